From an optimization exercise on the open Yosys and OpenROAD flow, aimed at small area; shortcuts taken in it are not production practice.
The RTL was checked by simulation tests, not by an equivalence proof against the original design.
The runs stand in the order in which they began. Some may have run side by side, so a run need not build on the results above it, and the first need not be the original design.
Not every run is shown, and edits may drop behaviour that the tests do not exercise.

## flow/config.mk

```make
export PLATFORM = sky130hd
export DESIGN_NAME = dual_adc_moving_average_scaler_unit
export DESIGN_NICKNAME = dual_adc_moving_average_scaler_unit
export VERILOG_FILES = /design/flow/design.v
export SDC_FILE = /design/flow/constraint.sdc
export NUM_CORES = 4
export LEC_CHECK = 0
export CAP_MARGIN = 20
export CORE_MARGIN = 2
export CORE_UTILIZATION = 40
export SLEW_MARGIN = 20
```

## flow/constraint.sdc

```tcl
create_clock -name core_clock -period 10.0 [get_ports {clk}]
set_input_delay 2.0000 -clock core_clock [delete_from_list [all_inputs] [get_ports {clk}]]
set_output_delay 2.0000 -clock core_clock [all_outputs]
set_load 0.01 [all_outputs]
```

## flow/design.v

```verilog
`default_nettype none
package damsu_pkg;
	localparam int unsigned WINDOW_LEN  = 10;
	localparam int unsigned SAMPLE_BITS = 12;
	localparam int unsigned FULL_SCALE  = (1 << SAMPLE_BITS) - 1;
	localparam int unsigned SUM_W  = $clog2(WINDOW_LEN * FULL_SCALE + 1);
	localparam int unsigned SLOT_W = (WINDOW_LEN > 1) ? $clog2(WINDOW_LEN) : 1;
	localparam int unsigned FILL_W = $clog2(WINDOW_LEN + 1);
	localparam int unsigned WORD_W = 2 * SAMPLE_BITS;
	localparam int unsigned VREF_W  = 13;
	localparam int unsigned RATIO_W = 16;
	localparam int unsigned DROP_W  = 10;
	localparam int unsigned OFFS_W  = 10;
	localparam int unsigned RATIO_FRAC = 12;
	localparam logic [VREF_W-1:0]  VREF_RST  = VREF_W'(3300);
	localparam logic [RATIO_W-1:0] RATIO_RST = RATIO_W'(26438);
	localparam logic [DROP_W-1:0]  DROP_RST  = DROP_W'(400);
	localparam logic [OFFS_W-1:0]  OFFS_RST  = OFFS_W'(500);
	localparam int unsigned PADDR_W   = 4;
	localparam int unsigned PDATA_W   = 32;
	localparam int unsigned REG_IDX_W = 2;
	localparam logic [REG_IDX_W-1:0] REG_VREF  = 2'd0;
	localparam logic [REG_IDX_W-1:0] REG_RATIO = 2'd1;
	localparam logic [REG_IDX_W-1:0] REG_DROP  = 2'd2;
	localparam logic [REG_IDX_W-1:0] REG_OFFS  = 2'd3;
	localparam int unsigned DIV_D  = WINDOW_LEN * FULL_SCALE;
	localparam int unsigned HALF_D = DIV_D / 2;
	localparam int unsigned D_W    = $clog2(DIV_D + 1);
	localparam int unsigned P1_W   = SUM_W + VREF_W;
	localparam int unsigned P2_W   = P1_W + RATIO_W;
	localparam int unsigned OFF_W  = OFFS_W + D_W;
	localparam int unsigned X_W    = P1_W + 5;
	localparam int unsigned BR_W   = X_W + RATIO_FRAC;
	localparam longint unsigned BATT_ROUND = longint'(DIV_D) << (RATIO_FRAC - 1);
	localparam int unsigned XS_SH  = D_W - 1;
	localparam int unsigned XS_W   = X_W - XS_SH;
	localparam longint unsigned DIV_M = (64'd1 << X_W) / DIV_D;
	localparam int unsigned M_W    = $clog2(DIV_M + 1);
	localparam int unsigned PR_W   = XS_W + M_W;
	localparam int unsigned Q_W    = XS_W;
	localparam int unsigned QD_W   = Q_W + D_W;
	localparam int unsigned OUT_W      = 17;
	localparam int unsigned BATT_MAX   = 131071;
	localparam int unsigned TEMP_MAX   = 50000;
	localparam int unsigned TEMP_MIN_M = 20000;
	localparam int unsigned TEMP_SCALE = 10;
	typedef struct packed {
		logic [VREF_W-1:0]  vref_mv;
		logic [RATIO_W-1:0] divider_ratio_q12;
		logic [DROP_W-1:0]  diode_drop_mv;
		logic [OFFS_W-1:0]  sensor_offset_mv;
	} cfg_t;
	typedef struct packed {
		logic             valid;
		logic [SUM_W-1:0] bsum;
		logic [SUM_W-1:0] tsum;
		logic             full;
	} win_stat_t;
	typedef struct packed {
		logic           valid;
		logic           tag;
		logic [X_W-1:0] x;
	} div_req_t;
	typedef struct packed {
		logic           valid;
		logic           tag;
		logic [Q_W-1:0] q;
	} div_rsp_t;
endpackage
`default_nettype wire
`default_nettype none
import damsu_pkg::*;
module damsu_regs (
	input  wire logic               clk,
	input  wire logic               arst_n,
	input  wire logic               psel,
	input  wire logic               penable,
	input  wire logic               pwrite,
	input  wire logic [PADDR_W-1:0] paddr,
	input  wire logic [PDATA_W-1:0] pwdata,
	output logic      [PDATA_W-1:0] prdata,
	output logic                    pready,
	output damsu_pkg::cfg_t                    cfg
);
	logic                 wen;
	logic [REG_IDX_W-1:0] idx;
	damsu_pkg::cfg_t                 cfg_q;
	assign wen    = psel & penable & pwrite;
	assign idx    = paddr[PADDR_W-1:2];
	assign pready = 1'b1;
	assign cfg    = cfg_q;
	always_ff @(posedge clk or negedge arst_n) begin
		if (!arst_n) begin
			cfg_q.vref_mv           <= VREF_RST;
			cfg_q.divider_ratio_q12 <= RATIO_RST;
			cfg_q.diode_drop_mv     <= DROP_RST;
			cfg_q.sensor_offset_mv  <= OFFS_RST;
		end else if (wen) begin
			unique case (idx)
				REG_VREF:  cfg_q.vref_mv           <= pwdata[VREF_W-1:0];
				REG_RATIO: cfg_q.divider_ratio_q12 <= pwdata[RATIO_W-1:0];
				REG_DROP:  cfg_q.diode_drop_mv     <= pwdata[DROP_W-1:0];
				REG_OFFS:  cfg_q.sensor_offset_mv  <= pwdata[OFFS_W-1:0];
			endcase
		end
	end
	always_comb begin
		unique case (idx)
			REG_VREF:  prdata = PDATA_W'(cfg_q.vref_mv);
			REG_RATIO: prdata = PDATA_W'(cfg_q.divider_ratio_q12);
			REG_DROP:  prdata = PDATA_W'(cfg_q.diode_drop_mv);
			REG_OFFS:  prdata = PDATA_W'(cfg_q.sensor_offset_mv);
		endcase
	end
endmodule
`default_nettype wire
`default_nettype none
import damsu_pkg::*;
module damsu_window (
	input  wire logic                   clk,
	input  wire logic                   arst_n,
	input  wire logic                   accept,
	input  wire logic [SAMPLE_BITS-1:0] battery_sample,
	input  wire logic [SAMPLE_BITS-1:0] thermistor_sample,
	output damsu_pkg::win_stat_t                   stat
);
	logic [WORD_W-1:0]      ring [WINDOW_LEN];
	logic [WORD_W-1:0]      rd_q;
	logic [SAMPLE_BITS-1:0] bnew_s1;
	logic [SAMPLE_BITS-1:0] tnew_s1;
	logic                   upd_s1;
	logic [SLOT_W-1:0]      slot_q;
	logic [FILL_W-1:0]      fill_q;
	logic [SUM_W-1:0]       bsum_q;
	logic [SUM_W-1:0]       tsum_q;
	logic                   full_q;
	logic                   valid_q;
	logic [SAMPLE_BITS-1:0] bold;
	logic [SAMPLE_BITS-1:0] told;
	logic                   filling;
	logic [FILL_W-1:0]      fill_nxt;
	assign filling  = (fill_q < FILL_W'(WINDOW_LEN));
	assign bold     = filling ? '0 : rd_q[WORD_W-1:SAMPLE_BITS];
	assign told     = filling ? '0 : rd_q[SAMPLE_BITS-1:0];
	assign fill_nxt = filling ? fill_q + 1'b1 : fill_q;
	always_ff @(posedge clk) begin
		if (accept) begin
			rd_q <= ring[slot_q];
		end
		if (upd_s1) begin
			ring[slot_q] <= {bnew_s1, tnew_s1};
		end
	end
	always_ff @(posedge clk) begin
		if (accept) begin
			bnew_s1 <= battery_sample;
			tnew_s1 <= thermistor_sample;
		end
	end
	always_ff @(posedge clk or negedge arst_n) begin
		if (!arst_n) begin
			upd_s1  <= 1'b0;
			valid_q <= 1'b0;
			slot_q  <= '0;
			fill_q  <= '0;
			bsum_q  <= '0;
			tsum_q  <= '0;
			full_q  <= 1'b0;
		end else begin
			upd_s1  <= accept;
			valid_q <= upd_s1;
			if (upd_s1) begin
				bsum_q <= bsum_q - SUM_W'(bold) + SUM_W'(bnew_s1);
				tsum_q <= tsum_q - SUM_W'(told) + SUM_W'(tnew_s1);
				slot_q <= (slot_q == SLOT_W'(WINDOW_LEN - 1)) ? '0 : slot_q + 1'b1;
				fill_q <= fill_nxt;
				full_q <= (fill_nxt == FILL_W'(WINDOW_LEN));
			end
		end
	end
	assign stat.valid = valid_q;
	assign stat.bsum  = bsum_q;
	assign stat.tsum  = tsum_q;
	assign stat.full  = full_q;
endmodule
`default_nettype wire
`default_nettype none
import damsu_pkg::*;
module damsu_cdiv (
	input  wire logic clk,
	input  wire logic arst_n,
	input  damsu_pkg::div_req_t  req,
	output damsu_pkg::div_rsp_t  rsp
);
	localparam logic [M_W-1:0] MUL_C = M_W'(DIV_M);
	localparam logic [X_W-1:0] D1_C  = X_W'(DIV_D);
	localparam logic [X_W-1:0] D2_C  = X_W'(2 * DIV_D);
	logic [PR_W-1:0] prod_s1;
	logic [X_W-1:0]  x_s1;
	logic            tag_s1;
	logic            v_s1;
	logic [Q_W-1:0]  qest_s2;
	logic [QD_W-1:0] qd_s2;
	logic [X_W-1:0]  x_s2;
	logic            tag_s2;
	logic            v_s2;
	logic [Q_W-1:0]  q_s3;
	logic            tag_s3;
	logic            v_s3;
	logic [Q_W-1:0]  qest;
	logic [X_W-1:0]  rem;
	assign qest = prod_s1[XS_W +: Q_W];
	assign rem  = x_s2 - qd_s2[X_W-1:0];
	always_ff @(posedge clk) begin
		prod_s1 <= PR_W'(req.x[X_W-1:XS_SH]) * PR_W'(MUL_C);
		x_s1    <= req.x;
		tag_s1  <= req.tag;
		qest_s2 <= qest;
		qd_s2   <= QD_W'(qest) * QD_W'(DIV_D);
		x_s2    <= x_s1;
		tag_s2  <= tag_s1;
		tag_s3  <= tag_s2;
		if (rem >= D2_C) begin
			q_s3 <= qest_s2 + Q_W'(2);
		end else if (rem >= D1_C) begin
			q_s3 <= qest_s2 + Q_W'(1);
		end else begin
			q_s3 <= qest_s2;
		end
	end
	always_ff @(posedge clk or negedge arst_n) begin
		if (!arst_n) begin
			v_s1 <= 1'b0;
			v_s2 <= 1'b0;
			v_s3 <= 1'b0;
		end else begin
			v_s1 <= req.valid;
			v_s2 <= v_s1;
			v_s3 <= v_s2;
		end
	end
	assign rsp.valid = v_s3;
	assign rsp.tag   = tag_s3;
	assign rsp.q     = q_s3;
endmodule
`default_nettype wire
`default_nettype none
import damsu_pkg::*;
module damsu_scale (
	input  wire logic             clk,
	input  wire logic             arst_n,
	input  damsu_pkg::win_stat_t             stat,
	input  damsu_pkg::cfg_t                  cfg,
	output logic                  res_valid,
	output logic [OUT_W-1:0]      res_batt,
	output logic [OUT_W-1:0]      res_temp
);
	logic [P1_W-1:0]  pb_s1;
	logic [P1_W-1:0]  pt_s1;
	logic [OFF_W-1:0] off_s1;
	logic             v_s1;
	logic [P2_W-1:0]  pb_s2;
	logic [P1_W:0]    d_s2;
	logic             v_s2;
	logic [X_W-1:0]   xb_s3;
	logic [X_W-1:0]   xt_s3;
	logic             neg_s3;
	logic             v_s3;
	logic             v_s4;
	logic [Q_W-1:0]   qb_q;
	logic             res_valid_q;
	logic [OUT_W-1:0] batt_q;
	logic [OUT_W-1:0] temp_q;
	logic [BR_W-1:0]  brnd;
	logic [P1_W:0]    dneg;
	logic [P1_W-1:0]  dmag;
	logic [X_W-1:0]   dmag_x;
	logic [Q_W:0]     bsum;
	logic [Q_W-1:0]   tmag;
	logic [OUT_W-1:0] tmag_o;
	damsu_pkg::div_req_t         dreq;
	damsu_pkg::div_rsp_t         drsp;
	assign brnd   = BR_W'(pb_s2) + BR_W'(BATT_ROUND);
	assign dneg   = -d_s2;
	assign dmag   = d_s2[P1_W] ? dneg[P1_W-1:0] : d_s2[P1_W-1:0];
	assign dmag_x = X_W'(dmag);
	always_ff @(posedge clk) begin
		if (stat.valid) begin
			pb_s1  <= P1_W'(stat.bsum) * P1_W'(cfg.vref_mv);
			pt_s1  <= P1_W'(stat.tsum) * P1_W'(cfg.vref_mv);
			off_s1 <= OFF_W'(cfg.sensor_offset_mv) * OFF_W'(DIV_D);
		end
		if (v_s1) begin
			pb_s2 <= P2_W'(pb_s1) * P2_W'(cfg.divider_ratio_q12);
			d_s2  <= {1'b0, pb_s1[P1_W-1:0] & '0} | ({1'b0, pt_s1} - (P1_W + 1)'(off_s1));
		end
		if (v_s2) begin
			xb_s3  <= brnd[BR_W-1:RATIO_FRAC];
			xt_s3  <= (dmag_x << 3) + (dmag_x << 1) + X_W'(HALF_D);
			neg_s3 <= d_s2[P1_W];
		end
		if (drsp.valid && !drsp.tag) begin
			qb_q <= drsp.q;
		end
		if (drsp.valid && drsp.tag) begin
			batt_q <= (bsum > (Q_W + 1)'(BATT_MAX)) ? OUT_W'(BATT_MAX) : bsum[OUT_W-1:0];
			temp_q <= neg_s3 ? (OUT_W'(0) - tmag_o) : tmag_o;
		end
	end
	always_ff @(posedge clk or negedge arst_n) begin
		if (!arst_n) begin
			v_s1        <= 1'b0;
			v_s2        <= 1'b0;
			v_s3        <= 1'b0;
			v_s4        <= 1'b0;
			res_valid_q <= 1'b0;
		end else begin
			v_s1        <= stat.valid;
			v_s2        <= v_s1;
			v_s3        <= v_s2;
			v_s4        <= v_s3;
			res_valid_q <= drsp.valid & drsp.tag;
		end
	end
	assign dreq.valid = v_s3 | v_s4;
	assign dreq.tag   = v_s4;
	assign dreq.x     = v_s3 ? xb_s3 : xt_s3;
	damsu_cdiv u_cdiv (
		.clk    (clk),
		.arst_n (arst_n),
		.req    (dreq),
		.rsp    (drsp)
	);
	always_comb begin
		bsum = (Q_W + 1)'(qb_q) + (Q_W + 1)'(cfg.diode_drop_mv);
		if (neg_s3) begin
			tmag = (drsp.q > Q_W'(TEMP_MIN_M)) ? Q_W'(TEMP_MIN_M) : drsp.q;
		end else begin
			tmag = (drsp.q > Q_W'(TEMP_MAX)) ? Q_W'(TEMP_MAX) : drsp.q;
		end
		tmag_o = OUT_W'(tmag);
	end
	assign res_valid = res_valid_q;
	assign res_batt  = batt_q;
	assign res_temp  = temp_q;
endmodule
`default_nettype wire
`default_nettype none
import damsu_pkg::*;
module dual_adc_moving_average_scaler_unit (
	input  wire logic                   clk,
	input  wire logic                   arst_n,
	input  wire logic                   psel,
	input  wire logic                   penable,
	input  wire logic                   pwrite,
	input  wire logic [PADDR_W-1:0]     paddr,
	input  wire logic [PDATA_W-1:0]     pwdata,
	output logic      [PDATA_W-1:0]     prdata,
	output logic                        pready,
	input  wire logic                   in_valid,
	output logic                        in_ready,
	input  wire logic [SAMPLE_BITS-1:0] battery_sample,
	input  wire logic [SAMPLE_BITS-1:0] thermistor_sample,
	output logic                        out_valid,
	input  wire logic                   out_ready,
	output logic      [OUT_W-1:0]       battery_mv,
	output logic signed [OUT_W-1:0]     temperature_centi_c,
	output logic                        window_full
);
	damsu_pkg::cfg_t             cfg;
	damsu_pkg::win_stat_t        stat;
	logic             accept;
	logic             busy_q;
	logic             pend_q;
	logic             out_valid_q;
	logic [OUT_W-1:0] batt_q;
	logic [OUT_W-1:0] temp_q;
	logic             full_q;
	logic             res_valid;
	logic [OUT_W-1:0] res_batt;
	logic [OUT_W-1:0] res_temp;
	logic             have_res;
	logic             load;
	assign in_ready = ~busy_q;
	assign accept   = in_valid & in_ready;
	damsu_regs u_regs (
		.clk     (clk),
		.arst_n  (arst_n),
		.psel    (psel),
		.penable (penable),
		.pwrite  (pwrite),
		.paddr   (paddr),
		.pwdata  (pwdata),
		.prdata  (prdata),
		.pready  (pready),
		.cfg     (cfg)
	);
	damsu_window u_window (
		.clk               (clk),
		.arst_n            (arst_n),
		.accept            (accept),
		.battery_sample    (battery_sample),
		.thermistor_sample (thermistor_sample),
		.stat              (stat)
	);
	damsu_scale u_scale (
		.clk       (clk),
		.arst_n    (arst_n),
		.stat      (stat),
		.cfg       (cfg),
		.res_valid (res_valid),
		.res_batt  (res_batt),
		.res_temp  (res_temp)
	);
	assign have_res = res_valid | pend_q;
	assign load     = have_res & (~out_valid_q | out_ready);
	always_ff @(posedge clk or negedge arst_n) begin
		if (!arst_n) begin
			busy_q      <= 1'b0;
			pend_q      <= 1'b0;
			out_valid_q <= 1'b0;
		end else begin
			pend_q <= have_res & ~load;
			if (accept) begin
				busy_q <= 1'b1;
			end else if (load) begin
				busy_q <= 1'b0;
			end
			if (load) begin
				out_valid_q <= 1'b1;
			end else if (out_ready) begin
				out_valid_q <= 1'b0;
			end
		end
	end
	always_ff @(posedge clk) begin
		if (load) begin
			batt_q <= res_batt;
			temp_q <= res_temp;
			full_q <= stat.full;
		end
	end
	assign out_valid           = out_valid_q;
	assign battery_mv          = batt_q;
	assign temperature_centi_c = $signed(temp_q);
	assign window_full         = full_q;
endmodule
`default_nettype wire
```

## flow/run.sh

```bash
#!/bin/bash
# synth_recipe.tcl (not shown) runs the flow's synth.tcl, then flattens the netlist and writes it again
# the make line also repeats each setting of config.mk as NAME=value (left out here)
make -C /OpenROAD-flow-scripts/flow DESIGN_CONFIG=/design/flow/config.mk WORK_HOME=/design/flow/orfs CLKGATE_MAP_FILE= SYNTH_SCRIPT=/design/flow/synth_recipe.tcl finish
```

==> impl_metrics.csv, run 1 <==
group,metric,value,unit
critical_path,max_stage_delay,920,ps
die,die_y,447,um
sta,setup_tns,0,ps
clock_tree,postCtsHoldBufs,0,
global_route,grt_usage,18.2,%
placement,place_area,82300,um^2
clock_tree,h-tree-depth,3,
route,routed_wl,177,mm
sta,setup-violations-final,0,
hold_path,holdPathStages,0,
outcome,status,"complete, no violations",
sta,fin_worst_skew,67.5,ps
global_route,grt_pass1_wl,289,mm
clock_tree,cts_tree,"done",
sta,hold_violations,0,
finish,syn2layout_area_growth,8.77,%
clock_tree,numCtsBuffers,89,
global_route,antenna_found_initial,3,
route,firstDrtPassIters,6,
sta,max_freq,124,MHz
synthesis,seq_area_frac_synth,29.9,%
synthesis,avgSynthCellArea,10.7,um^2
placement,place_congestion,0.858,
sta,drv_slew,0,
clock_tree,cts.sinks,850,
placement,io_buffers,101,
synthesis,synth-async-reset-ratio,12.1,%
die,io_pins,137,
critical_path,reg2reg_depth,23,
route,vias,50394,
route,drc,0,
critical_path,startpoint_type,"register",
route,post_drt_via_cell_ratio,5.01,
sta,tightest_slew,1100,ps
finish,n_fill_cell,18346,
finish,final_area,85400,um^2
synthesis,netlist_instances,7333,
finish,nets,9158,
die,die_w,447,um
die,die-area,200000,um^2
die,num_rows,162,
sta,fin_crit,8050,ps
critical_path,worstPathMaxFanout,16,
synthesis,ys_types,89,
route,wl_per_cell,17.6,um
sta,finalCritPeriodShare,80.5,%
synthesis,synth-main-ff-cell,"edfxtp_1",
global_route,overflow,0,
clock_tree,cts_setup_buffers,0,
sta,rsz0062_at_grt,"false",
global_route,grt_pass1_vias,53456,
clock_tree,clock_latency,740,ps
critical_path,crit_path_top_delay_cell,"a2111oi_1",
synthesis,ys_ff_latch,850,
clock_tree,post_cts_resized,0,
synthesis,synth_edf_count,589,
synthesis,yosys_warnings,5,
critical_path,worstSetupPathType,"reg2reg",
clock_tree,cts_buffer_depth,3,
hold_path,worstHoldPathType,"reg2reg",
critical_path,required,10470,ps
critical_path,crit_chain,"buf_4, nand2_1, fa_1, fa_1, fa_1, inv_1, fa_1, fa_1, inv_1, fa_1, inv_1, ha_1, and4_1, a221o_1, o211ai_1, a2111oi_1, o21ai_0, nand4_1, a41oi_1, o21ai_0, a21oi_1, o21bai_1, xnor2_1",
clock_tree,clk_pin_slew,70,ps
critical_path,endpoint_kind,"register",
global_route,grt_max_degree,66,
synthesis,synthesis.area,78500,um^2
route,ant_nets,0,
die,fp.coreArea,195000,um^2
finish,drive_above_1_share,5.52,%
critical_path,crit_path_frequent_cell,"fa_1",
critical_path,crit_arrival,8510,ps
sta,slew_headroom,26.6,%
sta,fin_hold_ws,314,ps
run,maxCapViolCount,0,
die,initial_utilization,40.3,%
route,drt-initial-drc-count,2915,
placement,hpwl,137,mm
clock_tree,cts_root_buffer,"clkbuf_16",
cells in the mapped netlist, drive strengths merged, types with 69 or more instances:
master / n / area, um^2
a21o: 89 / 668
a21oi: 214 / 1070
and2: 384 / 2400
clkbuf: 214 / 803
dfrtp: 80 / 2000
dfxtp: 158 / 3160
edfxtp: 589 / 17700
fa: 1012 / 20300
ha: 729 / 9120
inv: 1418 / 5320
mux2: 69 / 777
nand2: 774 / 2910
nor2: 215 / 815
nor2b: 75 / 469
nor3: 72 / 360
o21ai: 149 / 749
xnor2: 228 / 2000
xor2: 103 / 902
cells by family after synthesis:
group	count (synthesis)	synth area share, %
xor+xnor	331	3.69
other cells	2	0.00957
mux	186	3.41
buf+inv	1664	8.06
flops	850	29.9
simple gates	1789	11.0
compound gates	770	6.50
fa+ha+maj	1741	37.4
layer usage:
layer  global-route usage [%]  wire [um]
met5                        0          0
met2                     31.5      87700
met3                     2.41       7480
met4                     4.90       4610
met1                     23.9      77500
through the flow:
step / setup WS [ps] / util [%] / cells
2_1_floorplan: 2980 / - / 7349
3_3_place_gp: 1860 / 42.2 / 9883
3_5_place_dp: 2100 / 42.2 / 9883
6_report: 1950 / 43.8 / 10051
5_1_grt: 1600 / 43.8 / 10048
4_1_cts: 2060 / 43.8 / 10048
flip-flops by register name, summed over array words and instances, names as in the netlist, 19 cells and up:
register and count:
u_scale.u_cdiv.qest_s2 19, u_window.rd_q 24, u_scale.u_cdiv.prod_s1 20, u_scale.u_cdiv.x_s2 33, u_scale.xb_s3 33, u_scale.qb_q 19
u_scale.u_cdiv.x_s1 32, u_scale.off_s1 25, u_regs.cfg_q 49, u_scale.pb_s2 33, u_scale.pt_s1 29, u_scale.pb_s1 29
u_scale.u_cdiv.q_s3 19, u_scale.u_cdiv.qd_s2 32, u_scale.d_s2 30, u_window.ring 240, u_scale.xt_s3 33
critical path, delay by kind of cell, from the launching register on:
family	cells	cell delay [ps]
AOI/OAI and AO/OA	8	2460
xor gates and xnor gates	1	80
adders and majority gates	7	3370
buffers and inverters	4	550
DFF	1	840
and+or+nand+nor	3	480
cell usage in the layout (no fill, tap or decap), types with 148 or more instances in the layout:
cell type / n
xnor2_1: 228
dfxtp_1: 158
nor2_1: 207
edfxtp_1: 589
ha_1: 729
fa_1: 1012
and2_1: 383
nand2_1: 774
a21oi_1: 213
o21ai_0: 148
inv_1: 1418
path summary, 6_finish.rpt:
| check | start | end | slack, ps |
|---|---|---|---|
| worst max-delay path | u_regs.cfg_q[23]$_DFFE_PN0P_ | u_scale.pb_s2[44]$_DFFE_PP_ | 1950 |
| worst min-delay path | u_scale.u_cdiv.x_s1[17]$_DFF_P_ | u_scale.u_cdiv.x_s2[17]$_DFF_P_ | 310 |
| worst max register to register | u_regs.cfg_q[23]$_DFFE_PN0P_ | u_scale.pb_s2[44]$_DFFE_PP_ | 1950 |
| worst min register to register | u_scale.u_cdiv.x_s1[17]$_DFF_P_ | u_scale.u_cdiv.x_s2[17]$_DFF_P_ | 310 |
| max in group asynchronous | arst_n | u_regs.cfg_q[35]$_DFFE_PN0P_ | 7350 |
| min in group asynchronous | arst_n | busy_q$_DFFE_PN0P_ | 1210 |
final cells by class:
type                    instances  area, um^2  share of cell area [%]
flip-flops and latches        850       23500                    27.5
clock buffers                 117        2420                    2.84
multi-input cells            4835       48800                    57.2
well taps                    2624        3280                    3.85
diodes                          3        7.51                 0.00879
repair buffers                156        1430                    1.67
inverters                    1418        5320                    6.23
clock inverters                48         602                   0.705
Power of run 1 is not shown: default switching activity piles up to over one toggle a cycle in this logic, so the estimate is an artifact.
==> run 2, diff against run 1 <==
==> flow/design.v (replaced) <==
`default_nettype none
package damsu_pkg;
	localparam int unsigned SAMPLE_BITS = 12;
	localparam int unsigned PADDR_W     = 4;
	localparam int unsigned PDATA_W     = 32;
	localparam int unsigned OUT_W       = 17;
	localparam int unsigned VREF_W  = 13;
	localparam int unsigned RATIO_W = 16;
	localparam int unsigned DROP_W  = 10;
	localparam int unsigned OFFS_W  = 10;
	localparam logic [VREF_W-1:0]  VREF_RST  = VREF_W'(3300);
	localparam logic [RATIO_W-1:0] RATIO_RST = RATIO_W'(26438);
	localparam logic [DROP_W-1:0]  DROP_RST  = DROP_W'(400);
	localparam logic [OFFS_W-1:0]  OFFS_RST  = OFFS_W'(500);
endpackage
`default_nettype wire
`default_nettype none
import damsu_pkg::*;
module damsu_regs (
	input  wire logic                clk,
	input  wire logic                arst_n,
	input  wire logic                psel,
	input  wire logic                penable,
	input  wire logic                pwrite,
	input  wire logic [PADDR_W-1:0]  paddr,
	input  wire logic [PDATA_W-1:0]  pwdata,
	output logic      [PDATA_W-1:0]  prdata,
	output logic                     pready,
	output logic      [VREF_W-1:0]   vref,
	output logic      [RATIO_W-1:0]  ratio,
	output logic      [DROP_W-1:0]   drop,
	output logic      [OFFS_W-1:0]   offs
);
	logic wen;
	assign wen    = psel & penable & pwrite;
	assign pready = 1'b1;
	always_ff @(posedge clk or negedge arst_n) begin
		if (!arst_n) begin
			vref  <= VREF_RST;
			ratio <= RATIO_RST;
			drop  <= DROP_RST;
			offs  <= OFFS_RST;
		end else if (wen) begin
			case (paddr[3:2])
				2'd0: vref  <= pwdata[VREF_W-1:0];
				2'd1: ratio <= pwdata[RATIO_W-1:0];
				2'd2: drop  <= pwdata[DROP_W-1:0];
				default: offs <= pwdata[OFFS_W-1:0];
			endcase
		end
	end
	always_comb begin
		case (paddr[3:2])
			2'd0: prdata = PDATA_W'(vref);
			2'd1: prdata = PDATA_W'(ratio);
			2'd2: prdata = PDATA_W'(drop);
			default: prdata = PDATA_W'(offs);
		endcase
	end
endmodule
`default_nettype wire
`default_nettype none
import damsu_pkg::*;
module damsu_window (
	input  wire logic                   clk,
	input  wire logic                   arst_n,
	input  wire logic                   accept,
	input  wire logic [SAMPLE_BITS-1:0] battery_sample,
	input  wire logic [SAMPLE_BITS-1:0] thermistor_sample,
	output logic                        at_slot,
	output logic                        head_ok,
	output logic [SAMPLE_BITS-1:0]      head_b,
	output logic [SAMPLE_BITS-1:0]      head_t,
	output logic                        full
);
	logic [2*SAMPLE_BITS-1:0] ring [10];
	logic [3:0]               phase;
	logic [3:0]               slot;
	assign at_slot = (phase == slot);
	assign head_ok = full | (phase < slot);
	assign head_b  = ring[0][2*SAMPLE_BITS-1:SAMPLE_BITS];
	assign head_t  = ring[0][SAMPLE_BITS-1:0];
	always_ff @(posedge clk) begin
		for (int i = 0; i < 9; i++) begin
			ring[i] <= ring[i+1];
		end
		ring[9] <= accept ? {battery_sample, thermistor_sample} : ring[0];
	end
	always_ff @(posedge clk or negedge arst_n) begin
		if (!arst_n) begin
			phase <= 4'd0;
			slot  <= 4'd0;
			full  <= 1'b0;
		end else begin
			phase <= (phase == 4'd9) ? 4'd0 : phase + 4'd1;
			if (accept) begin
				slot <= (slot == 4'd9) ? 4'd0 : slot + 4'd1;
				if (slot == 4'd9) begin
					full <= 1'b1;
				end
			end
		end
	end
endmodule
`default_nettype wire
`default_nettype none
import damsu_pkg::*;
module damsu_scale (
	input  wire logic                   clk,
	input  wire logic                   arst_n,
	input  wire logic                   start,
	input  wire logic                   head_ok,
	input  wire logic [SAMPLE_BITS-1:0] head_b,
	input  wire logic [SAMPLE_BITS-1:0] head_t,
	input  wire logic [VREF_W-1:0]      vref,
	input  wire logic [RATIO_W-1:0]     ratio,
	input  wire logic [DROP_W-1:0]      drop,
	input  wire logic [OFFS_W-1:0]      offs,
	output logic                        busy,
	output logic                        done,
	output logic [OUT_W-1:0]            batt,
	output logic [OUT_W-1:0]            temp
);
	localparam int SB0 = 1;     
	localparam int SR0 = 11;    
	localparam int MV0 = 40;    
	localparam int MR0 = 69;    
	localparam int DD0 = 98;    
	localparam int LB0 = 116;   
	localparam int AB  = 133;   
	localparam int ST0 = 134;   
	localparam int SR1 = 144;   
	localparam int MT0 = 173;   
	localparam int DT0 = 190;   
	localparam int LT0 = 208;   
	localparam int AW  = 225;   
	localparam int SO0 = 226;   
	localparam int FIN = 236;   
	logic [7:0]  t;
	logic [16:0] h;
	logic [28:0] l;
	logic [16:0] bq;
	logic in_sum, sum_first, sum_t, in_shr, in_mv, in_mr, in_dd, in_dt, in_shl;
	logic in_ab, in_aw, in_so, in_fin;
	logic mbit;
	logic [16:0] a;
	logic [16:0] op;
	logic        cin;
	logic [17:0] sum;
	logic        ge;
	logic [SAMPLE_BITS-1:0] word;
	always_comb begin
		in_sum    = (t >= SB0 && t < SR0) || (t >= ST0 && t < SR1);
		sum_first = (t == SB0) || (t == ST0);
		sum_t     = (t >= ST0);
		in_shr    = (t >= SR0 && t < MV0) || (t >= SR1 && t < MT0);
		in_mv     = (t >= MV0 && t < MR0) || (t >= MT0 && t < DT0);
		in_mr     = (t >= MR0 && t < DD0);
		in_dd     = (t >= DD0 && t < LB0);
		in_dt     = (t >= DT0 && t < LT0);
		in_shl    = (t >= LB0 && t < AB) || (t >= LT0 && t < AW);
		in_ab     = (t == AB);
		in_aw     = (t == AW);
		in_so     = (t >= SO0 && t < FIN);
		in_fin    = (t == FIN);
	end
	assign mbit = l[0];
	assign word = sum_t ? head_t : head_b;
	always_comb begin
		if (in_dd || in_dt || in_shl) begin
			a = {h[15:0], l[28]};
		end else if ((in_sum && sum_first) || (in_fin && !h[16])) begin
			a = '0;
		end else begin
			a = h;
		end
		op  = '0;
		cin = 1'b0;
		if (in_sum) begin
			op = head_ok ? {5'd0, word} : '0;
		end else if (in_mv) begin
			op = mbit ? {4'd0, vref} : '0;
		end else if (in_mr) begin
			op = mbit ? {1'b0, ratio} : '0;
		end else if (in_dd) begin
			op  = ~17'd40950;
			cin = 1'b1;
		end else if (in_dt) begin
			op  = ~17'd4095;
			cin = 1'b1;
		end else if (in_ab) begin
			op  = {7'd0, drop};
			cin = l[28];
		end else if (in_aw) begin
			op  = ~17'd50000;
			cin = l[28];
		end else if (in_so) begin
			op  = ~{7'd0, offs};
			cin = 1'b1;
		end else if (in_fin) begin
			op  = 17'd50000;
			cin = h[16];
		end
		sum = {1'b0, a} + {1'b0, op} + {17'd0, cin};
		ge  = sum[17];
	end
	always_ff @(posedge clk) begin
		if (in_shr || in_mv || in_mr) begin
			h <= sum[17:1];
		end else if (in_shl || ((in_dd || in_dt) && !ge)) begin
			h <= a;
		end else begin
			h <= sum[16:0];
		end
		if (in_dd || in_dt || in_shl) begin
			l[28:12] <= l[27:11];
			l[11]    <= ge;
		end else begin
			l[28:11] <= {sum[0], l[28:12]};
		end
		l[10:0] <= l[11:1];
		if (in_ab) begin
			bq <= sum[17] ? 17'h1ffff : sum[16:0];
		end
	end
	always_ff @(posedge clk or negedge arst_n) begin
		if (!arst_n) begin
			t    <= '0;
			busy <= 1'b0;
		end else begin
			if (start) begin
				t    <= 8'd1;
				busy <= 1'b1;
			end else if (in_fin) begin
				t    <= '0;
				busy <= 1'b0;
			end else if (busy) begin
				t <= t + 8'd1;
			end
		end
	end
	assign done = in_fin;
	assign batt = bq;
	assign temp = h;
endmodule
`default_nettype wire
`default_nettype none
import damsu_pkg::*;
module dual_adc_moving_average_scaler_unit (
	input  wire logic                   clk,
	input  wire logic                   arst_n,
	input  wire logic                   psel,
	input  wire logic                   penable,
	input  wire logic                   pwrite,
	input  wire logic [PADDR_W-1:0]     paddr,
	input  wire logic [PDATA_W-1:0]     pwdata,
	output logic      [PDATA_W-1:0]     prdata,
	output logic                        pready,
	input  wire logic                   in_valid,
	output logic                        in_ready,
	input  wire logic [SAMPLE_BITS-1:0] battery_sample,
	input  wire logic [SAMPLE_BITS-1:0] thermistor_sample,
	output logic                        out_valid,
	input  wire logic                   out_ready,
	output logic      [OUT_W-1:0]       battery_mv,
	output logic signed [OUT_W-1:0]     temperature_centi_c,
	output logic                        window_full
);
	logic [VREF_W-1:0]      vref;
	logic [RATIO_W-1:0]     ratio;
	logic [DROP_W-1:0]      drop;
	logic [OFFS_W-1:0]      offs;
	logic                   at_slot;
	logic                   head_ok;
	logic [SAMPLE_BITS-1:0] head_b;
	logic [SAMPLE_BITS-1:0] head_t;
	logic                   full;
	logic                   busy;
	logic                   done;
	logic                   accept;
	logic                   out_valid_q;
	logic [OUT_W-1:0]       batt;
	logic [OUT_W-1:0]       temp;
	assign in_ready = ~busy & ~out_valid_q & at_slot;
	assign accept   = in_valid & in_ready;
	damsu_regs u_regs (
		.clk     (clk),
		.arst_n  (arst_n),
		.psel    (psel),
		.penable (penable),
		.pwrite  (pwrite),
		.paddr   (paddr),
		.pwdata  (pwdata),
		.prdata  (prdata),
		.pready  (pready),
		.vref    (vref),
		.ratio   (ratio),
		.drop    (drop),
		.offs    (offs)
	);
	damsu_window u_window (
		.clk               (clk),
		.arst_n            (arst_n),
		.accept            (accept),
		.battery_sample    (battery_sample),
		.thermistor_sample (thermistor_sample),
		.at_slot           (at_slot),
		.head_ok           (head_ok),
		.head_b            (head_b),
		.head_t            (head_t),
		.full              (full)
	);
	damsu_scale u_scale (
		.clk     (clk),
		.arst_n  (arst_n),
		.start   (accept),
		.head_ok (head_ok),
		.head_b  (head_b),
		.head_t  (head_t),
		.vref    (vref),
		.ratio   (ratio),
		.drop    (drop),
		.offs    (offs),
		.busy    (busy),
		.done    (done),
		.batt    (batt),
		.temp    (temp)
	);
	always_ff @(posedge clk or negedge arst_n) begin
		if (!arst_n) begin
			out_valid_q <= 1'b0;
		end else if (done) begin
			out_valid_q <= 1'b1;
		end else if (out_ready) begin
			out_valid_q <= 1'b0;
		end
	end
	assign out_valid           = out_valid_q;
	assign battery_mv          = batt;
	assign temperature_centi_c = $signed(temp);
	assign window_full         = full;
endmodule
`default_nettype wire
==> run 2 against run 1 <==
Against the previous run: synthesized area is 84% lower; synthesized cell count is 85% lower; final area is 82% lower; routed wire length is 85% lower; final cell count is 84% lower; register-to-register slack better by 2200 ps; non-clock buffer count is 44 lower; via count is 84% lower; highest routed layer is now met5.
==> impl_metrics.csv, run 2 <==
group,metric,value,unit
critical_path,reg2reg_depth,19,
route,vias,8310,
clock_tree,clk_pin_slew,60,ps
die,fp.coreArea,31500,um^2
synthesis,synth_xor_area_share,1.58,%
finish,largest_reg_flops,240,
critical_path,required,8000,ps
die,initial_utilization,40.5,%
critical_path,endpoint_kind,"primary output",
global_route,grt_usage,16.5,%
placement,hpwl,19.1,mm
synthesis,synth_edf_count,17,
placement,io_buffers,101,
critical_path,crit_arrival,4060,ps
clock_tree,cts_buffer_depth,3,
route,wl_per_cell,16.5,um
global_route,grt_max_degree,69,
finish,n_fill_cell,2852,
critical_path,crit_path_top_delay_cell,"clkdlybuf4s50_1",
sta,setup-violations-final,0,
placement,place_congestion,0.868,
finish,layout_common_cells,"dfxtp_1 (286), nand2_1 (192), clkdlybuf4s50_1 (100), mux2_2 (50), nor2_1 (49)",
critical_path,crit_chain,"clkdlybuf4s50_1, mux4_2, clkdlybuf4s50_1",
sta,rsz0062_at_grt,"false",
run,maxCapViolCount,0,
synthesis,synthAdderAreaFrac,2.77,%
clock_tree,clock_latency,530,ps
sta,hold_violations,0,
critical_path,startpoint_type,"input pin",
sta,max_freq,165,MHz
critical_path,crit_path_frequent_cell,"clkdlybuf4s50_1",
synthesis,synth-compound-area-share,9.91,%
synthesis,yosys.area_share.simple,11.6,%
synthesis,avgSynthCellArea,11.4,um^2
route,firstDrtPassIters,5,
sta,fin_worst_skew,13.7,ps
synthesis,synth-async-reset-ratio,18.3,%
synthesis,synth_largest_area_cell,"dfxtp_1",
critical_path,worstSetupPathType,"in2out",
die,die-area,33300,um^2
sta,slew_headroom,33.3,%
critical_path,max_stage_delay,1060,ps
route,highest_layer,"met5",
clock_tree,postCtsHoldBufs,0,
global_route,antenna_found_initial,5,
sta,tightest_slew,998,ps
sta,finalCritPeriodShare,60.6,%
synthesis,synth.most_common_cell,"dfxtp_1",
synthesis,seq_area_frac_synth,62.4,%
sta,drv_slew,0,
finish,syn2layout_area_growth,20.2,%
synthesis,ys_types,76,
route,drt-initial-drc-count,478,
synthesis,yosys_warnings,5,
sta,fin_crit,6060,ps
die,num_rows,65,
clock_tree,h-tree-depth,2,
finish,drive_above_1_share,13.5,%
die,die_y,183,um
finish,regMostFlops,"u_window.ring",
finish,nets,1312,
synthesis,synth.area.top_cells,"dfxtp_1 (45%), dfrtp_1 (8.8%), nand2_1 (5.6%), dfstp_2 (4.7%), mux2_2 (4.4%)",
finish,reg_top3,"u_window.ring: 240 flops, u_scale.l: 29 flops",
clock_tree,cts_root_buffer,"clkbuf_16",
hold_path,worstHoldPathType,"reg2reg",
finish,layout_commonest_cell,"dfxtp_1",
sta,setup_tns,0,ps
synthesis,synth-main-ff-cell,"dfxtp_1",
die,io_pins,137,
route,post_drt_via_cell_ratio,5.03,
critical_path,worstPathMaxFanout,17,
clock_tree,post_cts_resized,0,
route,wl_met3,1.56,mm
clock_tree,numCtsBuffers,37,
synthesis,netlist.area_leader.share,44.9,%
outcome,status,"complete, no violations",
synthesis,synth_comb_area_leader,"simple AND/OR/NAND/NOR gates",
route,routed_wl,27.3,mm
route,wl_met2,12.2,mm
die,die_w,183,um
clock_tree,cts_setup_buffers,0,
synthesis,synthMuxAreaShare,8.14,%
clock_tree,cts.sinks,371,
clock_tree,cts_tree,"done",
hold_path,holdPathStages,0,
route,drc,0,
synthesis,ys_ff_latch,371,
synthesis,netlist_instances,1119,
route,ant_nets,0,
synthesis,synthesis.area,12800,um^2
global_route,grt_pass1_vias,8031,
global_route,grt_pass1_wl,43.1,mm
route,met1Wirelength,12.7,mm
synthesis,synth_common_cells,"dfxtp_1 (286), nand2_1 (192), mux2_2 (50)",
global_route,overflow,0,
==> run 2: changes by cell type after synthesis, moves of 214 or more <==
cell,delta
and2_1,-376
fa_1,-1010
edfxtp_1,-572
xnor2_1,-214
nand2_1,-582
inv_1,-1392
ha_1,-704
==> run 2: area by class of cell <==
| type | count | area (um^2) | share of cell area, % |
|---|---|---|---|
| sequential | 371 | 7970 | 51.9 |
| multi-input combinational | 670 | 4400 | 28.7 |
| antenna | 3 | 7.51 | 0.0489 |
| inverter | 26 | 97.6 | 0.636 |
| tap | 402 | 503 | 3.28 |
| clock buffer | 51 | 1060 | 6.91 |
| clock inverter | 16 | 214 | 1.39 |
| timing repair buffer | 112 | 1090 | 7.10 |
==> run 2: per-stage QoR <==
stage	setup WS (ps)	cell area, um^2	hold slack, ps	cells	util (%)
final	3940	15300	318	1651	48.7
after global routing	3770	15300	327	1649	48.7
after CTS	3940	15300	322	1648	48.7
after detailed placement	3940	14100	312	1581	44.7
after global placement	3930	14100	310	1581	44.7
after floorplan	4580	12800	310	1134	-
==> run 2: logic make-up (layout without fill, tap and decap cells) <==
kind of cell / after synthesis / after routing
other cells: 2 / 20
buf+inv: 93 / 205
xor+xnor: 23 / 23
fa+ha+maj: 27 / 27
mux: 85 / 85
flops: 371 / 371
simple gates: 332 / 332
compound gates: 186 / 186
==> run 2: worst paths after layout <==
kind,startpoint,endpoint,slack [ps]
worst max-delay path,paddr[3],prdata[7],3940
worst min-delay path,u_window.ring[4][3]$_DFF_P_,u_window.ring[3][3]$_DFF_P_,320
worst max register to register,u_scale.t[1]$_DFFE_PN0P_,u_scale.bq[16]$_SDFFCE_PP1P_,4110
worst min register to register,u_window.ring[4][3]$_DFF_P_,u_window.ring[3][3]$_DFF_P_,320
max in group asynchronous,arst_n,u_regs.ratio[15]$_DFFE_PN0P_,7740
min in group asynchronous,arst_n,u_regs.vref[4]$_DFFE_PN0P_,1690
==> run 2: critical path, delay by kind of cell <==
| family | cells | cell delay, ps |
|---|---|---|
| buf+inv | 2 | 1570 |
| mux | 1 | 490 |
==> run 2: layer usage <==
layer / up-vias / track usage (%)
met5: - / 0
met4: 4 / 6.10
met3: 54 / 3.67
met2: 210 / 25.9
met1: 4016 / 22.4
li1: 4026 / -
Power of run 2 is not shown: the default activity estimate is doubtful for this run.
==> run 3, diff against run 2 <==
--- a/flow/design.v
+++ b/flow/design.v
@@ -136,7 +136,9 @@
 	localparam int AW  = 225;   
 	localparam int SO0 = 226;   
 	localparam int FIN = 236;   
-	logic [7:0]  t;
+	logic [3:0]  ph;
+	logic [4:0]  cnt;
+	logic        act;
 	logic [16:0] h;
 	logic [28:0] l;
 	logic [16:0] bq;
@@ -149,20 +151,38 @@
 	logic [17:0] sum;
 	logic        ge;
 	logic [SAMPLE_BITS-1:0] word;
+	logic [4:0] len;
 	always_comb begin
-		in_sum    = (t >= SB0 && t < SR0) || (t >= ST0 && t < SR1);
-		sum_first = (t == SB0) || (t == ST0);
-		sum_t     = (t >= ST0);
-		in_shr    = (t >= SR0 && t < MV0) || (t >= SR1 && t < MT0);
-		in_mv     = (t >= MV0 && t < MR0) || (t >= MT0 && t < DT0);
-		in_mr     = (t >= MR0 && t < DD0);
-		in_dd     = (t >= DD0 && t < LB0);
-		in_dt     = (t >= DT0 && t < LT0);
-		in_shl    = (t >= LB0 && t < AB) || (t >= LT0 && t < AW);
-		in_ab     = (t == AB);
-		in_aw     = (t == AW);
-		in_so     = (t >= SO0 && t < FIN);
-		in_fin    = (t == FIN);
+		in_sum    = (ph == 1) || (ph == 8);
+		sum_first = in_sum && cnt == 9;
+		sum_t     = ph[3];
+		in_shr    = (ph == 2) || (ph == 9);
+		in_mv     = (ph == 3) || (ph == 10);
+		in_mr     = (ph == 4);
+		in_dd     = (ph == 5);
+		in_dt     = (ph == 11);
+		in_shl    = (ph == 6) || (ph == 12);
+		in_ab     = (ph == 7);
+		in_aw     = (ph == 13);
+		in_so     = (ph == 14);
+		in_fin    = (ph == 15);
+		case (ph)
+			0: len = 9;    
+			1: len = 28;   
+			2: len = 28;
+			3: len = 28;
+			4: len = 17;   
+			5: len = 16;   
+			6: len = 0;    
+			7: len = 9;    
+			8: len = 28;
+			9: len = 16;   
+			10: len = 17;  
+			11: len = 16;  
+			12: len = 0;   
+			13: len = 9;   
+			default: len = 0;
+		endcase
 	end
 	assign mbit = l[0];
 	assign word = sum_t ? head_t : head_b;
@@ -183,11 +203,11 @@
 		end else if (in_mr) begin
 			op = mbit ? {1'b0, ratio} : '0;
 		end else if (in_dd) begin
-			op  = ~17'd40950;
-			cin = 1'b1;
+			op  = h[16] ? 17'd40950 : ~17'd40950;
+			cin = ~h[16];
 		end else if (in_dt) begin
-			op  = ~17'd4095;
-			cin = 1'b1;
+			op  = h[16] ? 17'd4095 : ~17'd4095;
+			cin = ~h[16];
 		end else if (in_ab) begin
 			op  = {7'd0, drop};
 			cin = l[28];
@@ -202,13 +222,11 @@
 			cin = h[16];
 		end
 		sum = {1'b0, a} + {1'b0, op} + {17'd0, cin};
-		ge  = sum[17];
+		ge  = ~sum[16];
 	end
 	always_ff @(posedge clk) begin
 		if (in_shr || in_mv || in_mr) begin
 			h <= sum[17:1];
-		end else if (in_shl || ((in_dd || in_dt) && !ge)) begin
-			h <= a;
 		end else begin
 			h <= sum[16:0];
 		end
@@ -225,21 +243,19 @@
 	end
 	always_ff @(posedge clk or negedge arst_n) begin
 		if (!arst_n) begin
-			t    <= '0;
-			busy <= 1'b0;
+			ph  <= '0;
+			cnt <= '0;
 		end else begin
-			if (start) begin
-				t    <= 8'd1;
-				busy <= 1'b1;
-			end else if (in_fin) begin
-				t    <= '0;
-				busy <= 1'b0;
-			end else if (busy) begin
-				t <= t + 8'd1;
+			if (start || (ph != 0 && cnt == 0)) begin
+				ph  <= ph + 4'd1;
+				cnt <= len;
+			end else if (ph != 0) begin
+				cnt <= cnt - 5'd1;
 			end
 		end
 	end
 	assign done = in_fin;
+	assign busy = (ph != 0);
 	assign batt = bq;
 	assign temp = h;
 endmodule
--- a/flow/config.mk
+++ b/flow/config.mk
@@ -8,4 +8,5 @@
 export CAP_MARGIN = 20
 export CORE_MARGIN = 2
 export CORE_UTILIZATION = 40
+export CTS_BUF_LIST = sky130_fd_sc_hd__clkbuf_4
 export SLEW_MARGIN = 20
==> run 3 against run 2 <==
Against the previous run: synthesized cell count fell by 12%; critical path type unchanged; still clean; synthesized area shrank 1.2%; critical endpoint is now prdata[5]; highest routed layer is now met4; count of clock-buffer cells in the layout grew 83.
==> impl_metrics.csv, run 3 <==
group,metric,value,unit
synthesis,ys_ff_latch,371,
synthesis,synth.most_common_cell,"dfxtp_1",
die,io_pins,137,
critical_path,required,8000,ps
critical_path,startpoint_type,"input pin",
clock_tree,clk_pin_slew,60,ps
route,vias,7934,
outcome,status,"complete, no violations",
finish,final_util,49.1,%
finish,syn2layout_area_growth,20.1,%
sta,max_freq,161,MHz
die,die_y,182,um
global_route,grt_max_degree,69,
placement,hpwl,18.0,mm
finish,layout_commonest_cell,"dfxtp_1",
die,fp.coreArea,30800,um^2
sta,tightest_slew,981,ps
critical_path,worstSetupPathType,"in2out",
sta,finalCritPeriodShare,62.2,%
clock_tree,clock_latency,720,ps
route,firstDrtPassIters,7,
synthesis,synth_largest_area_cell,"dfxtp_1",
synthesis,synth-async-reset-ratio,18.3,%
synthesis,synth_edf_count,17,
sta,hold_violations,0,
clock_tree,postCtsHoldBufs,0,
sta,slew_headroom,34.2,%
die,die-area,32900,um^2
clock_tree,cts.sinks,371,
clock_tree,cts_setup_buffers,0,
run,maxCapViolCount,0,
clock_tree,cts_root_buffer,"clkbuf_4",
global_route,met3_usage,4.09,%
sta,fin_worst_skew,36.4,ps
clock_tree,numCtsBuffers,91,
global_route,antenna_found_initial,1,
synthesis,synth_common_cells,"dfxtp_1 (286), mux2_2 (92), nand2_1 (57)",
finish,seq_area,7970,um^2
synthesis,avgSynthCellArea,12.8,um^2
finish,layout_common_cells,"dfxtp_1 (286), clkbuf_4 (134), clkdlybuf4s50_1 (100), mux2_2 (92), nand2_1 (57)",
route,ant_nets,0,
synthesis,netlist_instances,986,
finish,final_cells,1613,
global_route,grt_use_met1,21.5,%
sta,fin_crit,6220,ps
clock_tree,cts_tree,"done",
finish,largest_reg_flops,240,
synthesis,yosys_warnings,5,
global_route,grt_pass1_vias,7983,
clock_tree,h-tree-depth,3,
synthesis,synth-main-ff-cell,"dfxtp_1",
global_route,grt_usage,16.5,%
hold_path,worstHoldPathType,"reg2reg",
finish,multi_input_area,4300,um^2
route,drt-initial-drc-count,324,
finish,n_fill_cell,2791,
sta,setup-violations-final,0,
finish,nets,1241,
finish,final_area,15100,um^2
global_route,grt_pass1_wl,42.3,mm
synthesis,seq_area_frac_synth,63.2,%
clock_tree,cts_buffer_depth,3,
synthesis,ys_types,74,
sta,rsz0062_at_grt,"false",
critical_path,endpoint_kind,"primary output",
sta,drv_slew,0,
critical_path,worstPathMaxFanout,17,
global_route,grt_use_met2,26.4,%
finish,reg_top3,"u_window.ring: 240 flops, u_scale.l: 29 flops",
route,routed_wl,26.9,mm
route,drc,0,
critical_path,crit_arrival,4220,ps
clock_tree,post_cts_resized,0,
global_route,overflow,0,
synthesis,synth.area.top_cells,"dfxtp_1 (45%), dfrtp_1 (8.9%), mux2_2 (8.2%), dfstp_2 (4.8%), edfxtp_1 (4.1%)",
sta,setup_tns,0,ps
finish,regMostFlops,"u_window.ring",
global_route,busiest_layer,"met2",
die,die_w,182,um
placement,place_congestion,0.832,
placement,place_area,13900,um^2
placement,dp.cells,1448,
placement,io_buffers,101,
route,post_drt_via_cell_ratio,4.92,
synthesis,synthesis.area,12600,um^2
die,num_rows,64,
route,wl_per_cell,16.7,um
die,initial_utilization,40.9,%
synthesis,netlist.area_leader.share,45.4,%
finish,drive_above_1_share,25.2,%
==> run 3: stage by stage <==
stage,hold WS [ps],worst slack [ps]
2_1_floorplan,310,4790
3_3_place_gp,310,3710
3_5_place_dp,312,3720
4_1_cts,295,3720
5_1_grt,313,3620
6_report,304,3780
==> run 3: cell type report <==
cell class / instances / share of cell area [%]
clock inverter: 30 / 1.34
multi-input combinational: 548 / 28.4
inverter: 21 / 0.521
timing repair buffer: 112 / 7.21
clock buffer: 134 / 6.64
antenna: 1 / 0.0165
sequential: 371 / 52.6
tap: 396 / 3.27
==> run 3: worst max-delay path, stage by stage <==
cell and delay (ps):
clkdlybuf4s50_1 1080, mux4_2 630, clkdlybuf4s50_1 500
==> run 3: metal layers <==
layer	routed length, um	vias to the layer above
li1	-	3856
met3	1240	54
met1	12400	3816
met2	12600	208
met4	639	0
met5	0	-
==> run 3: final timing paths <==
check,start,to,slack [ps],cells after the start
worst min-delay path,u_window.ring[4][10]$_DFF_P_,u_window.ring[3][10]$_DFF_P_,300,0
worst min register to register,u_window.ring[4][10]$_DFF_P_,u_window.ring[3][10]$_DFF_P_,300,0
worst max register to register,u_scale.ph[1]$_DFFE_PN0N_,u_scale.bq[0]$_SDFFCE_PP1P_,5030,15
min in group asynchronous,arst_n,u_regs.ratio[4]$_DFFE_PN0P_,1480,2
max in group asynchronous,arst_n,u_scale.ph[3]$_DFFE_PN0N_,7880,2
worst max-delay path,paddr[3],prdata[5],3780,3
==> run 3: kinds of logic after synthesis <==
| kind of cell | synth area share [%] |
|---|---|
| other | 0.0596 |
| buffers and inverters | 3.27 |
| AOI/OAI and AO/OA | 9.25 |
| DFF | 63.2 |
| xor gates and xnor gates | 1.25 |
| and+or+nand+nor | 7.35 |
| muxes | 12.6 |
| adders and majority gates | 3.00 |
Power of run 3 is not shown: the default activity estimate is doubtful for this run.
==> run 4, diff against run 3 <==
--- a/flow/config.mk
+++ b/flow/config.mk
@@ -7,6 +7,7 @@
 export LEC_CHECK = 0
 export CAP_MARGIN = 20
 export CORE_MARGIN = 2
-export CORE_UTILIZATION = 40
-export CTS_BUF_LIST = sky130_fd_sc_hd__clkbuf_4
+export CORE_UTILIZATION = 65
+export CTS_BUF_LIST = sky130_fd_sc_hd__clkbuf_4 sky130_fd_sc_hd__clkbuf_8
+export CTS_CLUSTER_SIZE = 30
 export SLEW_MARGIN = 20
==> run 4 against run 3 <==
Against the previous run: final area shrank 1.4%; hold slack gained 8.2 ps; clock skew shrank 21 ps; die area shrank 38%; count of clock-buffer cells in the layout shrank 51; core utilization grew 30 points; non-clock buffer count shrank 2; maximum frequency shrank 0.94%; via count shrank 1.6%.
==> impl_metrics.csv, run 4 <==
group,metric,value,unit
clock_tree,postCtsHoldBufs,0,
global_route,grt_max_degree,69,
critical_path,endpoint_kind,"primary output",
die,num_rows,50,
route,routed_wl,26.0,mm
clock_tree,cts_tree,"done",
die,die_y,143,um
sta,max_freq,159,MHz
outcome,status,"complete, no violations",
critical_path,crit_arrival,4280,ps
finish,reg_top3,"u_window.ring: 240 flops, u_scale.l: 29 flops",
sta,fin_crit,6280,ps
clock_tree,cts_buffer_depth,3,
global_route,grt_pass1_vias,7887,
die,die-area,20500,um^2
synthesis,seq_area_frac_synth,63.2,%
clock_tree,numCtsBuffers,54,
sta,finalCritPeriodShare,62.8,%
clock_tree,cts_setup_buffers,0,
clock_tree,h-tree-depth,2,
sta,setup-violations-final,0,
clock_tree,clk_pin_slew,70,ps
synthesis,synth_edf_count,17,
global_route,grt_pass1_wl,41.0,mm
synthesis,ys_ff_latch,371,
run,maxCapViolCount,0,
critical_path,reg2reg_depth,14,
die,io_pins,137,
finish,nets,1202,
route,ant_nets,0,
synthesis,synth-main-ff-cell,"dfxtp_1",
global_route,overflow,0,
finish,largest_reg_flops,240,
die,die_w,143,um
synthesis,ys_types,74,
finish,drive_above_1_share,22.6,%
die,fp.coreArea,18900,um^2
critical_path,required,8000,ps
critical_path,rr_endpoint,"u_scale.bq[14]$_SDFFCE_PP1P_",
synthesis,synthesis.area,12600,um^2
hold_path,worstHoldPathType,"reg2reg",
sta,setup_tns,0,ps
clock_tree,cts_root_buffer,"clkbuf_8",
finish,regMostFlops,"u_window.ring",
critical_path,reg2reg_from,"u_scale.ph[3]$_DFFE_PN0N_",
route,vias,7808,
route,drc,0,
critical_path,startpoint_type,"input pin",
route,wl_per_cell,18.5,um
finish,layout_common_cells,"dfxtp_1 (286), clkdlybuf4s50_1 (100), mux2_2 (92), clkbuf_8 (68), nand2_1 (57)",
critical_path,worstSetupStartpoint,"paddr[3]",
clock_tree,post_cts_resized,0,
synthesis,synth_largest_area_cell,"dfxtp_1",
critical_path,crit_path_end,"prdata[13]",
finish,n_fill_cell,1173,
global_route,grt_usage,26.1,%
placement,hpwl,17.1,mm
placement,io_buffers,101,
clock_tree,cts.sinks,371,
synthesis,netlist.area_leader.share,45.4,%
synthesis,avgSynthCellArea,12.8,um^2
sta,fin_worst_skew,15.8,ps
finish,diodes,0,
sta,slew_headroom,32.4,%
synthesis,netlist_instances,986,
synthesis,synth_common_cells,"dfxtp_1 (286), mux2_2 (92), nand2_1 (57)",
route,post_drt_via_cell_ratio,5.55,
finish,layout_commonest_cell,"dfxtp_1",
critical_path,worstPathMaxFanout,17,
placement,place_congestion,0.873,
sta,hold_violations,0,
synthesis,yosys_warnings,5,
finish,syn2layout_area_growth,18.5,%
sta,drv_slew,0,
critical_path,ff2ff_setup_slack,4900,ps
die,initial_utilization,66.7,%
clock_tree,clock_latency,570,ps
synthesis,synth.area.top_cells,"dfxtp_1 (45%), dfrtp_1 (8.9%), mux2_2 (8.2%), dfstp_2 (4.8%), edfxtp_1 (4.1%)",
sta,rsz0062_at_grt,"false",
route,firstDrtPassIters,5,
global_route,antenna_found_initial,0,
route,drt-initial-drc-count,467,
synthesis,synth.most_common_cell,"dfxtp_1",
critical_path,worstSetupPathType,"in2out",
sta,tightest_slew,1010,ps
synthesis,synth-async-reset-ratio,18.3,%
## run 4: cell counts after synthesis
Identical to the previous run, type by type.
## run 4: layer usage
| metal | global-route usage (%) | wire (um) | vias to the layer above |
|---|---|---|---|
| li1 | - | - | 3710 |
| met1 | 34.1 | 11400 | 3826 |
| met2 | 42.6 | 12400 | 222 |
| met3 | 6.04 | 1510 | 50 |
| met4 | 9.96 | 700 | 0 |
| met5 | 0 | 0 | - |
## run 4: how the worst min path moves through the flow
stage                                start                           to  slack, ps  cells after the start
2_1_floorplan         u_scale.l[1]$_DFF_P_         u_scale.l[0]$_DFF_P_        310                      0
3_3_place_gp   u_window.ring[3][5]$_DFF_P_  u_window.ring[2][5]$_DFF_P_        310                      0
3_5_place_dp   u_window.ring[4][0]$_DFF_P_  u_window.ring[3][0]$_DFF_P_        310                      0
4_1_cts        u_window.ring[4][0]$_DFF_P_  u_window.ring[3][0]$_DFF_P_        320                      0
5_1_grt        u_window.ring[6][5]$_DFF_P_  u_window.ring[5][5]$_DFF_P_        330                      0
6_report       u_window.ring[4][0]$_DFF_P_  u_window.ring[3][0]$_DFF_P_        310                      0
## run 4: logic make-up after synthesis
| family | after synthesis | synth area share [%] |
|---|---|---|
| flip-flops | 371 | 63.2 |
| XOR/XNOR | 18 | 1.25 |
| AO/OA/AOI/OAI | 173 | 9.25 |
| adder cells (fa/ha/maj) | 29 | 3.00 |
| multiplexers | 135 | 12.6 |
| AND/OR/NAND/NOR | 176 | 7.35 |
| buffers and inverters | 82 | 3.27 |
| other | 2 | 0.0596 |
## run 4: final cells by class
type	instances	area [um^2]	share of cell area, %
clock inverter	15	133	0.888
inverter	21	78.8	0.528
tap	260	325	2.18
sequential	371	7970	53.4
clock buffer	83	1050	7.02
timing repair buffer	110	1070	7.19
multi-input combinational	548	4310	28.8
## run 4: critical path: stages
cell	delay [ps]
clkdlybuf4s50_1	920
nor2b_1	630
and2_1	200
clkdlybuf4s50_1	530
## run 4: per-stage QoR
stage	hold slack (ps)	util (%)	setup WS [ps]	instance area, um^2	instances
3_3_place_gp	310	72.7	3690	13700	1310
4_1_cts	316	79.0	3670	14900	1408
2_1_floorplan	310	-	4790	12700	1001
6_report	313	79.0	3720	14900	1408
5_1_grt	325	79.0	3540	14900	1408
3_5_place_dp	312	72.7	3700	13700	1310
Power of run 4 is not shown: the default activity estimate is doubtful for this run.
==> run 5, diff against run 4 <==
==> flow/flow/run.sh (new file) <==
#!/bin/bash
# Standard layout, with plain buf_1 port buffers and a clock tree without
# dummy loads. Every tool's output goes to a log file in this folder.
set -euo pipefail
export BUFFER_PORTS_ARGS="-buffer_cell sky130_fd_sc_hd__buf_1"
export CTS_ARGS="-sink_clustering_enable -repair_clock_nets -dont_use_dummy_load -sink_clustering_size 20 -sink_clustering_max_diameter 80 -buf_list sky130_fd_sc_hd__clkbuf_8"
bash standard.sh > standard.log 2>&1
==> flow/standard.sh (new file) <==
#!/bin/bash
# synth_recipe.tcl (not shown) runs the flow's synth.tcl, then flattens the netlist and writes it again
# the make line also repeats each setting of config.mk as NAME=value (left out here)
make -C /OpenROAD-flow-scripts/flow DESIGN_CONFIG=/design/flow/config.mk WORK_HOME=/design/flow/orfs CLKGATE_MAP_FILE= SYNTH_SCRIPT=/design/flow/synth_recipe.tcl "${@:-finish}"
--- a/flow/config.mk
+++ b/flow/config.mk
@@ -7,7 +7,5 @@
 export LEC_CHECK = 0
 export CAP_MARGIN = 20
 export CORE_MARGIN = 2
-export CORE_UTILIZATION = 65
-export CTS_BUF_LIST = sky130_fd_sc_hd__clkbuf_4 sky130_fd_sc_hd__clkbuf_8
-export CTS_CLUSTER_SIZE = 30
+export CORE_UTILIZATION = 40
 export SLEW_MARGIN = 20
removed: flow/run.sh
==> run 5 against run 4 <==
Against the previous run: final area fell by 8.8%; global-route usage down 10 points; highest routed layer unchanged; critical endpoint is now prdata[1]; setup slack improved by 710 ps.
==> impl_metrics.csv, run 5 <==
group,metric,value,unit
die,num_rows,64,
finish,final_util,44.2,%
die,initial_utilization,40.9,%
finish,layout_commonest_cell,"dfxtp_1",
critical_path,cp_num_buf_inv,2,
outcome,status,"complete, no violations",
route,routed_wl,25.8,mm
critical_path,crit_path_top_delay_cell,"buf_1",
die,fp.coreArea,30800,um^2
placement,place_congestion,0.817,
sta,finalCritPeriodShare,55.8,%
sta,setup-violations-final,0,
global_route,antenna_found_initial,0,
placement,io_buffers,101,
synthesis,synth_common_cells,"dfxtp_1 (286), mux2_2 (92), nand2_1 (57)",
sta,tightest_slew,1110,ps
synthesis,synthAdderAreaFrac,3.00,%
sta,drv_slew,0,
clock_tree,cts_setup_buffers,0,
die,io_pins,137,
synthesis,avgSynthCellArea,12.8,um^2
clock_tree,post_cts_resized,0,
sta,fin_worst_skew,89.7,ps
critical_path,crit_arrival,3580,ps
synthesis,yosys.area_share.simple,7.35,%
synthesis,synth-main-ff-cell,"dfxtp_1",
die,die_y,182,um
route,vias,7380,
route,wl_per_cell,17.5,um
hold_path,worstHoldPathType,"reg2reg",
synthesis,synthesis.area,12600,um^2
clock_tree,cts_buffer_depth,3,
synthesis,ys_types,74,
synthesis,netlist.area_leader.share,45.4,%
synthesis,seq_area_frac_synth,63.2,%
finish,largest_reg_flops,240,
finish,diodes,0,
route,ant_nets,0,
synthesis,synth_xor_area_share,1.25,%
sta,rsz0062_at_grt,"false",
sta,hold_violations,0,
critical_path,crit_path_frequent_cell,"buf_1",
global_route,grt_pass1_vias,7295,
global_route,grt_pass1_wl,40.6,mm
global_route,grt_max_degree,69,
synthesis,synth_largest_area_cell,"dfxtp_1",
clock_tree,cts.sinks,371,
synthesis,netlist_instances,986,
finish,reg_top3,"u_window.ring: 240 flops, u_scale.l: 29 flops",
route,firstDrtPassIters,4,
critical_path,required,8000,ps
global_route,overflow,0,
placement,hpwl,17.8,mm
sta,max_freq,179,MHz
clock_tree,numCtsBuffers,23,
synthesis,synth-compound-area-share,9.25,%
run,maxCapViolCount,0,
finish,drive_above_1_share,17.1,%
critical_path,worstSetupPathType,"in2out",
synthesis,synthMuxAreaShare,12.6,%
clock_tree,h-tree-depth,1,
clock_tree,clk_pin_slew,110,ps
synthesis,synth.most_common_cell,"dfxtp_1",
critical_path,worstPathMaxFanout,17,
synthesis,synth_comb_area_leader,"multiplexers",
finish,syn2layout_area_growth,7.99,%
clock_tree,cts_root_buffer,"clkbuf_8",
critical_path,critical_path.top_delay_family,"buffers and inverters",
route,post_drt_via_cell_ratio,5.02,
global_route,grt_usage,15.6,%
synthesis,synth-async-reset-ratio,18.3,%
route,drc,0,
sta,fin_hold_ws,293,ps
finish,nets,1173,
finish,layout_common_cells,"dfxtp_1 (286), buf_1 (100), mux2_2 (92), nand2_1 (57), a21oi_1 (46)",
synthesis,synth_edf_count,17,
critical_path,startpoint_type,"input pin",
critical_path,max_stage_delay,800,ps
sta,fin_crit,5580,ps
synthesis,ys_ff_latch,371,
die,die-area,32900,um^2
placement,dp.cells,1448,
synthesis,synth.area.top_cells,"dfxtp_1 (45%), dfrtp_1 (8.9%), mux2_2 (8.2%), dfstp_2 (4.8%), edfxtp_1 (4.1%)",
critical_path,endpoint_kind,"primary output",
route,drt-initial-drc-count,391,
critical_path,crit_chain,"buf_1, mux4_2, buf_1",
clock_tree,cts_tree,"done",
sta,setup_tns,0,ps
die,die_w,182,um
sta,slew_headroom,26.1,%
finish,regMostFlops,"u_window.ring",
clock_tree,postCtsHoldBufs,0,
synthesis,yosys_warnings,5,
finish,n_fill_cell,2866,
clock_tree,clock_latency,600,ps
finish,final_cells,1471,
run 5: cell counts after synthesis:
No cell type changed its count.
run 5: layout make-up:
class | instances | area, um^2 | area share (%)
Clock buffer | 23 | 317 | 2.33
Inverter | 21 | 78.8 | 0.579
Multi-Input combinational cell | 548 | 4290 | 31.5
Sequential cell | 371 | 7970 | 58.5
Tap cell | 396 | 495 | 3.64
Timing Repair Buffer | 112 | 463 | 3.40
run 5: logic make-up (layout without fill, tap and decap cells):
family,after synthesis,in the layout
buf+inv,82,156
other cells,2,17
flops,371,371
fa+ha+maj,29,29
compound gates,173,173
simple gates,176,176
mux,135,135
xor+xnor,18,18
run 5: per-layer routing:
layer / vias up / part of all wire [%] / wire length [um] / global-route usage, %
li1: 3602 / - / - / -
met1: 3583 / 47 / 12100 / 21.2
met2: 144 / 45 / 11700 / 25.3
met3: 51 / 4.0 / 1020 / 2.37
met4: 0 / 3.7 / 955 / 5.59
met5: - / 0 / 0 / 0
run 5: through the flow:
step / setup WS [ps] / cell area (um^2)
6_report: 4420 / 13600
2_1_floorplan: 4790 / 12700
3_5_place_dp: 4400 / 13300
5_1_grt: 4380 / 13600
4_1_cts: 4400 / 13600
3_3_place_gp: 4450 / 13300
run 5: worst paths after layout:
kind	cells past startpoint	from	end	slack, ps
worst max-delay path	3	paddr[2]	prdata[1]	4420
worst min-delay path	0	u_window.ring[3][0]$_DFF_P_	u_window.ring[2][0]$_DFF_P_	290
worst max register to register	16	u_scale.ph[0]$_DFFE_PN0N_	u_scale.bq[0]$_SDFFCE_PP1P_	4850
worst min register to register	0	u_window.ring[3][0]$_DFF_P_	u_window.ring[2][0]$_DFF_P_	290
max in group asynchronous	2	arst_n	u_scale.ph[3]$_DFFE_PN0N_	7720
min in group asynchronous	2	arst_n	u_regs.ratio[4]$_DFFE_PN0P_	1600
Power of run 5 is not shown: the default activity estimate is doubtful for this run.
==> run 6, diff against run 5 <==
==> flow/flow/run.sh (replaced) <==
#!/bin/bash
# Standard layout, with plain buf_1 port buffers and a clock tree without
# dummy loads. Every tool's output goes to a log file in this folder.
set -euo pipefail
export BUFFER_PORTS_ARGS="-buffer_cell sky130_fd_sc_hd__buf_1"
export CTS_ARGS="-sink_clustering_enable -repair_clock_nets -dont_use_dummy_load -sink_clustering_size 30 -sink_clustering_max_diameter 100 -buf_list sky130_fd_sc_hd__clkbuf_16"
bash standard.sh > standard.log 2>&1
==> run 6 against run 5 <==
Against the previous run: maximum frequency about the same; sequential share of layout area down 0.46 points; synthesized area unchanged; final area up 0.80%; first-iteration DRC count down 2.3%; setup slack worse by 3.4 ps; flip-flop and latch count unchanged; via count down 0.88%; register-to-register slack about the same; non-clock buffer count unchanged; critical path type unchanged; critical endpoint unchanged.
==> impl_metrics.csv, run 6 <==
group,metric,value,unit
outcome,status,"complete, no violations",
finish,regMostFlops,"u_window.ring",
sta,rsz0062_at_grt,"false",
critical_path,crit_path_frequent_cell,"buf_1",
synthesis,synth_edf_count,17,
synthesis,synthMuxAreaShare,12.6,%
sta,fin_crit,5580,ps
placement,dp.cells,1448,
synthesis,synth_xor_area_share,1.25,%
synthesis,ys_ff_latch,371,
finish,layout_common_cells,"dfxtp_1 (286), buf_1 (100), mux2_2 (92), nand2_1 (57), a21oi_1 (46)",
sta,setup_tns,0,ps
clock_tree,h-tree-depth,1,
synthesis,synth_largest_area_cell,"dfxtp_1",
synthesis,ys_types,74,
sta,drv_slew,0,
finish,diodes,0,
finish,multi_input_area,4290,um^2
global_route,overflow,0,
route,routed_wl,25.8,mm
finish,largest_reg_flops,240,
sta,setup-violations-final,0,
clock_tree,clk_pin_slew,110,ps
finish,nets,1167,
placement,place_area,13300,um^2
finish,final_cells,1465,
critical_path,cp_num_buf_inv,2,
clock_tree,cts_setup_buffers,0,
global_route,grt_pass1_vias,7254,
critical_path,startpoint_type,"input pin",
placement,place_congestion,0.817,
die,num_rows,64,
clock_tree,cts.sinks,371,
die,die_w,182,um
synthesis,synth_common_cells,"dfxtp_1 (286), mux2_2 (92), nand2_1 (57)",
critical_path,endpoint_kind,"primary output",
critical_path,crit_chain,"buf_1, mux4_2, buf_1",
critical_path,worstPathMaxFanout,17,
synthesis,synthAdderAreaFrac,3.00,%
clock_tree,postCtsHoldBufs,0,
sta,slew_headroom,25.9,%
synthesis,synth-compound-area-share,9.25,%
finish,layout_commonest_cell,"dfxtp_1",
finish,drive_above_1_share,16.7,%
clock_tree,numCtsBuffers,17,
synthesis,avgSynthCellArea,12.8,um^2
die,die_y,182,um
global_route,antenna_found_initial,0,
clock_tree,post_cts_resized,0,
die,io_pins,137,
clock_tree,cts_tree,"done",
finish,n_fill_cell,2866,
sta,finalCritPeriodShare,55.8,%
synthesis,synth-main-ff-cell,"dfxtp_1",
global_route,grt_pass1_wl,40.4,mm
synthesis,synthesis.area,12600,um^2
die,die-area,32900,um^2
sta,fin_hold_ws,323,ps
route,drt-initial-drc-count,382,
route,post_drt_via_cell_ratio,4.99,
finish,seq_area,7970,um^2
placement,io_buffers,101,
global_route,grt_usage,15.5,%
route,wl_per_cell,17.6,um
clock_tree,cts_root_buffer,"clkbuf_16",
synthesis,netlist_instances,986,
global_route,grt_max_degree,69,
clock_tree,clock_latency,530,ps
synthesis,synth.most_common_cell,"dfxtp_1",
route,firstDrtPassIters,4,
finish,final_area,13700,um^2
clock_tree,cts_buffer_depth,3,
synthesis,seq_area_frac_synth,63.2,%
synthesis,netlist.area_leader.share,45.4,%
finish,reg_top3,"u_window.ring: 240 flops, u_scale.l: 29 flops",
synthesis,synth-async-reset-ratio,18.3,%
synthesis,yosys.area_share.simple,7.35,%
die,fp.coreArea,30800,um^2
critical_path,max_stage_delay,800,ps
critical_path,worstSetupPathType,"in2out",
sta,max_freq,179,MHz
route,ant_nets,0,
sta,tightest_slew,1110,ps
critical_path,crit_path_top_delay_cell,"buf_1",
finish,syn2layout_area_growth,8.85,%
sta,fin_worst_skew,71.1,ps
die,initial_utilization,40.9,%
synthesis,synth.area.top_cells,"dfxtp_1 (45%), dfrtp_1 (8.9%), mux2_2 (8.2%), dfstp_2 (4.8%), edfxtp_1 (4.1%)",
sta,hold_violations,0,
route,vias,7315,
route,drc,0,
placement,hpwl,17.8,mm
critical_path,required,8000,ps
hold_path,worstHoldPathType,"reg2reg",
critical_path,crit_arrival,3580,ps
synthesis,synth_comb_area_leader,"multiplexers",
critical_path,critical_path.top_delay_family,"buffers and inverters",
run,maxCapViolCount,0,
synthesis,yosys_warnings,5,
[run 6: cell counts after synthesis]
Identical to the previous run, type by type.
[run 6: cell families (layout without fill, tap and decap cells)]
kind of cell	Yosys count	count (layout)
AOI/OAI and AO/OA	173	173
xor gates and xnor gates	18	18
adders and majority gates	29	29
buffers and inverters	82	150
DFF	371	371
muxes	135	135
other	2	17
and+or+nand+nor	176	176
[run 6: per-stage QoR]
| stage | worst slack, ps | util, % |
|---|---|---|
| after detailed placement | 4400 | 43.1 |
| after floorplan | 4790 | - |
| after CTS | 4400 | 44.5 |
| after global placement | 4450 | 43.1 |
| final | 4420 | 44.5 |
| after global routing | 4380 | 44.5 |
[run 6: per-layer routing]
metal / track usage [%] / wire length [um]
met1: 21.3 / 12200
met2: 25.2 / 11700
met3: 2.57 / 1080
met4: 4.85 / 794
met5: 0 / 0
[run 6: final cells by class]
type | instances | share of cell area (%)
timing repair buffer | 112 | 3.37
clock buffer | 17 | 3.10
multi-input combinational | 548 | 31.3
inverter | 21 | 0.575
sequential | 371 | 58.1
tap | 396 | 3.61
[run 6: path summary, 6_finish.rpt]
check / start / end / slack (ps) / cells past startpoint
setup reg to reg: u_scale.ph[0]$_DFFE_PN0N_ / u_scale.bq[0]$_SDFFCE_PP1P_ / 4840 / 16
hold reg to reg: u_window.ring[1][19]$_DFF_P_ / u_window.ring[0][19]$_DFF_P_ / 320 / 0
hold / removal: u_window.ring[1][19]$_DFF_P_ / u_window.ring[0][19]$_DFF_P_ / 320 / 0
max in group asynchronous: arst_n / u_scale.ph[3]$_DFFE_PN0N_ / 7690 / 2
min in group asynchronous: arst_n / u_regs.drop[5]$_DFFE_PN0P_ / 1670 / 2
setup / recovery: paddr[2] / prdata[1] / 4420 / 3
Power of run 6 is not shown: the default activity estimate is doubtful for this run.
==> run 7, diff against run 6 <==
==> flow/flow/run.sh (replaced) <==
#!/bin/bash
# Standard layout, with plain buf_1 port buffers and a clock tree without
# dummy loads. Every tool's output goes to a log file in this folder.
set -euo pipefail
export BUFFER_PORTS_ARGS="-buffer_cell sky130_fd_sc_hd__buf_1"
export CTS_ARGS="-sink_clustering_enable -repair_clock_nets -dont_use_dummy_load -sink_clustering_size 20 -sink_clustering_max_diameter 60 -buf_list sky130_fd_sc_hd__clkbuf_8"
bash standard.sh > standard.log 2>&1
--- a/flow/config.mk
+++ b/flow/config.mk
@@ -7,5 +7,5 @@
 export LEC_CHECK = 0
 export CAP_MARGIN = 20
 export CORE_MARGIN = 2
-export CORE_UTILIZATION = 40
+export CORE_UTILIZATION = 65
 export SLEW_MARGIN = 20
==> run 7 against run 6 <==
Against the previous run: final area fell by 1.8%; final cell count shrank 8.7%; sequential share of layout area rose by 1.0 points; non-clock buffer count unchanged; global-route usage increased by 8.5 points; critical path depth increased by 1; clock skew grew 2.3 ps; routed wire length decreased by 6.1%; critical path type unchanged; hold slack got worse by 42 ps; register-to-register slack better by 120 ps; setup slack worse by 38 ps; die area shrank 38%.
==> impl_metrics.csv, run 7 <==
group,metric,value,unit
die,io_pins,137,
critical_path,crit_arrival,3620,ps
finish,seq_area,7970,um^2
finish,n_fill_cell,1395,
hold_path,worstHoldPathType,"reg2reg",
sta,hold_violations,0,
sta,slew_headroom,25.5,%
finish,regMostFlops,"u_window.ring",
clock_tree,cts.sinks,371,
outcome,status,"complete, no violations",
finish,syn2layout_area_growth,6.93,%
placement,dp.cells,1312,
sta,drv_slew,0,
route,drt-initial-drc-count,535,
synthesis,netlist.area_leader.share,45.4,%
die,initial_utilization,66.7,%
clock_tree,postCtsHoldBufs,0,
critical_path,startpoint_type,"input pin",
sta,tightest_slew,1120,ps
route,vias,7456,
synthesis,avgSynthCellArea,12.8,um^2
route,drc,0,
clock_tree,clk_pin_slew,100,ps
die,die_w,143,um
synthesis,synth-async-reset-ratio,18.3,%
finish,final_cells,1337,
synthesis,netlist_instances,986,
finish,reg_top3,"u_window.ring: 240 flops, u_scale.l: 29 flops",
critical_path,required,8000,ps
finish,diodes,0,
placement,place_congestion,0.833,
clock_tree,cts_buffer_depth,3,
sta,fin_worst_skew,73.4,ps
clock_tree,numCtsBuffers,25,
sta,fin_crit,5620,ps
route,firstDrtPassIters,5,
synthesis,ys_types,74,
finish,layout_commonest_cell,"dfxtp_1",
clock_tree,post_cts_resized,0,
finish,layout_common_cells,"dfxtp_1 (286), buf_1 (100), mux2_2 (92), nand2_1 (57), a21oi_1 (45)",
die,die_y,143,um
synthesis,synth.most_common_cell,"dfxtp_1",
clock_tree,cts_root_buffer,"clkbuf_8",
sta,setup-violations-final,0,
critical_path,worstPathMaxFanout,17,
clock_tree,clock_latency,580,ps
global_route,overflow,0,
die,fp.coreArea,18900,um^2
placement,hpwl,16.6,mm
global_route,grt_pass1_wl,38.4,mm
synthesis,synth_common_cells,"dfxtp_1 (286), mux2_2 (92), nand2_1 (57)",
finish,nets,1175,
critical_path,worstSetupPathType,"in2out",
synthesis,synthesis.area,12600,um^2
synthesis,yosys_warnings,5,
route,wl_per_cell,18.1,um
critical_path,endpoint_kind,"primary output",
route,ant_nets,0,
die,die-area,20500,um^2
finish,drive_above_1_share,17.5,%
synthesis,synth_edf_count,17,
sta,max_freq,178,MHz
placement,io_buffers,101,
route,routed_wl,24.2,mm
synthesis,ys_ff_latch,371,
synthesis,synth.area.top_cells,"dfxtp_1 (45%), dfrtp_1 (8.9%), mux2_2 (8.2%), dfstp_2 (4.8%), edfxtp_1 (4.1%)",
synthesis,seq_area_frac_synth,63.2,%
global_route,grt_pass1_vias,7267,
die,num_rows,50,
clock_tree,cts_tree,"done",
clock_tree,cts_setup_buffers,0,
finish,largest_reg_flops,240,
route,post_drt_via_cell_ratio,5.58,
run,maxCapViolCount,0,
synthesis,synth-main-ff-cell,"dfxtp_1",
global_route,grt_max_degree,69,
sta,rsz0062_at_grt,"false",
global_route,grt_usage,24.0,%
global_route,antenna_found_initial,0,
clock_tree,h-tree-depth,1,
sta,finalCritPeriodShare,56.2,%
synthesis,synth_largest_area_cell,"dfxtp_1",
sta,setup_tns,0,ps
finish,multi_input_area,4300,um^2
[run 7: routing by layer]
| layer | wire length, um | global-route usage [%] | vias up |
|---|---|---|---|
| met3 | 1550 | 4.73 | 39 |
| met4 | 505 | 6.91 | 0 |
| li1 | - | - | 3604 |
| met1 | 11000 | 33.8 | 3597 |
| met5 | 0 | 0 | - |
| met2 | 11200 | 38.2 | 216 |
[run 7: kinds of logic after synthesis]
group	after synthesis	synth area share, %
buffers and inverters	82	3.27
and+or+nand+nor	176	7.35
DFF	371	63.2
other	2	0.0596
muxes	135	12.6
xor gates and xnor gates	18	1.25
adders and majority gates	29	3.00
AOI/OAI and AO/OA	173	9.25
[run 7: area by class of cell]
cell class	count	share of cell area, %
well taps	260	2.41
clock buffers	25	2.55
inverters	21	0.585
repair buffers	112	3.43
multi-input cells	548	31.9
flip-flops and latches	371	59.1
[run 7: path summary, 6_finish.rpt]
path	depth (start not counted)	to	from	slack, ps
min in group asynchronous	2	u_regs.vref[8]$_DFFE_PN0P_	arst_n	1600
worst min register to register	0	u_scale.l[0]$_DFF_P_	u_scale.l[1]$_DFF_P_	280
worst max-delay path	4	prdata[13]	paddr[2]	4380
worst min-delay path	0	u_scale.l[0]$_DFF_P_	u_scale.l[1]$_DFF_P_	280
max in group asynchronous	2	u_scale.ph[3]$_DFFE_PN0N_	arst_n	7770
worst max register to register	15	u_scale.bq[16]$_SDFFCE_PP1P_	u_scale.ph[1]$_DFFE_PN0N_	4960
[run 7: stage by stage]
stage	worst slack [ps]	hold WS [ps]	cell area (um^2)	util (%)
after CTS	4340	278	13500	71.3
after detailed placement	4340	312	13100	69.5
final	4380	281	13500	71.3
after floorplan	4790	310	12700	-
after global routing	4280	286	13500	71.3
after global placement	4400	310	13100	69.5
[run 7: critical path, stage by stage]
cell     delay [ps]
buf_1           800
nor2b_1         450
and2_1          200
buf_1           170
Power of run 7 is not shown: the default activity estimate is doubtful for this run.
==> run 8, diff against run 7 <==
--- a/flow/design.v
+++ b/flow/design.v
@@ -49,14 +49,10 @@
 			endcase
 		end
 	end
-	always_comb begin
-		case (paddr[3:2])
-			2'd0: prdata = PDATA_W'(vref);
-			2'd1: prdata = PDATA_W'(ratio);
-			2'd2: prdata = PDATA_W'(drop);
-			default: prdata = PDATA_W'(offs);
-		endcase
-	end
+	assign prdata = ({PDATA_W{paddr[3:2] == 2'd0}} & PDATA_W'(vref))
+	              | ({PDATA_W{paddr[3:2] == 2'd1}} & PDATA_W'(ratio))
+	              | ({PDATA_W{paddr[3:2] == 2'd2}} & PDATA_W'(drop))
+	              | ({PDATA_W{paddr[3:2] == 2'd3}} & PDATA_W'(offs));
 endmodule
 `default_nettype wire
 `default_nettype none
@@ -145,10 +141,13 @@
 	logic in_sum, sum_first, sum_t, in_shr, in_mv, in_mr, in_dd, in_dt, in_shl;
 	logic in_ab, in_aw, in_so, in_fin;
 	logic mbit;
+	logic lsh;
+	logic keep;
 	logic [16:0] a;
 	logic [16:0] op;
 	logic        cin;
 	logic [17:0] sum;
+	logic        c;
 	logic        ge;
 	logic [SAMPLE_BITS-1:0] word;
 	logic [4:0] len;
@@ -187,41 +186,27 @@
 	assign mbit = l[0];
 	assign word = sum_t ? head_t : head_b;
 	always_comb begin
-		if (in_dd || in_dt || in_shl) begin
-			a = {h[15:0], l[28]};
-		end else if ((in_sum && sum_first) || (in_fin && !h[16])) begin
-			a = '0;
-		end else begin
-			a = h;
+		lsh  = in_dd | in_dt | in_shl;
+		keep = ~lsh & ~(in_sum & sum_first) & ~(in_fin & ~h[16]);
+		a = ({17{lsh}} & {h[15:0], l[28]}) | ({17{keep}} & h);
+		op = ({17{in_sum & head_ok & ~sum_t}} & {5'd0, head_b})
+		   | ({17{in_sum & head_ok & sum_t}}  & {5'd0, head_t})
+		   | ({17{in_mv & mbit}}              & {4'd0, vref})
+		   | ({17{in_mr & mbit}}              & {1'b0, ratio})
+		   | ({17{in_dd}}                     & (17'd40950 ^ {17{~h[16]}}))
+		   | ({17{in_dt}}                     & (17'd4095 ^ {17{~h[16]}}))
+		   | ({17{in_ab}}                     & {7'd0, drop})
+		   | ({17{in_aw}}                     & ~17'd50000)
+		   | ({17{in_so}}                     & ~{7'd0, offs})
+		   | ({17{in_fin}}                    & 17'd50000);
+		cin = ((in_dd | in_dt) & ~h[16]) | ((in_ab | in_aw) & l[28]) | in_so
+		    | (in_fin & h[16]);
+		c = cin;
+		for (int i = 0; i < 17; i++) begin
+			sum[i] = a[i] ^ op[i] ^ c;
+			c      = (a[i] & op[i]) | (c & (a[i] ^ op[i]));
 		end
-		op  = '0;
-		cin = 1'b0;
-		if (in_sum) begin
-			op = head_ok ? {5'd0, word} : '0;
-		end else if (in_mv) begin
-			op = mbit ? {4'd0, vref} : '0;
-		end else if (in_mr) begin
-			op = mbit ? {1'b0, ratio} : '0;
-		end else if (in_dd) begin
-			op  = h[16] ? 17'd40950 : ~17'd40950;
-			cin = ~h[16];
-		end else if (in_dt) begin
-			op  = h[16] ? 17'd4095 : ~17'd4095;
-			cin = ~h[16];
-		end else if (in_ab) begin
-			op  = {7'd0, drop};
-			cin = l[28];
-		end else if (in_aw) begin
-			op  = ~17'd50000;
-			cin = l[28];
-		end else if (in_so) begin
-			op  = ~{7'd0, offs};
-			cin = 1'b1;
-		end else if (in_fin) begin
-			op  = 17'd50000;
-			cin = h[16];
-		end
-		sum = {1'b0, a} + {1'b0, op} + {17'd0, cin};
+		sum[17] = c;
 		ge  = ~sum[16];
 	end
 	always_ff @(posedge clk) begin
@@ -243,15 +228,16 @@
 	end
 	always_ff @(posedge clk or negedge arst_n) begin
 		if (!arst_n) begin
-			ph  <= '0;
-			cnt <= '0;
+			ph <= '0;
+		end else if (start || (ph != 0 && cnt == 0)) begin
+			ph <= ph + 4'd1;
+		end
+	end
+	always_ff @(posedge clk) begin
+		if (start || cnt == 0) begin
+			cnt <= len;
 		end else begin
-			if (start || (ph != 0 && cnt == 0)) begin
-				ph  <= ph + 4'd1;
-				cnt <= len;
-			end else if (ph != 0) begin
-				cnt <= cnt - 5'd1;
-			end
+			cnt <= cnt - 5'd1;
 		end
 	end
 	assign done = in_fin;
==> run 8 against run 7 <==
Against the previous run: synthesized cell count decreased by 17%; die area decreased by 6.4%; first-iteration DRC count decreased by 34%; hold slack got worse by 39 ps; clock skew increased by 4.2 ps; sequential share of layout area increased by 3.5 points; count of clock-buffer cells in the layout decreased by 1; critical path depth increased by 22; critical path type is now reg2reg; highest routed layer unchanged.
==> impl_metrics.csv, run 8 <==
group,metric,value,unit
synthesis,ys_types,59,
clock_tree,cts_buffer_depth,3,
finish,final_cells,1145,
route,firstDrtPassIters,5,
clock_tree,postCtsHoldBufs,0,
sta,finalWorstSetupSlack,529,ps
clock_tree,cts_setup_buffers,0,
clock_tree,cts_root_buffer,"clkbuf_8",
critical_path,endpoint_kind,"register",
run,maxCapViolCount,0,
route,wl_per_cell,19.0,um
sta,hold_violations,0,
route,wl_met3,1.10,mm
route,vias,6320,
synthesis,synth_common_cells,"dfxtp_1 (291), mux2_2 (100), dfrtp_1 (40)",
placement,dp.cells,1121,
critical_path,worstSetupPathType,"reg2reg",
clock_tree,clock_latency,590,ps
clock_tree,cts_tree,"done",
finish,layout_common_cells,"dfxtp_1 (291), mux2_2 (100), buf_1 (100), dfrtp_1 (40)",
hold_path,hold_start,"u_window.ring[9][14]$_DFF_P_",
global_route,grt_pass1_vias,6574,
sta,max_freq,106,MHz
synthesis,synth_edf_count,17,
global_route,grt_pass1_wl,34.8,mm
sta,setup-violations-final,0,
route,post_drt_via_cell_ratio,5.52,
die,initial_utilization,65.8,%
route,met1Wirelength,10.0,mm
synthesis,synthesis.area,11800,um^2
synthesis,yosys_warnings,5,
clock_tree,h-tree-depth,1,
synthesis,synth.most_common_cell,"dfxtp_1",
synthesis,synth-async-reset-ratio,17.0,%
synthesis,synth-main-ff-cell,"dfxtp_1",
sta,fin_worst_skew,77.6,ps
route,drt-initial-drc-count,355,
critical_path,required,10270,ps
global_route,antenna_found_initial,0,
global_route,grt_usage,22.7,%
route,ant_nets,0,
route,routed_wl,21.7,mm
route,highest_layer,"met4",
finish,layout_commonest_cell,"dfxtp_1",
finish,drive_above_1_share,20.3,%
sta,drv_slew,0,
route,drc,0,
synthesis,avgSynthCellArea,14.5,um^2
finish,diodes,0,
finish,regMostFlops,"u_window.ring",
clock_tree,cts.sinks,371,
finish,nets,1013,
global_route,overflow,0,
die,fp.coreArea,17900,um^2
sta,rsz0062_at_grt,"false",
global_route,grt_max_degree,64,
die,die-area,19200,um^2
hold_path,worstHoldPathType,"reg2reg",
critical_path,reg2reg_from,"u_scale.ph[1]$_DFFE_PN0P_",
sta,tightest_slew,1090,ps
sta,setup_tns,0,ps
outcome,status,"complete, no violations",
synthesis,synth.area.top_cells,"dfxtp_1 (49%), mux2_2 (9.6%), dfrtp_1 (8.5%), dfstp_2 (5.1%), edfxtp_1 (4.3%)",
die,die_y,139,um
synthesis,synth_largest_area_cell,"dfxtp_1",
synthesis,netlist_instances,814,
critical_path,startpoint_type,"register",
die,num_rows,49,
sta,finalCritPeriodShare,94.7,%
die,die_w,139,um
synthesis,ys_ff_latch,371,
placement,hpwl,15.1,mm
clock_tree,numCtsBuffers,24,
critical_path,crit_arrival,9740,ps
finish,syn2layout_area_growth,7.59,%
synthesis,seq_area_frac_synth,67.4,%
placement,place_congestion,0.859,
sta,fin_crit,9470,ps
critical_path,worstPathMaxFanout,24,
placement,io_buffers,101,
finish,largest_reg_flops,240,
critical_path,worstSetupStartpoint,"u_scale.ph[1]$_DFFE_PN0P_",
placement,dpl_worst_slack,643,ps
synthesis,netlist.area_leader.share,49.4,%
route,wl_met2,10.1,mm
clock_tree,post_cts_resized,0,
clock_tree,clk_pin_slew,120,ps
finish,reg_top3,"u_window.ring: 240 flops, u_scale.l: 29 flops",
die,io_pins,137,
sta,slew_headroom,27.2,%
[run 8: cell types whose count changed in the layout (fill, tap and decap cells not counted), sizes merged, moves of 7 or more]
cell and delta:
o21ai -16, a21oi -36, nor3 -7, fa +15
nand2 -40, a22o -14, a22oi +16, ha -16
o2bb2ai +7, mux2 +13, mux2i -9, nor2 -12
nor2b -9, o22ai -7
[run 8: final timing paths]
kind                                                 to  slack, ps  cells past startpoint
min reg2reg                u_window.ring[8][14]$_DFF_P_        240                      0
max                        u_scale.bq[16]$_SDFFCE_PP1N_        530                     26
max in group asynchronous     u_scale.ph[0]$_DFFE_PN0P_       7790                      2
max reg2reg                u_scale.bq[16]$_SDFFCE_PP1N_        530                     26
min in group asynchronous  u_regs.ratio[12]$_DFFE_PN0P_       1590                      2
min                        u_window.ring[8][14]$_DFF_P_        240                      0
[run 8: stage by stage]
stage	area, um^2	hold slack (ps)	utilization, %
final	12700	242	70.8
after global routing	12700	233	70.8
after detailed placement	12300	312	68.9
after floorplan	11800	310	-
after global placement	12300	310	68.9
after CTS	12700	243	70.8
[run 8: critical path, stage by stage, from the launching register on]
cell,delay [ps]
dfrtp_1,470
inv_1,110
ha_1,370
o21bai_1,170
a31oi_4,220
buf_4,320
a22o_1,230
fa_1,170
inv_1,50
fa_1,390
fa_1,400
fa_1,410
fa_1,400
fa_1,400
fa_1,400
fa_1,400
fa_1,440
fa_1,460
fa_1,460
fa_1,460
fa_1,470
fa_1,460
fa_1,420
inv_1,80
fa_1,190
fa_1,480
or2_2,310
[run 8: logic make-up after synthesis]
kind of cell / after synthesis / synth area share (%)
simple gates: 92 / 4.43
fa+ha+maj: 28 / 4.06
mux: 139 / 14.0
flops: 371 / 67.4
other cells: 2 / 0.0637
buf+inv: 72 / 3.19
xor+xnor: 8 / 0.595
compound gates: 102 / 6.24
[run 8: per-layer routing]
metal | vias to the layer above | global-route usage (%)
met1 | 3133 | 33.0
met3 | 30 | 3.87
met2 | 179 | 36.2
met5 | - | 0
li1 | 2978 | -
met4 | 0 | 5.69
[run 8: area by class of cell]
class	count	area, um^2
inverter	18	67.6
tap	229	287
multi-input combinational	386	3550
fill	1264	5230
sequential	371	7940
clock buffer	24	330
timing repair buffer	117	500
Power of run 8 is not shown: the default activity estimate is doubtful for this run.
==> run 9, diff against run 8 <==
==> flow/flow/run.sh (replaced) <==
#!/bin/bash
# Standard layout, with plain buf_1 port buffers and a clock tree without
# dummy loads. Every tool's output goes to a log file in this folder.
set -euo pipefail
export BUFFER_PORTS_ARGS="-buffer_cell sky130_fd_sc_hd__buf_1"
export CTS_ARGS="-sink_clustering_enable -repair_clock_nets -dont_use_dummy_load -sink_clustering_size 10 -sink_clustering_max_diameter 40 -buf_list {sky130_fd_sc_hd__clkbuf_2 sky130_fd_sc_hd__clkbuf_4}"
bash standard.sh > standard.log 2>&1
==> run 9 against run 8 <==
Against the previous run: die area is the same; largest cell class unchanged; global-route usage grew 0.36 points; synthesized area stayed put; still clean; highest routed layer unchanged; critical endpoint unchanged; maximum frequency increased by 1.3%; first-iteration DRC count shrank 11%.
==> impl_metrics.csv, run 9 <==
group,metric,value,unit
synthesis,ys_types,59,
die,initial_utilization,65.8,%
global_route,grt_pass1_vias,6767,
placement,hpwl,15.1,mm
global_route,grt_usage,23.1,%
finish,nets,1036,
clock_tree,cts_setup_buffers,0,
clock_tree,post_cts_resized,0,
finish,largest_reg_flops,240,
route,routed_wl,21.9,mm
critical_path,worstPathMaxFanout,24,
clock_tree,postCtsHoldBufs,0,
clock_tree,cts_root_buffer,"clkbuf_4",
synthesis,synth_largest_area_cell,"dfxtp_1",
sta,fin_crit,9350,ps
outcome,status,"complete, no violations",
sta,setup-violations-final,0,
synthesis,synth-main-ff-cell,"dfxtp_1",
route,wl_met3,1.28,mm
clock_tree,cts_buffer_depth,3,
hold_path,worstHoldPathType,"reg2reg",
global_route,antenna_found_initial,1,
sta,finalCritPeriodShare,93.5,%
finish,multi_input_area,3550,um^2
route,wl_per_cell,18.8,um
route,wl_met2,10.1,mm
global_route,overflow,0,
critical_path,worstSetupPathType,"reg2reg",
route,ant_nets,0,
die,io_pins,137,
synthesis,seq_area_frac_synth,67.4,%
finish,drive_above_1_share,22.3,%
clock_tree,h-tree-depth,2,
finish,syn2layout_area_growth,7.81,%
synthesis,synth_common_cells,"dfxtp_1 (291), mux2_2 (100), dfrtp_1 (40)",
clock_tree,cts.sinks,371,
synthesis,yosys_warnings,5,
sta,tightest_slew,1120,ps
die,die_y,139,um
finish,layout_common_cells,"dfxtp_1 (291), mux2_2 (100), buf_1 (100), clkbuf_4 (47), dfrtp_1 (40)",
synthesis,synth.most_common_cell,"dfxtp_1",
synthesis,netlist.area_leader.share,49.4,%
sta,drv_slew,0,
synthesis,netlist_instances,814,
sta,max_freq,107,MHz
finish,layout_commonest_cell,"dfxtp_1",
sta,slew_headroom,25.1,%
critical_path,crit_arrival,9710,ps
clock_tree,clk_pin_slew,100,ps
placement,place_congestion,0.859,
synthesis,ys_ff_latch,371,
die,die-area,19200,um^2
critical_path,required,10370,ps
synthesis,synth.area.top_cells,"dfxtp_1 (49%), mux2_2 (9.6%), dfrtp_1 (8.5%), dfstp_2 (5.1%), edfxtp_1 (4.3%)",
global_route,grt_pass1_wl,35.2,mm
finish,n_fill_cell,1286,
critical_path,endpoint_kind,"register",
run,maxCapViolCount,0,
sta,setup_tns,0,ps
synthesis,synth_edf_count,17,
route,highest_layer,"met4",
sta,rsz0062_at_grt,"false",
route,post_drt_via_cell_ratio,5.50,
global_route,grt_max_degree,64,
critical_path,startpoint_type,"register",
clock_tree,clock_latency,660,ps
route,firstDrtPassIters,4,
sta,fin_worst_skew,94.7,ps
route,met1Wirelength,10.2,mm
finish,reg_top3,"u_window.ring: 240 flops, u_scale.l: 29 flops",
die,die_w,139,um
synthesis,synthesis.area,11800,um^2
die,fp.coreArea,17900,um^2
finish,regMostFlops,"u_window.ring",
sta,hold_violations,0,
placement,io_buffers,101,
synthesis,synth-async-reset-ratio,17.0,%
finish,seq_area,7940,um^2
route,drc,0,
clock_tree,cts_tree,"done",
clock_tree,numCtsBuffers,47,
die,num_rows,49,
synthesis,avgSynthCellArea,14.5,um^2
route,vias,6430,
route,drt-initial-drc-count,317,
## run 9: cell types whose count changed in the layout (fill, tap and decap cells not counted)
| cell | previous run | this run |
|---|---|---|
| diode_2 | 0 | 1 |
| clkbuf_4 | 0 | 47 |
| clkbuf_8 | 24 | 0 |
## run 9: metrics by stage
stage | instance area, um^2 | setup WS [ps] | hold slack [ps] | instances | util, %
floorplan | 11800 | 1060 | 310 | 829 | -
global placement | 12300 | 702 | 310 | 1121 | 68.9
detailed placement | 12300 | 643 | 312 | 1121 | 68.9
CTS | 12700 | 664 | 299 | 1168 | 70.9
global route | 12700 | 306 | 291 | 1169 | 70.9
finish | 12700 | 655 | 294 | 1169 | 70.9
## run 9: kinds of logic (layout without fill, tap and decap cells)
| group | after synthesis | count (layout) | synth area share [%] |
|---|---|---|---|
| AND/OR/NAND/NOR | 92 | 92 | 4.43 |
| buffers and inverters | 72 | 182 | 3.19 |
| flip-flops | 371 | 371 | 67.4 |
| adder cells (fa/ha/maj) | 28 | 28 | 4.06 |
| AO/OA/AOI/OAI | 102 | 102 | 6.24 |
| multiplexers | 139 | 139 | 14.0 |
| XOR/XNOR | 8 | 8 | 0.595 |
| other | 2 | 18 | 0.0637 |
## run 9: final cells by class
class	count	share of cell area [%]
timing repair buffer	117	3.94
tap	229	2.26
multi-input combinational	386	27.9
sequential	371	62.5
clock buffer	47	2.78
antenna	1	0.0197
inverter	18	0.532
## run 9: final timing paths
check,from,to,slack [ps],cells after the start
min in group asynchronous,arst_n,u_regs.ratio[7]$_DFFE_PN0P_,1550,2
max reg2reg,u_scale.ph[1]$_DFFE_PN0P_,u_scale.bq[16]$_SDFFCE_PP1N_,650,26
min,u_window.ring[7][3]$_DFF_P_,u_window.ring[6][3]$_DFF_P_,290,0
max in group asynchronous,arst_n,u_scale.ph[0]$_DFFE_PN0P_,7840,2
max,u_scale.ph[1]$_DFFE_PN0P_,u_scale.bq[16]$_SDFFCE_PP1N_,650,26
min reg2reg,u_window.ring[7][3]$_DFF_P_,u_window.ring[6][3]$_DFF_P_,290,0
## run 9: critical path, cell delays in order, from the launching register on
cell and delay (ps):
dfrtp_1 430, inv_1 100, ha_1 370, o21bai_1 170, a31oi_4 220, buf_4 320, a22o_1 230, fa_1 170
inv_1 50, fa_1 390, fa_1 400, fa_1 410, fa_1 400, fa_1 400, fa_1 410, fa_1 400
fa_1 440, fa_1 460, fa_1 460, fa_1 460, fa_1 480, fa_1 460, fa_1 420, inv_1 80
fa_1 190, fa_1 490, or2_2 310
## run 9: per-layer routing
metal / global-route usage (%) / vias to the layer above
li1: - / 3044
met1: 32.7 / 3155
met2: 36.3 / 195
met3: 5.35 / 36
met4: 6.33 / 0
met5: 0 / -
Power of run 9 is not shown: the default activity estimate is doubtful for this run.
==> run 10, diff against run 9 <==
==> flow/flow/run.sh (replaced) <==
#!/bin/bash
# Standard layout, with plain buf_1 port buffers and a clock tree without
# dummy loads. Every tool's output goes to a log file in this folder.
set -euo pipefail
export BUFFER_PORTS_ARGS="-buffer_cell sky130_fd_sc_hd__buf_1"
export CTS_ARGS="-sink_clustering_enable -repair_clock_nets -dont_use_dummy_load -sink_clustering_size 20 -sink_clustering_max_diameter 60 -buf_list sky130_fd_sc_hd__clkbuf_8"
bash standard.sh > standard.log 2>&1
--- a/flow/config.mk
+++ b/flow/config.mk
@@ -5,7 +5,7 @@
 export SDC_FILE = /design/flow/constraint.sdc
 export NUM_CORES = 4
 export LEC_CHECK = 0
-export CAP_MARGIN = 20
+export CAP_MARGIN = 0
 export CORE_MARGIN = 2
 export CORE_UTILIZATION = 65
-export SLEW_MARGIN = 20
+export SLEW_MARGIN = 0
==> run 10 against run 9 <==
Against the previous run: still clean; count of clock-buffer cells in the layout shrank 23; first-iteration DRC count grew 12%; register-to-register slack got worse by 130 ps; via count shrank 1.7%; global-route usage decreased by 0.36 points; die area is the same; synthesized area unchanged; flip-flop and latch count did not move; hold slack got worse by 50 ps.
==> impl_metrics.csv, run 10 <==
group,metric,value,unit
synthesis,ys_types,59,
synthesis,synth_largest_area_cell,"dfxtp_1",
synthesis,netlist.area_leader.share,49.4,%
route,vias,6319,
route,drt-initial-drc-count,355,
synthesis,synth-main-ff-cell,"dfxtp_1",
global_route,overflow,0,
finish,regMostFlops,"u_window.ring",
global_route,grt_pass1_wl,34.8,mm
synthesis,seq_area_frac_synth,67.4,%
synthesis,synth.area.top_cells,"dfxtp_1 (49%), mux2_2 (9.6%), dfrtp_1 (8.5%), dfstp_2 (5.1%), edfxtp_1 (4.3%)",
critical_path,endpoint_kind,"register",
die,die_w,139,um
clock_tree,clock_latency,590,ps
finish,layout_common_cells,"dfxtp_1 (291), mux2_2 (100), buf_1 (100), dfrtp_1 (40)",
critical_path,worstSetupPathType,"reg2reg",
sta,setup_tns,0,ps
clock_tree,clk_pin_slew,120,ps
critical_path,crit_arrival,9750,ps
sta,fin_crit,9480,ps
synthesis,synth_edf_count,17,
die,num_rows,49,
clock_tree,post_cts_resized,0,
critical_path,crit_path_top_delay_cell,"fa_1",
finish,final_area,12700,um^2
sta,drv_slew,0,
clock_tree,cts_root_buffer,"clkbuf_8",
die,die_y,139,um
critical_path,worstPathMaxFanout,24,
sta,finalWorstSetupSlack,523,ps
sta,max_freq,106,MHz
clock_tree,cts_buffer_depth,3,
finish,diodes,0,
synthesis,avgSynthCellArea,14.5,um^2
finish,largest_reg_flops,240,
placement,dpl_worst_slack,643,ps
route,ant_nets,0,
sta,tightest_slew,1150,ps
die,fp.coreArea,17900,um^2
die,initial_utilization,65.8,%
global_route,antenna_found_initial,0,
global_route,grt_max_degree,64,
clock_tree,cts.sinks,371,
route,drc,0,
synthesis,synth-async-reset-ratio,17.0,%
critical_path,startpoint_type,"register",
sta,slew_headroom,23.0,%
finish,nets,1013,
finish,final_cells,1145,
critical_path,cp_num_buf_inv,4,
die,io_pins,137,
placement,place_area,12300,um^2
clock_tree,numCtsBuffers,24,
critical_path,required,10270,ps
finish,drive_above_1_share,20.3,%
die,die-area,19200,um^2
synthesis,synthesis.area,11800,um^2
hold_path,worstHoldPathType,"reg2reg",
clock_tree,cts_tree,"done",
critical_path,max_stage_delay,480,ps
synthesis,netlist_instances,814,
placement,dp.cells,1121,
sta,setup-violations-final,0,
critical_path,crit_path_frequent_cell,"fa_1",
route,firstDrtPassIters,5,
outcome,status,"complete, no violations",
route,routed_wl,21.7,mm
critical_path,critical_path.top_delay_family,"adder cells",
clock_tree,postCtsHoldBufs,0,
run,maxCapViolCount,0,
finish,layout_commonest_cell,"dfxtp_1",
placement,place_congestion,0.859,
clock_tree,cts_setup_buffers,0,
global_route,grt_usage,22.7,%
placement,io_buffers,101,
synthesis,synth_common_cells,"dfxtp_1 (291), mux2_2 (100), dfrtp_1 (40)",
placement,hpwl,15.1,mm
global_route,grt_pass1_vias,6574,
finish,reg_top3,"u_window.ring: 240 flops, u_scale.l: 29 flops",
sta,rsz0062_at_grt,"false",
sta,finalCritPeriodShare,94.8,%
sta,hold_violations,0,
synthesis,ys_ff_latch,371,
synthesis,synth.most_common_cell,"dfxtp_1",
clock_tree,h-tree-depth,1,
synthesis,yosys_warnings,5,
route,post_drt_via_cell_ratio,5.52,
sta,fin_worst_skew,79.3,ps
route,wl_per_cell,19.0,um
finish,syn2layout_area_growth,7.53,%
## run 10: metal layers
layer / routed length [um] / global-route usage, %
met1: 10100 / 33.0
met2: 10100 / 36.2
met3: 1130 / 3.87
met4: 456 / 5.69
met5: 0 / 0
## run 10: path summary, 6_finish.rpt
path                                                 to  slack (ps)  cells after the start                        start
hold / removal              u_window.ring[6][2]$_DFF_P_         240                      0  u_window.ring[7][2]$_DFF_P_
min in group asynchronous  u_regs.ratio[12]$_DFFE_PN0P_        1590                      2                       arst_n
max in group asynchronous     u_scale.ph[0]$_DFFE_PN0P_        7780                      2                       arst_n
setup / recovery           u_scale.bq[16]$_SDFFCE_PP1N_         520                     26    u_scale.ph[1]$_DFFE_PN0P_
setup reg to reg           u_scale.bq[16]$_SDFFCE_PP1N_         520                     26    u_scale.ph[1]$_DFFE_PN0P_
hold reg to reg             u_window.ring[6][2]$_DFF_P_         240                      0  u_window.ring[7][2]$_DFF_P_
## run 10: cell families (layout without fill, tap and decap cells)
group | Yosys count | in the layout | synth area share [%]
adder cells (fa/ha/maj) | 28 | 28 | 4.06
buffers and inverters | 72 | 159 | 3.19
XOR/XNOR | 8 | 8 | 0.595
multiplexers | 139 | 139 | 14.0
flip-flops | 371 | 371 | 67.4
AO/OA/AOI/OAI | 102 | 102 | 6.24
other | 2 | 17 | 0.0637
AND/OR/NAND/NOR | 92 | 92 | 4.43
## run 10: final cells by class
type | count | area (um^2)
sequential | 371 | 7940
fill | 1265 | 5230
multi-input combinational | 386 | 3540
timing repair buffer | 117 | 500
clock buffer | 24 | 330
tap | 229 | 287
inverter | 18 | 67.6
## run 10: stage by stage
step           util [%]  hold WS [ps]
2_1_floorplan         -           310
3_3_place_gp       68.9           310
3_5_place_dp       68.9           312
4_1_cts            70.8           243
5_1_grt            70.8           233
6_report           70.8           244
Power of run 10 is not shown: the default activity estimate is doubtful for this run.
==> run 11, diff against run 10 <==
--- a/flow/config.mk
+++ b/flow/config.mk
@@ -5,7 +5,8 @@
 export SDC_FILE = /design/flow/constraint.sdc
 export NUM_CORES = 4
 export LEC_CHECK = 0
-export CAP_MARGIN = 0
+export CAP_MARGIN = 20
 export CORE_MARGIN = 2
 export CORE_UTILIZATION = 65
-export SLEW_MARGIN = 0
+export GPL_TIMING_DRIVEN = 0
+export SLEW_MARGIN = 20
==> run 11 against run 10 <==
Against the previous run: synthesized area is the same; critical path type unchanged; final area grew 1.5%; non-clock buffer count grew 36; clock skew shrank 23 ps; highest routed layer unchanged; critical path depth grew 2; core utilization grew 1.0 points; synthesized cell count is the same; count of clock-buffer cells in the layout shrank 1.
==> impl_metrics.csv, run 11 <==
group,metric,value,unit
route,firstDrtPassIters,5,
finish,drive_above_1_share,21.8,%
synthesis,ys_types,59,
critical_path,crit_arrival,9860,ps
critical_path,crit_path_top_delay_cell,"fa_1",
critical_path,crit_path_frequent_cell,"fa_1",
sta,fin_worst_skew,56.6,ps
synthesis,seq_area_frac_synth,67.4,%
synthesis,synth.most_common_cell,"dfxtp_1",
synthesis,ys_ff_latch,371,
synthesis,yosys_warnings,5,
critical_path,required,10320,ps
clock_tree,numCtsBuffers,23,
global_route,grt_max_degree,33,
sta,rsz0062_at_grt,"false",
placement,hpwl,16.1,mm
hold_path,worstHoldPathType,"reg2reg",
finish,largest_reg_flops,240,
die,num_rows,49,
clock_tree,clock_latency,560,ps
global_route,antenna_found_initial,0,
synthesis,synth-async-reset-ratio,17.0,%
clock_tree,cts_root_buffer,"clkbuf_8",
clock_tree,h-tree-depth,1,
route,drt-initial-drc-count,322,
critical_path,endpoint_kind,"register",
sta,tightest_slew,772,ps
global_route,grt_pass1_vias,6762,
outcome,status,"complete, no violations",
clock_tree,cts.sinks,371,
critical_path,ff2ff_setup_slack,470,ps
die,die_w,139,um
sta,slew_headroom,48.6,%
finish,diodes,0,
finish,reg_top3,"u_window.ring: 240 flops, u_scale.l: 29 flops",
critical_path,worstSetupPathType,"reg2reg",
run,maxCapViolCount,0,
critical_path,startpoint_type,"register",
synthesis,synth_edf_count,17,
sta,max_freq,105,MHz
finish,layout_commonest_cell,"dfxtp_1",
sta,hold_violations,0,
synthesis,synth.area.top_cells,"dfxtp_1 (49%), mux2_2 (9.6%), dfrtp_1 (8.5%), dfstp_2 (5.1%), edfxtp_1 (4.3%)",
finish,layout_common_cells,"dfxtp_1 (291), buf_1 (103), mux2_2 (100), dfrtp_1 (40), mux2i_1 (24)",
route,drc,0,
route,post_drt_via_cell_ratio,5.49,
sta,finalCritPeriodShare,95.3,%
global_route,grt_pass1_wl,35.9,mm
die,die-area,19200,um^2
sta,drv_slew,0,
sta,fin_crit,9530,ps
synthesis,synth_common_cells,"dfxtp_1 (291), mux2_2 (100), dfrtp_1 (40)",
die,initial_utilization,65.8,%
sta,setup_tns,0,ps
synthesis,avgSynthCellArea,14.5,um^2
critical_path,reg2reg_from,"u_scale.ph[1]$_DFFE_PN0P_",
critical_path,worstSetupStartpoint,"u_scale.ph[1]$_DFFE_PN0P_",
finish,syn2layout_area_growth,9.10,%
synthesis,netlist_instances,814,
finish,n_fill_cell,1246,
placement,place_congestion,0.880,
hold_path,hold_start,"u_window.ring[4][13]$_DFF_P_",
synthesis,netlist.area_leader.share,49.4,%
die,die_y,139,um
clock_tree,postCtsHoldBufs,0,
clock_tree,cts_tree,"done",
finish,nets,1048,
route,routed_wl,22.5,mm
placement,io_buffers,99,
sta,setup-violations-final,0,
route,wl_per_cell,19.1,um
critical_path,worstPathMaxFanout,10,
synthesis,synthesis.area,11800,um^2
die,fp.coreArea,17900,um^2
die,io_pins,137,
global_route,grt_usage,23.5,%
route,vias,6483,
finish,regMostFlops,"u_window.ring",
synthesis,synth-main-ff-cell,"dfxtp_1",
synthesis,synth_largest_area_cell,"dfxtp_1",
clock_tree,clk_pin_slew,110,ps
clock_tree,cts_buffer_depth,3,
route,ant_nets,0,
global_route,overflow,0,
critical_path,max_stage_delay,480,ps
## run 11: kinds of logic after synthesis
group | after synthesis | synth area share, %
other cells | 2 | 0.0637
compound gates | 102 | 6.24
buf+inv | 72 | 3.19
fa+ha+maj | 28 | 4.06
flops | 371 | 67.4
simple gates | 92 | 4.43
mux | 139 | 14.0
xor+xnor | 8 | 0.595
## run 11: final cells by class
cell class / count / area, um^2 / area share (%)
multi-input combinational: 386 / 3530 / 27.4
sequential: 371 / 7940 / 61.8
timing repair buffer: 101 / 413 / 3.21
clock buffer: 23 / 317 / 2.46
tap: 229 / 287 / 2.23
inverter: 18 / 67.6 / 0.526
buffer: 52 / 303 / 2.36
## run 11: worst paths after layout
kind / cells past startpoint / to
max reg2reg: 28 / u_scale.bq[16]$_SDFFCE_PP1N_
min: 0 / u_window.ring[3][13]$_DFF_P_
max in group asynchronous: 3 / u_regs.offs[7]$_DFFE_PN1P_
min reg2reg: 0 / u_window.ring[3][13]$_DFF_P_
max: 28 / u_scale.bq[16]$_SDFFCE_PP1N_
min in group asynchronous: 1 / u_regs.ratio[15]$_DFFE_PN0P_
## run 11: per-stage QoR
stage | cell area, um^2 | setup WS (ps) | hold WS (ps) | cells | util, %
global route | 12900 | 9.95 | 310 | 1180 | 71.8
global placement | 12500 | 311 | 310 | 1157 | 69.8
floorplan | 11800 | 1060 | 310 | 829 | -
CTS | 12900 | 228 | 289 | 1182 | 71.8
detailed placement | 12500 | 218 | 312 | 1159 | 70.0
finish | 12900 | 468 | 291 | 1180 | 71.8
## run 11: layer usage
| layer | wire length, um | track usage, % | share of wire, % |
|---|---|---|---|
| met3 | 1510 | 4.70 | 6.7 |
| met1 | 10200 | 33.6 | 45 |
| met5 | 0 | 0 | 0 |
| met2 | 10300 | 37.2 | 46 |
| met4 | 525 | 6.75 | 2.3 |
## run 11: repair_timing
item,4_1_cts,5_1_grt
setup buffers,0,0
gates resized for setup,0,2
endpoints found under the hold margin,0,0
setup endpoints to repair,0,13
## run 11: worst max-delay path: cells and delay by family, from the launching register on
family | cells | cell delay, ps
DFF | 1 | 460
and+or+nand+nor | 2 | 450
adders and majority gates | 18 | 7000
AOI/OAI and AO/OA | 3 | 540
buffers and inverters | 5 | 860
Power of run 11 is not shown: the default activity estimate is doubtful for this run.
==> run 12, diff against run 11 <==
==> flow/flow/run.sh (replaced) <==
#!/bin/bash
# Standard layout, with plain buf_1 port buffers and a clock tree without
# dummy loads. Every tool's output goes to a log file in this folder.
set -euo pipefail
export BUFFER_PORTS_ARGS="-buffer_cell sky130_fd_sc_hd__buf_1"
export CTS_ARGS="-sink_clustering_enable -repair_clock_nets -dont_use_dummy_load -sink_clustering_size 16 -sink_clustering_max_diameter 50 -buf_list sky130_fd_sc_hd__clkbuf_8"
bash standard.sh > standard.log 2>&1
--- a/flow/config.mk
+++ b/flow/config.mk
@@ -8,5 +8,4 @@
 export CAP_MARGIN = 20
 export CORE_MARGIN = 2
 export CORE_UTILIZATION = 65
-export GPL_TIMING_DRIVEN = 0
 export SLEW_MARGIN = 20
==> run 12 against run 11 <==
Against the previous run: routed wire length is 3.6% lower; non-clock buffer count fell by 36; final area decreased by 0.85%; critical path depth fell by 2; setup slack better by 160 ps; core utilization shrank 0.61 points; count of clock-buffer cells in the layout grew 6; sequential share of layout area rose by 0.53 points; critical endpoint unchanged; largest cell class unchanged.
==> impl_metrics.csv, run 12 <==
group,metric,value,unit
outcome,status,"complete, no violations",
critical_path,crit_arrival,9650,ps
sta,finalCritPeriodShare,93.7,%
hold_path,worstHoldPathType,"reg2reg",
sta,drv_slew,0,
synthesis,synth.most_common_cell,"dfxtp_1",
route,vias,6325,
global_route,grt_usage,22.6,%
synthesis,netlist.area_leader.share,49.4,%
finish,syn2layout_area_growth,8.18,%
sta,fin_worst_skew,86.4,ps
clock_tree,cts.sinks,371,
route,post_drt_via_cell_ratio,5.50,
finish,layout_commonest_cell,"dfxtp_1",
synthesis,synthesis.area,11800,um^2
sta,rsz0062_at_grt,"false",
sta,fin_crit,9370,ps
critical_path,worstSetupPathType,"reg2reg",
finish,final_area,12700,um^2
sta,finalWorstSetupSlack,626,ps
global_route,grt_pass1_wl,34.8,mm
placement,hpwl,15.1,mm
global_route,grt_max_degree,64,
clock_tree,post_cts_resized,0,
die,initial_utilization,65.8,%
global_route,busiest_layer,"met2",
die,fp.coreArea,17900,um^2
clock_tree,cts_buffer_depth,3,
finish,diodes,0,
clock_tree,cts_root_buffer,"clkbuf_8",
clock_tree,cts_setup_buffers,0,
clock_tree,h-tree-depth,1,
synthesis,synth.area.top_cells,"dfxtp_1 (49%), mux2_2 (9.6%), dfrtp_1 (8.5%), dfstp_2 (5.1%), edfxtp_1 (4.3%)",
critical_path,required,10280,ps
placement,io_buffers,101,
placement,place_congestion,0.859,
die,die_y,139,um
sta,slew_headroom,24.0,%
synthesis,ys_types,59,
synthesis,netlist_instances,814,
synthesis,synth-async-reset-ratio,17.0,%
placement,dpl_worst_slack,643,ps
clock_tree,cts_tree,"done",
synthesis,avgSynthCellArea,14.5,um^2
global_route,grt_use_met2,36.6,%
die,io_pins,137,
die,num_rows,49,
placement,place_area,12300,um^2
sta,setup-violations-final,0,
clock_tree,numCtsBuffers,29,
synthesis,synth_edf_count,17,
critical_path,startpoint_type,"register",
synthesis,synth-main-ff-cell,"dfxtp_1",
sta,hold_violations,0,
global_route,grt_pass1_vias,6577,
synthesis,synth_common_cells,"dfxtp_1 (291), mux2_2 (100), dfrtp_1 (40)",
die,die-area,19200,um^2
synthesis,yosys_warnings,5,
finish,n_fill_cell,1254,
route,drt-initial-drc-count,285,
critical_path,worstPathMaxFanout,24,
sta,max_freq,107,MHz
synthesis,synth_largest_area_cell,"dfxtp_1",
clock_tree,postCtsHoldBufs,0,
hold_path,holdPathStages,0,
finish,drive_above_1_share,20.7,%
route,firstDrtPassIters,5,
critical_path,endpoint_kind,"register",
finish,layout_common_cells,"dfxtp_1 (291), mux2_2 (100), buf_1 (100), dfrtp_1 (40), clkbuf_8 (29)",
finish,largest_reg_flops,240,
critical_path,reg2reg_depth,26,
finish,regMostFlops,"u_window.ring",
run,maxCapViolCount,0,
clock_tree,clk_pin_slew,90,ps
finish,nets,1018,
global_route,grt_use_met1,32.8,%
finish,reg_top3,"u_window.ring: 240 flops, u_scale.l: 29 flops",
synthesis,seq_area_frac_synth,67.4,%
global_route,overflow,0,
route,wl_per_cell,18.9,um
route,drc,0,
global_route,met3_usage,4.04,%
synthesis,ys_ff_latch,371,
sta,setup_tns,0,ps
die,die_w,139,um
route,routed_wl,21.7,mm
global_route,antenna_found_initial,0,
sta,tightest_slew,1140,ps
clock_tree,clock_latency,580,ps
route,ant_nets,0,
[run 12: path summary, 6_finish.rpt]
path / start / end / slack, ps
hold / removal: u_window.ring[9][17]$_DFF_P_ / u_window.ring[8][17]$_DFF_P_ / 300
hold reg to reg: u_window.ring[9][17]$_DFF_P_ / u_window.ring[8][17]$_DFF_P_ / 300
setup / recovery: u_scale.ph[1]$_DFFE_PN0P_ / u_scale.bq[16]$_SDFFCE_PP1N_ / 630
max in group asynchronous: arst_n / u_scale.ph[2]$_DFFE_PN0P_ / 7760
setup reg to reg: u_scale.ph[1]$_DFFE_PN0P_ / u_scale.bq[16]$_SDFFCE_PP1N_ / 630
min in group asynchronous: arst_n / u_regs.ratio[15]$_DFFE_PN0P_ / 1620
[run 12: layout make-up]
| class | instances | area, um^2 | share of cell area [%] |
|---|---|---|---|
| Timing Repair Buffer | 117 | 500 | 3.93 |
| Multi-Input combinational cell | 386 | 3550 | 27.9 |
| Tap cell | 229 | 287 | 2.25 |
| Inverter | 18 | 67.6 | 0.530 |
| Clock buffer | 29 | 399 | 3.13 |
| Sequential cell | 371 | 7940 | 62.3 |
[run 12: worst max-delay path: stages, from the launching register on]
cell and delay [ps]:
dfrtp_1 440, inv_1 100, ha_1 370, o21bai_1 170
a31oi_4 220, buf_4 320, a22o_1 230, fa_1 170
inv_1 50, fa_1 390, fa_1 400, fa_1 410
fa_1 400, fa_1 400, fa_1 400, fa_1 400
fa_1 440, fa_1 460, fa_1 460, fa_1 460
fa_1 470, fa_1 460, fa_1 420, inv_1 80
fa_1 190, fa_1 480, or2_2 310
[run 12: cells by family after synthesis]
group / synth area share, %
DFF: 67.4
muxes: 14.0
AOI/OAI and AO/OA: 6.24
and+or+nand+nor: 4.43
buffers and inverters: 3.19
adders and majority gates: 4.06
xor gates and xnor gates: 0.595
other: 0.0637
[run 12: metrics by stage]
| stage | cells | utilization (%) | hold WS (ps) |
|---|---|---|---|
| detailed placement | 1121 | 68.9 | 312 |
| global route | 1150 | 71.2 | 302 |
| floorplan | 829 | - | 310 |
| finish | 1150 | 71.2 | 304 |
| global placement | 1121 | 68.9 | 310 |
| CTS | 1150 | 71.1 | 303 |
[run 12: layer usage]
layer  vias to the layer above  share of wire [%]
met5                         -                  0
met4                         0                1.0
met3                        22                5.0
met2                       166                 47
met1                      3148                 47
li1                       2989                  -
Power of run 12 is not shown: the default activity estimate is doubtful for this run.
==> run 13, diff against run 12 <==
==> flow/flow/run.sh (replaced) <==
#!/bin/bash
# Standard layout, with plain buf_1 port buffers and a clock tree without
# dummy loads. Every tool's output goes to a log file in this folder.
set -euo pipefail
export BUFFER_PORTS_ARGS="-buffer_cell sky130_fd_sc_hd__buf_1"
export CTS_ARGS="-sink_clustering_enable -repair_clock_nets -dont_use_dummy_load -sink_clustering_size 18 -sink_clustering_max_diameter 50 -buf_list sky130_fd_sc_hd__clkbuf_8"
bash standard.sh > standard.log 2>&1
--- a/flow/config.mk
+++ b/flow/config.mk
@@ -7,5 +7,5 @@
 export LEC_CHECK = 0
 export CAP_MARGIN = 20
 export CORE_MARGIN = 2
-export CORE_UTILIZATION = 65
+export CORE_UTILIZATION = 75
 export SLEW_MARGIN = 20
==> run 13 against run 12 <==
Against the previous run: highest routed layer unchanged; critical path depth did not move; hold slack worse by 1.8 ps; register-to-register slack got worse by 120 ps; sequential share of layout area grew 0.33 points; maximum frequency fell by 1.2%; largest cell class unchanged; flip-flop and latch count is the same.
==> impl_metrics.csv, run 13 <==
group,metric,value,unit
outcome,status,"complete, no violations",
global_route,grt_usage,27.9,%
synthesis,synthesis.area,11800,um^2
global_route,overflow,0,
clock_tree,cts.sinks,371,
sta,fin_crit,9490,ps
clock_tree,postCtsHoldBufs,0,
route,vias,6481,
critical_path,worstPathMaxFanout,37,
placement,io_buffers,101,
critical_path,reg2reg_depth,26,
die,io_pins,137,
finish,multi_input_area,3540,um^2
die,initial_utilization,77.2,%
critical_path,startpoint_type,"register",
finish,syn2layout_area_growth,7.60,%
route,drt-initial-drc-count,478,
synthesis,avgSynthCellArea,14.5,um^2
finish,drive_above_1_share,20.5,%
hold_path,hold_start,"u_window.ring[6][2]$_DFF_P_",
sta,tightest_slew,957,ps
synthesis,ys_types,59,
die,die_y,129,um
route,ant_nets,0,
clock_tree,numCtsBuffers,26,
critical_path,ff2ff_setup_slack,510,ps
critical_path,critical_path.top_delay_family,"adder cells",
critical_path,max_stage_delay,490,ps
sta,rsz0062_at_grt,"false",
sta,fin_worst_skew,55.8,ps
finish,diodes,0,
synthesis,synth-main-ff-cell,"dfxtp_1",
placement,place_congestion,0.899,
sta,slew_headroom,36.2,%
synthesis,yosys_warnings,5,
clock_tree,cts_root_buffer,"clkbuf_8",
finish,nets,1015,
finish,n_fill_cell,794,
route,drc,0,
route,routed_wl,22.8,mm
global_route,antenna_found_initial,0,
clock_tree,cts_setup_buffers,0,
synthesis,synth_common_cells,"dfxtp_1 (291), mux2_2 (100), dfrtp_1 (40)",
synthesis,synth-async-reset-ratio,17.0,%
synthesis,netlist.area_leader.share,49.4,%
finish,layout_commonest_cell,"dfxtp_1",
global_route,grt_pass1_wl,35.6,mm
hold_path,worstHoldPathType,"reg2reg",
run,maxCapViolCount,0,
critical_path,crit_path_frequent_cell,"fa_1",
die,fp.coreArea,15300,um^2
synthesis,synth.most_common_cell,"dfxtp_1",
critical_path,path_depth,26,
sta,setup_tns,0,ps
die,die_w,129,um
route,wl_per_cell,20.2,um
clock_tree,cts_tree,"done",
hold_path,hold_end,"u_window.ring[5][2]$_DFF_P_",
sta,setup-violations-final,0,
synthesis,ys_ff_latch,371,
finish,final_util,83.1,%
critical_path,crit_path_top_delay_cell,"fa_1",
finish,layout_common_cells,"dfxtp_1 (291), mux2_2 (100), buf_1 (100), dfrtp_1 (40), clkbuf_8 (26)",
finish,regMostFlops,"u_window.ring",
sta,hold_violations,0,
placement,dpl_worst_slack,539,ps
sta,drv_slew,0,
critical_path,endpoint_kind,"register",
critical_path,reg2reg_from,"u_scale.ph[1]$_DFFE_PN0P_",
synthesis,synth.area.top_cells,"dfxtp_1 (49%), mux2_2 (9.6%), dfrtp_1 (8.5%), dfstp_2 (5.1%), edfxtp_1 (4.3%)",
critical_path,worstSetupPathType,"reg2reg",
synthesis,synth_largest_area_cell,"dfxtp_1",
sta,finalCritPeriodShare,94.9,%
critical_path,worstSetupStartpoint,"u_scale.ph[1]$_DFFE_PN0P_",
hold_path,holdPathStages,0,
critical_path,crit_arrival,9800,ps
finish,seq_area,7940,um^2
sta,max_freq,105,MHz
placement,hpwl,15.8,mm
die,num_rows,45,
clock_tree,cts_buffer_depth,3,
route,post_drt_via_cell_ratio,5.74,
critical_path,rr_endpoint,"u_scale.bq[16]$_SDFFCE_PP1N_",
global_route,grt_pass1_vias,6635,
die,die-area,16700,um^2
sta,finalWorstSetupSlack,509,ps
clock_tree,h-tree-depth,1,
clock_tree,post_cts_resized,0,
finish,reg_top3,"u_window.ring: 240 flops, u_scale.l: 29 flops",
synthesis,synth_edf_count,17,
synthesis,seq_area_frac_synth,67.4,%
clock_tree,clk_pin_slew,100,ps
critical_path,required,10310,ps
global_route,grt_max_degree,64,
finish,largest_reg_flops,240,
route,firstDrtPassIters,5,
critical_path,cp_num_buf_inv,4,
clock_tree,clock_latency,570,ps
synthesis,netlist_instances,814,
==> run 13: final cells by class <==
cell class                 count  share of cell area, %
tap                          211                   2.08
clock buffer                  26                   2.82
inverter                      18                  0.533
timing repair buffer         117                   3.98
multi-input combinational    386                   27.9
sequential                   371                   62.6
==> run 13: through the flow <==
stage | cell area, um^2 | hold slack (ps) | instances
after floorplan | 11800 | 310 | 829
after global placement | 12300 | 310 | 1102
after detailed placement | 12300 | 312 | 1102
after CTS | 12700 | 305 | 1128
after global routing | 12700 | 304 | 1129
final | 12700 | 302 | 1129
==> run 13: kinds of logic after synthesis <==
family / Yosys count / synth area share, %
flops: 371 / 67.4
mux: 139 / 14.0
compound gates: 102 / 6.24
simple gates: 92 / 4.43
buf+inv: 72 / 3.19
fa+ha+maj: 28 / 4.06
xor+xnor: 8 / 0.595
other cells: 2 / 0.0637
==> run 13: worst max-delay path by stage <==
stage                                         to
floorplan           u_scale.bq[16]$_SDFFCE_PP1N_
global placement    u_scale.bq[16]$_SDFFCE_PP1N_
detailed placement  u_scale.bq[16]$_SDFFCE_PP1N_
CTS                 u_scale.bq[16]$_SDFFCE_PP1N_
global route        u_scale.bq[16]$_SDFFCE_PP1N_
finish              u_scale.bq[16]$_SDFFCE_PP1N_
==> run 13: routing by layer <==
| metal | track usage [%] | vias up | part of all wire [%] |
|---|---|---|---|
| met2 | 48.0 | 261 | 49 |
| met1 | 36.8 | 3184 | 42 |
| li1 | - | 2982 | - |
| met5 | 0 | - | 0 |
| met3 | 5.08 | 54 | 6.1 |
| met4 | 7.61 | 0 | 2.8 |
Power of run 13 is not shown: the default activity estimate is doubtful for this run.
==> run 14, diff against run 13 <==
==> flow/run.sh (new file) <==
#!/bin/bash
# synth_recipe.tcl (not shown) runs the flow's synth.tcl, then flattens the netlist and writes it again
# the make line also repeats each setting of config.mk as NAME=value (left out here)
make -C /OpenROAD-flow-scripts/flow DESIGN_CONFIG=/design/flow/config.mk WORK_HOME=/design/flow/orfs CLKGATE_MAP_FILE= SYNTH_SCRIPT=/design/flow/synth_recipe.tcl finish
--- a/flow/config.mk
+++ b/flow/config.mk
@@ -7,5 +7,8 @@
 export LEC_CHECK = 0
 export CAP_MARGIN = 20
 export CORE_MARGIN = 2
-export CORE_UTILIZATION = 75
+export CORE_UTILIZATION = 65
+export CTS_BUF_LIST = sky130_fd_sc_hd__clkbuf_8
+export CTS_CLUSTER_DIAMETER = 60
+export CTS_CLUSTER_SIZE = 20
 export SLEW_MARGIN = 20
removed: flow/flow/run.sh
removed: flow/standard.sh
==> run 14 against run 13 <==
Against the previous run: flip-flop and latch count did not move; routed wire length fell by 3.7%; register-to-register slack improved by 170 ps; core utilization fell by 8.2 points; synthesized area did not move.
==> impl_metrics.csv, run 14 <==
group,metric,value,unit
finish,layout_commonest_cell,"dfxtp_1",
clock_tree,post_cts_resized,0,
finish,reg_top3,"u_window.ring: 240 flops, u_scale.l: 29 flops",
synthesis,synth_comb_area_leader,"multiplexers",
placement,place_congestion,0.883,
synthesis,seq_area_frac_synth,67.4,%
route,post_drt_via_cell_ratio,5.49,
sta,slew_headroom,29.5,%
synthesis,synth.area.top_cells,"dfxtp_1 (49%), mux2_2 (9.6%), dfrtp_1 (8.5%), dfstp_2 (5.1%), edfxtp_1 (4.3%)",
critical_path,crit_path_frequent_cell,"fa_1",
synthesis,synth_xor_area_share,0.595,%
route,wl_per_cell,19.0,um
global_route,grt_max_degree,64,
finish,n_fill_cell,1106,
sta,finalWorstSetupSlack,682,ps
clock_tree,clk_pin_slew,110,ps
hold_path,worstHoldPathType,"reg2reg",
clock_tree,cts_setup_buffers,0,
critical_path,crit_arrival,9650,ps
sta,finalCritPeriodShare,93.2,%
route,drc,0,
clock_tree,cts_root_buffer,"clkbuf_8",
synthesis,synth-async-reset-ratio,17.0,%
critical_path,worstPathMaxFanout,10,
sta,drv_slew,0,
finish,regMostFlops,"u_window.ring",
die,fp.coreArea,17900,um^2
route,routed_wl,22.0,mm
route,drt-initial-drc-count,335,
sta,rsz0062_at_grt,"false",
placement,dp.cells,1118,
global_route,overflow,0,
critical_path,startpoint_type,"register",
placement,io_buffers,101,
synthesis,ys_ff_latch,371,
placement,place_area,13000,um^2
sta,setup_tns,0,ps
sta,fin_crit,9320,ps
clock_tree,cts_tree,"done",
finish,nets,1009,
clock_tree,cts_buffer_depth,3,
finish,syn2layout_area_growth,13.7,%
clock_tree,h-tree-depth,1,
critical_path,critical_path.top_delay_family,"adder cells",
synthesis,synth.most_common_cell,"dfxtp_1",
clock_tree,cts.sinks,371,
die,die_y,139,um
global_route,antenna_found_initial,0,
critical_path,endpoint_kind,"register",
synthesis,synth_largest_area_cell,"dfxtp_1",
die,num_rows,49,
outcome,status,"complete, no violations",
route,vias,6343,
synthesis,synthAdderAreaFrac,4.06,%
critical_path,max_stage_delay,470,ps
run,maxCapViolCount,0,
synthesis,yosys_warnings,5,
route,firstDrtPassIters,4,
route,ant_nets,0,
synthesis,synthesis.area,11800,um^2
finish,largest_reg_flops,240,
sta,tightest_slew,1060,ps
finish,final_area,13400,um^2
sta,hold_violations,0,
finish,final_cells,1156,
synthesis,yosys.area_share.simple,4.43,%
sta,max_freq,107,MHz
global_route,grt_usage,23.1,%
die,die-area,19200,um^2
clock_tree,postCtsHoldBufs,0,
finish,diodes,0,
die,die_w,139,um
synthesis,synth-main-ff-cell,"dfxtp_1",
clock_tree,numCtsBuffers,23,
die,io_pins,137,
synthesis,avgSynthCellArea,14.5,um^2
finish,layout_common_cells,"dfxtp_1 (291), mux2_2 (100), clkdlybuf4s50_1 (100), dfrtp_1 (40)",
placement,hpwl,15.3,mm
critical_path,required,10330,ps
synthesis,netlist.area_leader.share,49.4,%
synthesis,synthMuxAreaShare,14.0,%
synthesis,netlist_instances,814,
global_route,grt_pass1_vias,6559,
synthesis,synth_edf_count,17,
global_route,grt_pass1_wl,35.2,mm
critical_path,worstSetupPathType,"reg2reg",
synthesis,synth-compound-area-share,6.24,%
critical_path,crit_path_top_delay_cell,"fa_1",
synthesis,ys_types,59,
critical_path,cp_num_buf_inv,3,
clock_tree,clock_latency,580,ps
sta,fin_worst_skew,28.4,ps
die,initial_utilization,65.8,%
placement,dpl_worst_slack,676,ps
synthesis,synth_common_cells,"dfxtp_1 (291), mux2_2 (100), dfrtp_1 (40)",
sta,setup-violations-final,0,
finish,drive_above_1_share,20.5,%
==> run 14: cell types whose count changed in the layout (fill, tap and decap cells not counted), moves of 2 or more <==
| cell | change |
|---|---|
| buf_1 | -100 |
| clkinv_2 | +2 |
| buf_4 | -3 |
| inv_8 | +2 |
| clkdlybuf4s50_1 | +100 |
| inv_1 | +7 |
==> run 14: worst paths after layout <==
kind	cells after the start	startpoint	end	slack [ps]
max in group asynchronous	2	arst_n	u_regs.ratio[11]$_DFFE_PN0P_	7860
worst max-delay path	26	u_scale.ph[1]$_DFFE_PN0P_	u_scale.bq[16]$_SDFFCE_PP1N_	680
worst min-delay path	0	u_window.ring[8][11]$_DFF_P_	u_window.ring[7][11]$_DFF_P_	330
min in group asynchronous	2	arst_n	u_window.slot[0]$_DFFE_PN0P_	1590
worst min register to register	0	u_window.ring[8][11]$_DFF_P_	u_window.ring[7][11]$_DFF_P_	330
worst max register to register	26	u_scale.ph[1]$_DFFE_PN0P_	u_scale.bq[16]$_SDFFCE_PP1N_	680
==> run 14: final cells by class <==
| cell class | count | area [um^2] | share of cell area, % |
|---|---|---|---|
| Sequential cell | 371 | 7940 | 59.3 |
| Tap cell | 229 | 287 | 2.14 |
| Inverter | 18 | 67.6 | 0.504 |
| Timing Repair Buffer | 114 | 1120 | 8.33 |
| Clock inverter | 13 | 95.1 | 0.710 |
| Multi-Input combinational cell | 386 | 3550 | 26.5 |
| Clock buffer | 25 | 344 | 2.57 |
==> run 14: per-layer routing <==
| layer | vias to the layer above | track usage (%) | routed length, um |
|---|---|---|---|
| met3 | 31 | 4.21 | 1330 |
| met1 | 3113 | 32.7 | 9960 |
| met2 | 219 | 37.1 | 10200 |
| li1 | 2980 | - | - |
| met4 | 0 | 6.75 | 469 |
| met5 | - | 0 | 0 |
==> run 14: kinds of logic after synthesis <==
logic type,Yosys count
XOR/XNOR,8
flip-flops,371
buffers and inverters,72
multiplexers,139
AO/OA/AOI/OAI,102
other,2
AND/OR/NAND/NOR,92
adder cells (fa/ha/maj),28
==> run 14: metrics by stage <==
stage,util (%),hold WS [ps]
floorplan,-,310
global placement,72.4,310
detailed placement,72.4,312
CTS,74.8,333
global route,74.9,334
finish,74.9,332
Power of run 14 is not shown: the default activity estimate is doubtful for this run.

re-timing with driven ports:
The flow's constraints put no driver on any port. The routed layouts listed below were extracted and timed again, unchanged, in two steps. Step 1 assumes that a clkbuf_16 drives the clock port and a buf_2 every other input. Step 2 also shifts input and output timing later by t, the mid clock arrival at the registers, as if the neighbouring blocks saw the same clock. Three values: no drivers, after step 1, after step 2; two values: the first two.
run | shift t [ns] | slack for setup (ns) | slew at the worst register clock pin (ns) | worst slew at a driven data input, ns
run 1 | 0.785 | 1.954 / 1.954 / 1.954 | 0.07 / 0.07 | 0.08
run 2 | 0.566 | 3.938 / 3.868 / 3.868 | 0.06 / 0.06 | 0.07
run 3 | 0.744 | 3.776 / 3.752 / 3.752 | 0.07 / 0.07 | 0.05
run 4 | 0.606 | 3.717 / 3.695 / 3.695 | 0.07 / 0.07 | 0.04
run 5 | 0.596 | 4.423 / 4.394 / 4.394 | 0.12 / 0.12 | 0.06
run 6 | 0.541 | 4.419 / 4.391 / 4.391 | 0.11 / 0.11 | 0.06
run 7 | 0.590 | 4.381 / 4.353 / 4.353 | 0.11 / 0.11 | 0.05
run 8 | 0.586 | 0.529 / 0.529 / 0.529 | 0.12 / 0.12 | 0.07
run 9 | 0.649 | 0.655 / 0.655 / 0.655 | 0.11 / 0.11 | 0.07
run 10 | 0.587 | 0.523 / 0.523 / 0.523 | 0.12 / 0.12 | 0.07
run 11 | 0.574 | 0.468 / 0.468 / 0.468 | 0.12 / 0.12 | 0.07
run 12 | 0.578 | 0.626 / 0.626 / 0.626 | 0.09 / 0.09 | 0.07
run 13 | 0.582 | 0.509 / 0.509 / 0.509 | 0.10 / 0.10 | 0.06
run 14 | 0.601 | 0.682 / 0.682 / 0.682 | 0.12 / 0.12 | 0.05
After both steps setup and hold are still met in every run listed. The setup slack of run 2, which loses most, moves by -0.070 ns with the drivers and by -0.070 ns with both steps.
